Source: an optimization exercise on an open RTL-to-GDS flow (aim: small area, a short achievable clock period and few clock cycles per item). Production flows keep margins and buffers that such runs may drop. Where RTL was checked, it was by simulation tests only, not by an equivalence proof against the original. Order is by start time. A run may have started before the one above it ended, and the first run may already hold edits. Some runs may be left out. An edit can pass the tests and still lose a function that they never use. The RTL of runs 2, 3, 6, 8 and 9 was laid out without a check of its function.

===== flow/config.mk =====
export PLATFORM = sky130hd
export DESIGN_NAME = instr_reader
export DESIGN_NICKNAME = instr_reader
export VERILOG_FILES = /design/flow/design.v
export SDC_FILE = /design/flow/constraint.sdc
export NUM_CORES = 8
export LEC_CHECK = 0
export CAP_MARGIN = 20
export CORE_MARGIN = 2
export CORE_UTILIZATION = 40
export SETUP_SLACK_MARGIN = 5
export SLEW_MARGIN = 20

===== flow/constraint.sdc =====
create_clock -name core_clock -period 210.0 [get_ports {clk}]
set_input_delay 42.0000 -clock core_clock [delete_from_list [all_inputs] [get_ports {clk}]]
set_output_delay 42.0000 -clock core_clock [all_outputs]
set_load 0.01 [all_outputs]

===== flow/design.v =====
package instr_register_pkg;
   localparam int unsigned NUM_REGS = 32;
   typedef logic [4:0]         address_t;
   typedef logic signed [31:0] operand_t;
   typedef logic signed [63:0] result_t;
   typedef enum logic [3:0] {
      ZERO  = 4'd0,
      PASSA = 4'd1,
      PASSB = 4'd2,
      ADD   = 4'd3,
      SUB   = 4'd4,
      MULT  = 4'd5,
      DIV   = 4'd6,
      MOD   = 4'd7
   } opcode_t;
   typedef struct packed {
      opcode_t  opc;
      operand_t a;
      operand_t b;
   } instruction_t;
endpackage
module instr_reader_alu
(
   input  instr_register_pkg::opcode_t  opcode,
   input  instr_register_pkg::operand_t a,
   input  instr_register_pkg::operand_t b,
   output instr_register_pkg::result_t  result,
   output logic     div_by_zero
);
   instr_register_pkg::result_t a_ext;
   instr_register_pkg::result_t b_ext;
   assign a_ext = {{32{a[31]}}, a};
   assign b_ext = {{32{b[31]}}, b};
   always_comb begin
      result      = '0;
      div_by_zero = 1'b0;
      case (opcode)
         instr_register_pkg::ZERO:  result = '0;
         instr_register_pkg::PASSA: result = a_ext;
         instr_register_pkg::PASSB: result = b_ext;
         instr_register_pkg::ADD:   result = a_ext + b_ext;
         instr_register_pkg::SUB:   result = a_ext - b_ext;
         instr_register_pkg::MULT:  result = a_ext * b_ext;
         instr_register_pkg::DIV: begin
            if (b == '0) div_by_zero = 1'b1;
            else         result      = a_ext / b_ext;
         end
         instr_register_pkg::MOD: begin
            if (b == '0) div_by_zero = 1'b1;
            else         result      = a_ext % b_ext;
         end
         default: result = '0;
      endcase
   end
endmodule
module instr_reader
(
   input  logic         clk,
   input  logic         reset,
   input  logic         start,
   input  instr_register_pkg::address_t     start_addr,
   input  logic [5:0]   num_instr,
   output instr_register_pkg::address_t     read_pointer,
   input  instr_register_pkg::instruction_t instruction_word,
   output logic         result_valid,
   input  logic         result_ready,
   output instr_register_pkg::result_t      result,
   output instr_register_pkg::address_t     result_addr,
   output instr_register_pkg::opcode_t      result_opc,
   output logic         div_by_zero,
   output logic         busy,
   output logic         done
);
   typedef enum logic [2:0] {
      S_IDLE   = 3'd0,
      S_FETCH  = 3'd1,
      S_EXEC   = 3'd2,
      S_OUTPUT = 3'd3,
      S_DONE   = 3'd4
   } state_t;
   state_t       state;
   logic [5:0]   remaining;
   instr_register_pkg::instruction_t instr_q;
   instr_register_pkg::result_t alu_result;
   logic    alu_dbz;
   instr_reader_alu u_alu (
      .opcode      (instr_q.opc),
      .a           (instr_q.a),
      .b           (instr_q.b),
      .result      (alu_result),
      .div_by_zero (alu_dbz)
   );
   always_ff @(posedge clk or posedge reset) begin
      if (reset) begin
         state        <= S_IDLE;
         read_pointer <= '0;
         remaining    <= '0;
         instr_q      <= '0;
         result       <= '0;
         result_addr  <= '0;
         result_opc   <= instr_register_pkg::ZERO;
         result_valid <= 1'b0;
         div_by_zero  <= 1'b0;
         busy         <= 1'b0;
         done         <= 1'b0;
      end else begin
         case (state)
            S_IDLE: begin
               if (start) begin
                  busy <= 1'b1;
                  if (num_instr != 6'd0) begin
                     read_pointer <= start_addr;
                     remaining    <= num_instr;
                     state        <= S_FETCH;
                  end else begin
                     done  <= 1'b1;
                     state <= S_DONE;
                  end
               end
            end
            S_FETCH: begin
               instr_q <= instruction_word;
               state   <= S_EXEC;
            end
            S_EXEC: begin
               result       <= alu_result;
               result_addr  <= read_pointer;
               result_opc   <= instr_q.opc;
               div_by_zero  <= alu_dbz;
               result_valid <= 1'b1;
               state        <= S_OUTPUT;
            end
            S_OUTPUT: begin
               if (result_ready) begin
                  result_valid <= 1'b0;
                  read_pointer <= read_pointer + 5'd1;
                  remaining    <= remaining - 6'd1;
                  if (remaining == 6'd1) begin
                     done  <= 1'b1;
                     state <= S_DONE;
                  end else begin
                     state <= S_FETCH;
                  end
               end
            end
            S_DONE: begin
               done  <= 1'b0;
               busy  <= 1'b0;
               state <= S_IDLE;
            end
            default: state <= S_IDLE;
         endcase
      end
   end
endmodule

===== flow/run.sh =====
#!/bin/bash
# synth_recipe.tcl (not shown) runs the flow's synth.tcl, then flattens the netlist and writes it again
# the make line also repeats each setting of config.mk as NAME=value (left out here)
make -C /OpenROAD-flow-scripts/flow DESIGN_CONFIG=/design/flow/config.mk WORK_HOME=/design/flow/orfs CLKGATE_MAP_FILE= SYNTH_SCRIPT=/design/flow/synth_recipe.tcl finish

==> impl_metrics.json, run 1 <==
{
  "run_status": "no timing/DRC/antenna violations",
  "place.gp.congestion": 1.144,
  "post_drt_wl_per_cell_um": 31.76,
  "cpPeakStageDelay_ps": 910,
  "ff2ff_setup_slack_ps": 9640,
  "fp-row-count": 247,
  "cts_buffer_depth": 3,
  "max_slew.worst_pin.slew_ps": 1390,
  "synth.top_cells.by_count": "3,436 x sky130_fd_sc_hd__nand2_1, 2,337 x sky130_fd_sc_hd__ha_1, 2,184 x sky130_fd_sc_hd__nor2_1",
  "cts_inserted_buffers": 25,
  "synth-edff-count": 0,
  "fin_crit_ps": 200360,
  "worstSetupStartpoint": "instr_q[1]$_DFFE_PP0P_",
  "reg2regPathDepth": 764,
  "crit_path_frequent_cell": "sky130_fd_sc_hd__buf_4",
  "fin_util_pct": 52.33,
  "htree_num_levels": 4,
  "vias_cell": 6.350,
  "overflow": 0,
  "seq_area_frac_synth_pct": 2.190,
  "crit-reg2reg-capture": "result[63]$_DFFE_PP0P_",
  "critical_path.n_buffers_inverters": 150,
  "number_of_drc_violations_after_detailed_routing_iteration_0": 31530,
  "avgSynthCellArea_um2": 7.026,
  "post_synthesis_cells": 25860,
  "worst_hold_startpoint": "result[46]$_DFFE_PP0P_",
  "cts.hold.buffers_added": 0,
  "die_h_um": 677.9,
  "yosys-top-cells-area": "sky130_fd_sc_hd__ha_1 16%, sky130_fd_sc_hd__fa_1 12%, sky130_fd_sc_hd__nand2_1 7.1%",
  "clock_insertion_delay_worst_skew_ps": 630,
  "port_buffers": 164,
  "wirelength_mm": 1189,
  "timing.max_slew.rel_slack_pct": 6.894,
  "synth_largest_area_cell": "sky130_fd_sc_hd__ha_1",
  "initial_core_utilization_pct": 40.15,
  "clock_sinks": 159,
  "accumulated_negative_setup_slack_ps": 0,
  "timing.critical_path.slowest_stage_cell": "sky130_fd_sc_hd__a22oi_1",
  "finalHoldViolCount": 0,
  "grtUsageTotal_pct": 49.34,
  "routed-via-count": 237700,
  "timing.hold.worst_path_depth": 2,
  "cp_endpoint_kind": "register",
  "final-setup-viol-count": 0,
  "grt_start_max_net_pins": 90,
  "detail_route.first_pass.iterations": 10,
  "cts_root_buffer": "sky130_fd_sc_hd__clkbuf_16",
  "synth_warnings": 2,
  "chipWidth_um": 677.9,
  "synth-seq-cells": 159,
  "whs_endpoint": "result[46]$_DFFE_PP0P_",
  "distinct_cells_synth": 128,
  "timing.critical_path.arrival_ps": 200730,
  "fin_worst_skew_ps": 85.01,
  "drtAntennaViolNets": 0,
  "drc_errors": 0,
  "design.die.area_um2": 459600,
  "area.growth.synth_to_final_pct": 30.31,
  "post_synth_instance_area_um2": 181700,
  "area_share_of_the_leading_cell_type_in_the_synthesized_netlist_pct": 16.10,
  "hold_path_class": "register to register",
  "final_nets": 34800,
  "slew_violations": 0,
  "grt_antenna_before_repair": 125,
  "timing_worst_setup_path_type": "register to register",
  "critical_path.endpoint": "result[63]$_DFFE_PP0P_",
  "first_global_vias": 222600,
  "clock_tree_from_tritoncts": "done",
  "worstReg2RegStart": "instr_q[1]$_DFFE_PP0P_",
  "ys_async_sr_fraction_pct": 100.0,
  "grt_pass1_wl_mm": 1645,
  "post_synth_top_flop": "sky130_fd_sc_hd__dfrtp_1",
  "clkTransAtPathRegs_ps": 90,
  "required_time_of_the_critical_path_ps": 210370,
  "worst_setup_path_start_kind": "register",
  "final_layout_size_suffix_gt1_share_pct": 21.78,
  "wp_depth": 905,
  "setup_repair_after_global_routing_missed_its_margin": "no",
  "achievable-frequency_ghz": 0.004991,
  "max_cap_violations": 0,
  "yosysMostFrequentCell": "sky130_fd_sc_hd__nand2_1",
  "final_min_period_over_clock_period_pct": 95.41,
  "critical_path.top_delay_family": "compound AO/OA/AOI/OAI gates",
  "critPathMaxFanout": 47,
  "floorplan.core_area_um2": 452400,
  "floorplan.io_pins": 165,
  "post-dp-hpwl_mm": 987.3
}
==> state kept, by name (all words and copies together) (netlist names), 3 cells and up <==
name	cells
result_addr	5
remaining	6
result_opc	4
read_pointer	5
instr_q	68
state	3
result	64
==> through the flow <==
step / worst slack (ps) / std cells / hold slack, ps / cell area [µm²]
after CTS: 5028 / 37240 / 493.8 / 235100
after global placement: -7351 / 37190 / 462.8 / 233800
after detailed placement: -4988 / 37200 / 476.6 / 234100
after floorplan: 6458 / 26420 / 471.3 / 183800
after global routing: 4828 / 37330 / 509.1 / 236500
final: 9645 / 37430 / 490.0 / 236700
==> logic make-up after synthesis <==
group,share of synthesized area (%)
and+or+nand+nor,23.23
adders and majority gates,28.05
AOI/OAI and AO/OA,30.17
DFF,2.190
buffers and inverters,6.174
muxes,1.811
other,0.004134
xor gates and xnor gates,8.369
==> what timing repair did <==
action / in CTS / in global routing
setup buffers: 11 / 35
pin swaps: 4 / 14
endpoints found under the setup margin: 64 / 64
resized for setup: 55 / 213
gates cloned: 1 / 2
==> layer usage <==
metal  GRT usage [%]  vias up  wire, µm
met1           61.13   113400    448900
met5               0        -       453
met4           40.50       62    121600
met3           15.82     3981    154900
met2           69.43    16150    462900
li1                -   104100         -
==> cell usage in the layout, fill, tap and decap left out, drive strengths merged, types with 342 or more instances in the layout <==
cell type	instances
xnor2	1081
and2	342
o21ai	1520
ha	2337
a21o	760
buf	5708
nor3	645
o21a	444
conb	560
a31oi	353
fa	1085
inv	1917
nand3	532
nand2	3438
xor2	655
a21oi	2145
nor2	2191
==> cell type report <==
| type | instances | area (µm²) |
|---|---|---|
| Fill cell | 45260 | 215700 |
| Multi-Input combinational cell | 23310 | 170900 |
| Timing Repair Buffer | 5874 | 45940 |
| Tap cell | 5976 | 7477 |
| Inverter | 1932 | 7284 |
| Sequential cell | 159 | 4041 |
| Clock buffer | 28 | 656.9 |
| Antenna cell | 152 | 380.4 |
| Clock inverter | 5 | 56.30 |
Testbench counts, summed over its fixed seeds: cycles 19,693, items 6,351.
Power of run 1 is not shown: the default activity estimate is doubtful for this run.
==> run 2: changes to the inputs <==
==> flow/design.v (replaced) <==
package instr_register_pkg;
   localparam int unsigned NUM_REGS = 32;
   typedef logic [4:0]         address_t;
   typedef logic signed [31:0] operand_t;
   typedef logic signed [63:0] result_t;
   typedef enum logic [3:0] {
      ZERO  = 4'd0,
      PASSA = 4'd1,
      PASSB = 4'd2,
      ADD   = 4'd3,
      SUB   = 4'd4,
      MULT  = 4'd5,
      DIV   = 4'd6,
      MOD   = 4'd7
   } opcode_t;
   typedef struct packed {
      opcode_t  opc;
      operand_t a;
      operand_t b;
   } instruction_t;
endpackage
module instr_reader_alu
(
   input  logic [31:0] v,
   input  logic [31:0] y,
   input  logic [2:0]  bd,         
   output logic [31:0] v_next,
   output logic [1:0]  pbits
);
   logic one, two, neg;
   assign one = bd[1] ^ bd[0];
   assign two = (bd[2] & ~bd[1] & ~bd[0]) | (~bd[2] & bd[1] & bd[0]);
   assign neg = bd[2];
   logic [33:0] xa, ya, s;
   logic [34:0] c;
   always_comb begin
      xa = {{2{v[31]}}, v};
      ya = ({34{one}} & {{2{y[31]}}, y}) | ({34{two}} & {y[31], y, 1'b0});
      ya = ya ^ {34{neg}};
      c[0] = neg;
      for (int j = 0; j < 34; j++) begin
         s[j]   = xa[j] ^ ya[j] ^ c[j];
         c[j+1] = (xa[j] & ya[j]) | (xa[j] & c[j]) | (ya[j] & c[j]);
      end
   end
   assign v_next = s[33:2];
   assign pbits  = s[1:0];
endmodule
module instr_reader_div_row
(
   input  logic [31:0] v,
   input  logic [31:0] dn,
   input  logic        dc,
   input  logic        qin,
   output logic [31:0] v_next,
   output logic        qbit
);
   logic [32:0] xa, ya, s;
   logic [32:0] g0, p0;
   logic [33:0] gg, pp;
   always_comb begin
      xa = {1'b0, v};
      ya = {1'b1, dn};
      g0 = xa & ya;
      p0 = xa ^ ya;
      gg = {g0, dc};
      pp = {p0, 1'b0};
      for (int d = 1; d < 34; d = d * 2)
         for (int k = 2 * d - 1; k < 34; k = k + 2 * d) begin
            gg[k] = gg[k] | (pp[k] & gg[k - d]);
            pp[k] = pp[k] & pp[k - d];
         end
      for (int d = 16; d >= 1; d = d / 2)
         for (int k = 3 * d - 1; k < 34; k = k + 2 * d) begin
            gg[k] = gg[k] | (pp[k] & gg[k - d]);
            pp[k] = pp[k] & pp[k - d];
         end
      for (int i = 0; i < 33; i++) s[i] = p0[i] ^ gg[i];
   end
   assign qbit   = ~s[32];
   assign v_next = qbit ? {s[30:0], qin} : {v[30:0], qin};
endmodule
module instr_reader
(
   input  logic         clk,
   input  logic         reset,
   input  logic         start,
   input  instr_register_pkg::address_t     start_addr,
   input  logic [5:0]   num_instr,
   output instr_register_pkg::address_t     read_pointer,
   input  instr_register_pkg::instruction_t instruction_word,
   output logic         result_valid,
   input  logic         result_ready,
   output instr_register_pkg::result_t      result,
   output instr_register_pkg::address_t     result_addr,
   output instr_register_pkg::opcode_t      result_opc,
   output logic         div_by_zero,
   output logic         busy,
   output logic         done
);
   localparam int RM  = 8;         
   localparam int NGM = 32 / RM;
   localparam int RD  = 4;         
   localparam int NGD = 32 / RD;
   logic [5:0]  fetch_cnt;        
   logic        instr_v;          
   logic [2:0]  step;             
   instr_register_pkg::instruction_t instr_q;
   logic [63:0] res_q;
   wire [3:0]   opc = instr_q.opc;
   wire [31:0]  a   = instr_q.a;
   wire [31:0]  b   = instr_q.b;
   function automatic logic [3:0] groups_u(input logic [31:0] x);
      groups_u = '0;
      for (int j = 0; j < NGD; j++)
         if (x[j*RD +: RD] != '0) groups_u = 4'(j + 1);
   endfunction
   function automatic logic [2:0] groups_s(input logic [31:0] x);
      groups_s = 3'(NGM);
      for (int n = NGM - 1; n >= 1; n--)
         if (($signed(x) >>> (n*RM - 1)) == 32'sd0 || ($signed(x) >>> (n*RM - 1)) == -32'sd1)
            groups_s = 3'(n);
   endfunction
   wire        op_mul  = (opc == instr_register_pkg::MULT);
   wire        op_div  = (opc == instr_register_pkg::DIV);
   wire        op_mod  = (opc == instr_register_pkg::MOD);
   wire        op_add  = (opc == instr_register_pkg::ADD);
   wire        op_sub  = (opc == instr_register_pkg::SUB);
   wire        op_pa   = (opc == instr_register_pkg::PASSA);
   wire        op_pb   = (opc == instr_register_pkg::PASSB);
   wire        sa      = a[31];
   wire        sb      = b[31];
   wire        b_zero  = (b == '0);
   function automatic logic [31:0] cneg(input logic [31:0] x, input logic n);
      logic c;
      c = n;
      for (int i = 0; i < 32; i++) begin
         cneg[i] = x[i] ^ n ^ c;
         c       = (x[i] ^ n) & c;
      end
   endfunction
   wire [31:0] abs_a   = cneg(a, sa);
   wire [31:0] bm      = b ^ {32{sb}};         
   wire [3:0]  na      = groups_u(abs_a);
   wire [3:0]  nb      = groups_u(bm);
   wire        quick   = (na < nb);             
   wire [3:0]  kd_raw  = na - nb;               
   wire [2:0]  kd_m1   = (kd_raw > 4'(NGD - 1)) ? 3'(NGD - 1) : 3'(kd_raw);
   wire        long_div = (op_div || op_mod) && !b_zero && !quick;
   wire [2:0]  ga      = groups_s(a);
   wire [2:0]  gb      = groups_s(b);
   wire        swap    = (ga < gb);
   wire [1:0]  gm_m1   = op_mul ? 2'((swap ? ga : gb) - 3'd1) : 2'd0;
   wire [2:0]  last_step = long_div ? kd_m1 : {1'b0, gm_m1};
   wire        first   = (step == '0);
   wire        last    = (step == last_step);
   logic [31:0] h0, mb, hi0, lo0;
   always_comb begin
      if (op_add || op_sub || op_pa || (op_mod && !b_zero)) h0 = a;
      else if (op_pb)                                       h0 = b;
      else                                                  h0 = '0;
      if (op_mul)      mb = swap ? a : b;
      else if (op_add) mb = 32'd1;
      else if (op_sub) mb = '1;
      else             mb = '0;
      if (long_div) begin
         hi0 = abs_a >> (int'(kd_m1) * RD + RD - 1);
         lo0 = abs_a << (32 - (int'(kd_m1) * RD + RD));
      end else begin
         hi0 = h0;
         lo0 = mb;
      end
   end
   logic [31:0] hi_in, lo_in;
   assign hi_in = first ? hi0 : res_q[63:32];
   assign lo_in = first ? lo0 : res_q[31:0];
   wire        use_a   = op_mul && !swap;
   wire [31:0] mop     = use_a ? a : b;
   logic        bprev;                       
   logic [31:0] vm [0:RM/2];
   logic [RM-1:0] pbit;
   logic [RM:0] bwin;
   assign vm[0] = hi_in;
   assign bwin  = {lo_in[RM-1:0], first ? 1'b0 : bprev};
   for (genvar i = 0; i < RM / 2; i++) begin : g_mrow
      instr_reader_alu u_row (
         .v      (vm[i]),
         .y      (mop),
         .bd     (bwin[2*i +: 3]),
         .v_next (vm[i+1]),
         .pbits  (pbit[2*i +: 2])
      );
   end
   wire [31:0] dn      = ~bm;
   logic [31:0] vd [0:RD];
   logic [RD-1:0] qbit;
   assign vd[0] = hi_in;
   for (genvar i = 0; i < RD; i++) begin : g_drow
      instr_reader_div_row u_row (
         .v      (vd[i]),
         .dn     (dn),
         .dc     (~sb),
         .qin    (lo_in[30 - i]),
         .v_next (vd[i+1]),
         .qbit   (qbit[RD-1-i])
      );
   end
   logic [63:0] mul_res, div_res, next_res;
   logic [31:0] lo_m, lo_d, dv;
   logic        dneg;
   always_comb begin
      lo_m    = {pbit, lo_in[31:RM]};         
      lo_d    = {lo_in[31-RD:0], qbit};       
      mul_res = $signed({vm[RM/2], lo_m}) >>> (32 - (int'(gm_m1) + 1) * RM);
      dv      = op_div ? lo_d : {1'b0, vd[RD][31:1]};
      dneg    = op_div ? (sa ^ sb) : sa;
      div_res = {{32{dneg && (dv != '0)}}, cneg(dv, dneg)};
      if (long_div) next_res = last ? div_res : {vd[RD], lo_d};
      else          next_res = last ? mul_res : {vm[RM/2], lo_m};
   end
   wire out_free = !result_valid || result_ready;
   wire go       = instr_v && out_free;
   wire retire   = go && last;
   wire fetch    = busy && (fetch_cnt != '0) && (!instr_v || retire);
   always_ff @(posedge clk or posedge reset) begin
      if (reset) begin
         busy         <= 1'b0;
         done         <= 1'b0;
         result_valid <= 1'b0;
         instr_v      <= 1'b0;
         step         <= '0;
      end else begin
         if (!busy) begin
            if (start) begin
               busy <= 1'b1;
               done <= (num_instr == '0);
            end
         end else if (done) begin
            busy <= 1'b0;
            done <= 1'b0;
         end else if (result_valid && result_ready && !instr_v && fetch_cnt == '0) begin
            done <= 1'b1;
         end
         if (go) result_valid <= last;
         else if (result_ready) result_valid <= 1'b0;
         if (go) step <= last ? '0 : step + 3'd1;
         if (fetch) instr_v <= 1'b1;
         else if (retire) instr_v <= 1'b0;
      end
   end
   always_ff @(posedge clk) begin
      if (!busy && start) begin
         read_pointer <= start_addr;
         fetch_cnt    <= num_instr;
      end else if (fetch) begin
         read_pointer <= read_pointer + 5'd1;
         fetch_cnt    <= fetch_cnt - 6'd1;
      end
      if (fetch) instr_q <= instruction_word;
      if (go) res_q <= next_res;
      if (go) bprev <= lo_in[RM-1];
      if (retire) begin
         result_addr <= read_pointer - 5'd1;
         result_opc  <= instr_register_pkg::opcode_t'(opc);
         div_by_zero <= (op_div || op_mod) && b_zero;
      end
   end
   assign result = res_q;
endmodule
==> flow/flow/run.sh (new file) <==
#!/bin/bash
# Layout flow: the standard flow (standard.sh) with two changes.
#  1. Synthesis maps the logic with an area-oriented ABC script
#     (flow/area.abc: &nf area-recovering mapping under a delay target)
#     instead of ORFS's speed script. Everything else in synthesis is
#     the standard flow's script (synth_recipe.tcl) and ORFS's synth.tcl unchanged, so
#     the registers are the standard synthesis's.
#  2. Port buffers are sky130_fd_sc_hd__buf_2 cells.
# Each tool's output goes to a log of its own in this folder.
set -euo pipefail
W=$(pwd)
F=$W/flow
ABC_DELAY_PS=30000

# ORFS's synth.tcl with the ABC script and delay target replaced
sed "s|^  log_cmd abc {\*}\$abc_args|  set abc_args [lreplace \$abc_args 1 1 $F/area.abc]\n  set abc_args [lreplace \$abc_args end end $ABC_DELAY_PS]\n  log_cmd abc {*}\$abc_args|" \
   "$FLOW_HOME/scripts/synth.tcl" > "$W/synth_area.tcl"
grep -q "area.abc" "$W/synth_area.tcl"
sed "s|source \$::env(SCRIPTS_DIR)/synth.tcl|source $W/synth_area.tcl|" \
   "$W/synth_recipe.tcl" > "$W/synth_recipe_area.tcl"
grep -q "synth_area.tcl" "$W/synth_recipe_area.tcl"
sed "s|SYNTH_SCRIPT=[^ ]*|SYNTH_SCRIPT=$W/synth_recipe_area.tcl|" \
   "$W/standard.sh" > "$W/standard_area.sh"
grep -q "synth_recipe_area.tcl" "$W/standard_area.sh"

export BUFFER_PORTS_ARGS="-buffer_cell sky130_fd_sc_hd__buf_2"

bash "$W/standard_area.sh" synth > "$W/synth.log" 2>&1
bash "$W/standard.sh" > "$W/layout.log" 2>&1
test -s "$W/out/final.def"
==> flow/flow/area.abc (new file) <==
strash
&get -n
&fraig -x
&put
scorr
dc2
strash
&get -n
&dch -f
&nf {D}
&put
topo
stime -c
buffer -c
upsize {D}
dnsize {D}
==> flow/standard.sh (new file) <==
#!/bin/bash
# synth_recipe.tcl (not shown) runs the flow's synth.tcl, then flattens the netlist and writes it again
# the make line also repeats each setting of config.mk as NAME=value (left out here)
make -C /OpenROAD-flow-scripts/flow DESIGN_CONFIG=/design/flow/config.mk WORK_HOME=/design/flow/orfs CLKGATE_MAP_FILE= SYNTH_SCRIPT=/design/flow/synth_recipe.tcl "${@:-finish}"
removed: flow/run.sh
==> impl_metrics.json, run 2 <==
{
  "grt_antenna_before_repair": 9,
  "timing.critical_path.slowest_stage_cell": "sky130_fd_sc_hd__buf_4",
  "synth-seq-cells": 161,
  "slew_violations": 0,
  "fin_crit_ps": 44550,
  "ys_async_sr_fraction_pct": 4.348,
  "clock_tree_from_tritoncts": "done",
  "chipWidth_um": 259.9,
  "area.growth.synth_to_final_pct": 10.30,
  "design.die.area_um2": 67550,
  "place.gp.congestion": 1.067,
  "grtUsageTotal_pct": 34.92,
  "required_time_of_the_critical_path_ps": 210100,
  "detail_route.first_pass.iterations": 6,
  "post_synth_top_flop": "sky130_fd_sc_hd__edfxtp_1",
  "fin_util_pct": 44.74,
  "synth-edff-count": 154,
  "cpPeakStageDelay_ps": 780,
  "crit_path_frequent_cell": "sky130_fd_sc_hd__nand2_1",
  "final-setup-viol-count": 0,
  "overflow": 0,
  "worst_hold_startpoint": "result_valid$_DFFE_PP0P_",
  "port_buffers": 164,
  "synth_largest_area_cell": "sky130_fd_sc_hd__edfxtp_1",
  "final_min_period_over_clock_period_pct": 21.21,
  "grt_pass1_wl_mm": 170.9,
  "number_of_drc_violations_after_detailed_routing_iteration_0": 4057,
  "clock_sinks": 161,
  "cts_setup_buffers": 0,
  "fp-row-count": 93,
  "cts_root_buffer": "sky130_fd_sc_hd__clkbuf_16",
  "seq_area_frac_synth_pct": 18.32,
  "ff2ff_setup_slack_ps": 170540,
  "yosysMostFrequentCell": "sky130_fd_sc_hd__nor2_1",
  "fin_worst_skew_ps": 19.61,
  "fill_cells": 6580,
  "floorplan.io_pins": 165,
  "accumulated_negative_setup_slack_ps": 0,
  "postPlaceCellArea_um2": 28260,
  "grt_start_max_net_pins": 85,
  "timing.max_slew.rel_slack_pct": 18.67,
  "crit-reg2reg-capture": "res_q[31]$_DFFE_PP_",
  "worstReg2RegStart": "instr_q[63]$_DFFE_PP_",
  "die_h_um": 259.9,
  "distinct_cells_synth": 87,
  "mostFrequentLayoutCells": "309 x sky130_fd_sc_hd__nor2_1, 269 x sky130_fd_sc_hd__nand2_1, 264 x sky130_fd_sc_hd__a21oi_1",
  "critPathMaxFanout": 69,
  "max_cap_violations": 0,
  "cp_endpoint_kind": "register",
  "hold_path_class": "register to register",
  "synth.top_cells.by_count": "311 x sky130_fd_sc_hd__nor2_1, 270 x sky130_fd_sc_hd__nand2_1, 266 x sky130_fd_sc_hd__a21oi_1",
  "final_nets": 3697,
  "max_slew.worst_pin.slew_ps": 1189,
  "largest_register_ff_count": 68,
  "drtAntennaViolNets": 0,
  "crit_path_cell_trace": "buf_2 -> nand2b_1 -> nand2_1 -> inv_2 -> buf_4 -> nand2_1 -> nand2_1 -> nand3_1 -> inv_2 -> buf_4",
  "final_common_cell": "sky130_fd_sc_hd__nor2_1",
  "floorplan.core_area_um2": 64580,
  "regMostFlops": "instr_q",
  "clock_insertion_delay_worst_skew_ps": 470,
  "timing_worst_setup_path_type": "input port to register",
  "achievable-frequency_ghz": 0.02245,
  "avgSynthCellArea_um2": 8.319,
  "synth_warnings": 7,
  "initial_core_utilization_pct": 40.56,
  "post_synth_instance_area_um2": 26200,
  "reg2regPathDepth": 182,
  "clkTransAtPathRegs_ps": 80,
  "first_global_vias": 24570,
  "final.hold.worst_slack_ps": 531.7,
  "reg_top3": "instr_q x68, res_q x64, fetch_cnt x6",
  "wirelength_mm": 119.3,
  "worstSetupStartpoint": "result_ready",
  "critical_path.endpoint": "instr_q[34]$_DFFE_PP_",
  "final_layout_size_suffix_gt1_share_pct": 12.06,
  "worst_setup_path_start_kind": "input port",
  "setup_repair_after_global_routing_missed_its_margin": "no",
  "finalHoldViolCount": 0,
  "post_synthesis_cells": 3149,
  "area_share_of_the_leading_cell_type_in_the_synthesized_netlist_pct": 17.65,
  "cts_buffer_depth": 2,
  "yosys-top-cells-area": "sky130_fd_sc_hd__edfxtp_1 18%, sky130_fd_sc_hd__fa_1 14%, sky130_fd_sc_hd__ha_1 9.5%",
  "cts_inserted_buffers": 17,
  "htree_num_levels": 4,
  "drc_errors": 0,
  "timing.critical_path.arrival_ps": 44650,
  "post_cts_resize_count": 0,
  "vias_cell": 6.382,
  "post_drt_wl_per_cell_um": 29.07,
  "design_area_um2": 28900,
  "routed-via-count": 26180,
  "run_status": "no timing/DRC/antenna violations",
  "post-dp-hpwl_mm": 94.05,
  "cts.hold.buffers_added": 0
}
## run 2: area by class of cell
class	instances	area [µm²]	area share, %
Antenna cell	4	10.01	0.03464
Clock buffer	17	425.4	1.472
Clock inverter	15	202.7	0.7015
Inverter	158	593.1	2.052
Multi-Input combinational cell	2619	20160	69.75
Sequential cell	161	4800	16.61
Tap cell	855	1070	3.702
Timing Repair Buffer	273	1639	5.672
## run 2: stage by stage
step	instances	setup WS, ps
after global placement	4066	164980
after global routing	4098	165160
after CTS	4098	165460
final	4102	165450
after detailed placement	4066	165000
after floorplan	3149	164230
## run 2: cell families (layout without fill, tap and decap cells)
kind of cell               count (synthesis)  count (layout)  share of synthesized area [%]
xor gates and xnor gates                 311             311                          10.40
buffers and inverters                    369             463                          5.435
adders and majority gates                387             387                          23.76
muxes                                    149             149                          5.817
AOI/OAI and AO/OA                        988             988                          23.07
other                                      0               4                              0
and+or+nand+nor                          784             784                          13.20
DFF                                      161             161                          18.32
## run 2: layer usage
metal,track usage (%),wire length [µm]
met1,47.03,46870
met2,50.47,48750
met3,11.46,16600
met4,16.00,6995
met5,0,41
## run 2: worst min-delay path by stage
stage	endpoint	slack, ps	cells after the start
floorplan	result_opc[0]$_DFFE_PP_	460	0
global placement	result_valid$_DFFE_PP0P_	510	2
detailed placement	result_valid$_DFFE_PP0P_	510	2
CTS	result_valid$_DFFE_PP0P_	530	2
global route	step[0]$_DFFE_PP0P_	570	1
finish	result_valid$_DFFE_PP0P_	530	2
## run 2: critical path: cells and delay by family
kind	cells	cell delay, ps
buf+inv	5	1900
simple gates	5	730
Power of run 2 is left out: the tool's default activity adds up to more than one toggle a clock period on the data nets, which glitch-free logic cannot reach.
==> run 3: changes to the inputs <==
--- a/flow/design.v
+++ b/flow/design.v
@@ -22,62 +22,61 @@
 module instr_reader_alu
 (
+   input  logic        mul,
    input  logic [31:0] v,
    input  logic [31:0] y,
-   input  logic [2:0]  bd,         
+   input  logic [2:0]  bd,
+   input  logic        ysgn,
+   input  logic        qin,
    output logic [31:0] v_next,
-   output logic [1:0]  pbits
+   output logic [1:0]  obits
 );
    logic one, two, neg;
-   assign one = bd[1] ^ bd[0];
-   assign two = (bd[2] & ~bd[1] & ~bd[0]) | (~bd[2] & bd[1] & bd[0]);
-   assign neg = bd[2];
+   always_comb begin
+      if (mul) begin
+         one = bd[1] ^ bd[0];
+         two = (bd[2] & ~bd[1] & ~bd[0]) | (~bd[2] & bd[1] & bd[0]);
+         neg = bd[2];
+      end else begin
+         one = 1'b1;
+         two = 1'b0;
+         neg = ~ysgn;
+      end
+   end
    logic [33:0] xa, ya, s;
-   logic [34:0] c;
-   always_comb begin
-      xa = {{2{v[31]}}, v};
+   always_comb begin
+      xa = {{2{mul & v[31]}}, v};
       ya = ({34{one}} & {{2{y[31]}}, y}) | ({34{two}} & {y[31], y, 1'b0});
       ya = ya ^ {34{neg}};
-      c[0] = neg;
-      for (int j = 0; j < 34; j++) begin
-         s[j]   = xa[j] ^ ya[j] ^ c[j];
-         c[j+1] = (xa[j] & ya[j]) | (xa[j] & c[j]) | (ya[j] & c[j]);
-      end
-   end
-   assign v_next = s[33:2];
-   assign pbits  = s[1:0];
-endmodule
-module instr_reader_div_row
-(
-   input  logic [31:0] v,
-   input  logic [31:0] dn,
-   input  logic        dc,
-   input  logic        qin,
-   output logic [31:0] v_next,
-   output logic        qbit
-);
-   logic [32:0] xa, ya, s;
-   logic [32:0] g0, p0;
-   logic [33:0] gg, pp;
-   always_comb begin
-      xa = {1'b0, v};
-      ya = {1'b1, dn};
+   end
+   logic [33:0] g0, p0;
+   logic [34:0] gg, pp;
+   always_comb begin
       g0 = xa & ya;
       p0 = xa ^ ya;
-      gg = {g0, dc};
+      gg = {g0, neg};
       pp = {p0, 1'b0};
-      for (int d = 1; d < 34; d = d * 2)
-         for (int k = 2 * d - 1; k < 34; k = k + 2 * d) begin
+      for (int d = 1; d < 35; d = d * 2)
+         for (int k = 2 * d - 1; k < 35; k = k + 2 * d) begin
             gg[k] = gg[k] | (pp[k] & gg[k - d]);
             pp[k] = pp[k] & pp[k - d];
          end
       for (int d = 16; d >= 1; d = d / 2)
-         for (int k = 3 * d - 1; k < 34; k = k + 2 * d) begin
+         for (int k = 3 * d - 1; k < 35; k = k + 2 * d) begin
             gg[k] = gg[k] | (pp[k] & gg[k - d]);
             pp[k] = pp[k] & pp[k - d];
          end
-      for (int i = 0; i < 33; i++) s[i] = p0[i] ^ gg[i];
-   end
-   assign qbit   = ~s[32];
-   assign v_next = qbit ? {s[30:0], qin} : {v[30:0], qin};
+      for (int i = 0; i < 34; i++) s[i] = p0[i] ^ gg[i];
+   end
+   logic take;
+   assign take = ~s[32];
+   always_comb begin
+      if (mul) begin
+         v_next = s[33:2];
+         obits  = s[1:0];
+      end else begin
+         v_next = take ? {s[30:0], qin} : {v[30:0], qin};
+         obits  = {1'b0, take};
+      end
+   end
 endmodule
 module instr_reader
@@ -133,9 +132,16 @@
    wire        b_zero  = (b == '0);
    function automatic logic [31:0] cneg(input logic [31:0] x, input logic n);
-      logic c;
-      c = n;
-      for (int i = 0; i < 32; i++) begin
-         cneg[i] = x[i] ^ n ^ c;
-         c       = (x[i] ^ n) & c;
+      logic [31:0] xi;
+      logic [8:0]  cb;
+      logic        c;
+      xi    = x ^ {32{n}};
+      cb[0] = n;
+      for (int k = 0; k < 8; k++) cb[k+1] = cb[k] & (&xi[4*k +: 4]);
+      for (int k = 0; k < 8; k++) begin
+         c = cb[k];
+         for (int i = 4*k; i < 4*k + 4; i++) begin
+            cneg[i] = xi[i] ^ c;
+            c       = xi[i] & c;
+         end
       end
    endfunction
@@ -178,31 +184,26 @@
    wire [31:0] mop     = use_a ? a : b;
    logic        bprev;                       
-   logic [31:0] vm [0:RM/2];
-   logic [RM-1:0] pbit;
    logic [RM:0] bwin;
-   assign vm[0] = hi_in;
    assign bwin  = {lo_in[RM-1:0], first ? 1'b0 : bprev};
-   for (genvar i = 0; i < RM / 2; i++) begin : g_mrow
+   logic [31:0] vr [0:RD];
+   logic [1:0]  ob [0:RD-1];
+   assign vr[0] = hi_in;
+   for (genvar i = 0; i < RD; i++) begin : g_row
       instr_reader_alu u_row (
-         .v      (vm[i]),
+         .mul    (!long_div),
+         .v      (vr[i]),
          .y      (mop),
          .bd     (bwin[2*i +: 3]),
-         .v_next (vm[i+1]),
-         .pbits  (pbit[2*i +: 2])
+         .ysgn   (sb),
+         .qin    (lo_in[30 - i]),
+         .v_next (vr[i+1]),
+         .obits  (ob[i])
       );
    end
-   wire [31:0] dn      = ~bm;
-   logic [31:0] vd [0:RD];
+   logic [RM-1:0] pbit;
    logic [RD-1:0] qbit;
-   assign vd[0] = hi_in;
-   for (genvar i = 0; i < RD; i++) begin : g_drow
-      instr_reader_div_row u_row (
-         .v      (vd[i]),
-         .dn     (dn),
-         .dc     (~sb),
-         .qin    (lo_in[30 - i]),
-         .v_next (vd[i+1]),
-         .qbit   (qbit[RD-1-i])
-      );
+   for (genvar i = 0; i < RD; i++) begin : g_bits
+      assign pbit[2*i +: 2] = ob[i];
+      assign qbit[RD-1-i]   = ob[i][0];
    end
    logic [63:0] mul_res, div_res, next_res;
@@ -212,15 +213,16 @@
       lo_m    = {pbit, lo_in[31:RM]};         
       lo_d    = {lo_in[31-RD:0], qbit};       
-      mul_res = $signed({vm[RM/2], lo_m}) >>> (32 - (int'(gm_m1) + 1) * RM);
-      dv      = op_div ? lo_d : {1'b0, vd[RD][31:1]};
+      mul_res = $signed({vr[RD], lo_m}) >>> (32 - (int'(gm_m1) + 1) * RM);
+      dv      = op_div ? lo_d : {1'b0, vr[RD][31:1]};
       dneg    = op_div ? (sa ^ sb) : sa;
       div_res = {{32{dneg && (dv != '0)}}, cneg(dv, dneg)};
-      if (long_div) next_res = last ? div_res : {vd[RD], lo_d};
-      else          next_res = last ? mul_res : {vm[RM/2], lo_m};
-   end
-   wire out_free = !result_valid || result_ready;
-   wire go       = instr_v && out_free;
-   wire retire   = go && last;
-   wire fetch    = busy && (fetch_cnt != '0) && (!instr_v || retire);
+      if (long_div) next_res = last ? div_res : {vr[RD], lo_d};
+      else          next_res = last ? mul_res : {vr[RD], lo_m};
+   end
+   logic replay;
+   wire  out_free = !result_valid || result_ready;
+   wire  go       = instr_v && !replay && out_free;
+   wire  retire   = go && last;
+   wire  fetch    = busy && (fetch_cnt != '0) && !replay && (!instr_v || last);
    always_ff @(posedge clk or posedge reset) begin
       if (reset) begin
@@ -229,4 +231,5 @@
          result_valid <= 1'b0;
          instr_v      <= 1'b0;
+         replay       <= 1'b0;
          step         <= '0;
       end else begin
@@ -245,6 +248,7 @@
          else if (result_ready) result_valid <= 1'b0;
          if (go) step <= last ? '0 : step + 3'd1;
+         replay <= fetch && instr_v && !go;
          if (fetch) instr_v <= 1'b1;
-         else if (retire) instr_v <= 1'b0;
+         else if (replay || retire) instr_v <= 1'b0;
       end
    end
@@ -256,4 +260,7 @@
          read_pointer <= read_pointer + 5'd1;
          fetch_cnt    <= fetch_cnt - 6'd1;
+      end else if (replay) begin
+         read_pointer <= read_pointer - 5'd2;
+         fetch_cnt    <= fetch_cnt + 6'd2;
       end
       if (fetch) instr_q <= instruction_word;
--- a/flow/flow/run.sh
+++ b/flow/flow/run.sh
@@ -2,5 +2,6 @@
 # Layout flow: the standard flow (standard.sh) with two changes.
 #  1. Synthesis maps the logic with an area-oriented ABC script
-#     (flow/area.abc: &nf area-recovering mapping under a delay target)
+#     (flow/area.abc: choice computation and &nf mapping, without the
+#     repeated delay-oriented restructuring of the speed script)
 #     instead of ORFS's speed script. Everything else in synthesis is
 #     the standard flow's script (synth_recipe.tcl) and ORFS's synth.tcl unchanged, so
==> flow/flow/area.abc (replaced) <==
strash
&get -n
&dch -f
&nf
&put
topo
stime -c
buffer -c
upsize -c
dnsize -c
==> impl_metrics.json, run 3 <==
{
  "timing_worst_setup_path_type": "input port to register",
  "mostFrequentLayoutCells": "333 x sky130_fd_sc_hd__nand2_1, 330 x sky130_fd_sc_hd__nor2_1, 325 x sky130_fd_sc_hd__a21oi_1",
  "grt_antenna_before_repair": 1,
  "final-setup-viol-count": 0,
  "synth.top_cells.by_count": "334 x sky130_fd_sc_hd__nand2_1, 331 x sky130_fd_sc_hd__nor2_1, 325 x sky130_fd_sc_hd__a21oi_1",
  "routed-via-count": 27100,
  "fin_crit_ps": 43230,
  "post-dp-hpwl_mm": 86.22,
  "regMostFlops": "instr_q",
  "accumulated_negative_setup_slack_ps": 0,
  "avgSynthCellArea_um2": 7.640,
  "fin_worst_skew_ps": 15.18,
  "timing.max_slew.rel_slack_pct": 18.03,
  "post_synthesis_cells": 3287,
  "post_drt_wl_per_cell_um": 27.21,
  "setup_repair_after_global_routing_missed_its_margin": "no",
  "overflow": 0,
  "drtAntennaViolNets": 0,
  "final_nets": 3663,
  "cts_setup_buffers": 0,
  "vias_cell": 6.501,
  "ys_async_sr_fraction_pct": 4.938,
  "first_global_vias": 24130,
  "final_common_cell": "sky130_fd_sc_hd__nand2_1",
  "run_status": "no timing/DRC/antenna violations",
  "clock_sinks": 162,
  "finalHoldViolCount": 0,
  "wirelength_mm": 113.4,
  "yosysMostFrequentCell": "sky130_fd_sc_hd__nand2_1",
  "detail_route.first_pass.iterations": 9,
  "cts_root_buffer": "sky130_fd_sc_hd__clkbuf_16",
  "postPlaceCellArea_um2": 26840,
  "post_synth_top_flop": "sky130_fd_sc_hd__edfxtp_1",
  "cts_buffer_depth": 2,
  "drc_errors": 0,
  "htree_num_levels": 4,
  "critPathMaxFanout": 67,
  "synth-edff-count": 154,
  "synth-seq-cells": 162,
  "largest_register_ff_count": 68,
  "synth_largest_area_cell": "sky130_fd_sc_hd__edfxtp_1",
  "fp-row-count": 91,
  "chipWidth_um": 254.6,
  "slew_violations": 0,
  "max_cap_violations": 0,
  "die_h_um": 254.6,
  "cts.hold.buffers_added": 0,
  "max_slew.worst_pin.slew_ps": 1230,
  "yosys-top-cells-area": "sky130_fd_sc_hd__edfxtp_1 18%, sky130_fd_sc_hd__ha_1 9.8%, sky130_fd_sc_hd__a21oi_1 6.5%",
  "design_area_um2": 27460,
  "area.growth.synth_to_final_pct": 9.326,
  "final_min_period_over_clock_period_pct": 20.59,
  "seq_area_frac_synth_pct": 19.21,
  "design.die.area_um2": 64810,
  "number_of_drc_violations_after_detailed_routing_iteration_0": 4204,
  "reg_top3": "instr_q x68, res_q x64, fetch_cnt x6",
  "grtUsageTotal_pct": 34.02,
  "floorplan.core_area_um2": 61940,
  "grt_start_max_net_pins": 81,
  "post_synth_instance_area_um2": 25110,
  "cp_endpoint_kind": "register",
  "place.gp.congestion": 1.052,
  "synth_warnings": 5,
  "floorplan.io_pins": 165,
  "fill_cells": 6494,
  "initial_core_utilization_pct": 40.55,
  "timing.critical_path.arrival_ps": 43530,
  "clkTransAtPathRegs_ps": 70,
  "distinct_cells_synth": 87,
  "required_time_of_the_critical_path_ps": 210300,
  "achievable-frequency_ghz": 0.02313,
  "final.hold.worst_slack_ps": 531.2,
  "worst_setup_path_start_kind": "input port",
  "hold_path_class": "register to register",
  "cts_inserted_buffers": 17,
  "post_cts_resize_count": 0,
  "area_share_of_the_leading_cell_type_in_the_synthesized_netlist_pct": 18.41,
  "final_layout_size_suffix_gt1_share_pct": 10.60,
  "grt_pass1_wl_mm": 162.9,
  "clock_tree_from_tritoncts": "done",
  "port_buffers": 164,
  "fin_util_pct": 44.33,
  "clock_insertion_delay_worst_skew_ps": 460
}
[run 3: changes by cell type in the layout (fill, tap and decap cells not counted), sizes merged, moves of 17 or more]
cell	previous run	this run
fa	185	65
nor2	311	331
a21oi	269	329
nand2	271	335
a22o	1	18
o211ai	18	49
o22ai	144	113
mux2i	132	95
o22a	2	53
buf	273	245
[run 3: area by class of cell]
type / instances / area (µm²) / area share [%]
Tap cell: 837 / 1047 / 3.814
Inverter: 150 / 563.0 / 2.051
Clock inverter: 15 / 180.2 / 0.6562
Sequential cell: 162 / 4825 / 17.57
Clock buffer: 17 / 425.4 / 1.549
Timing Repair Buffer: 246 / 1436 / 5.232
Multi-Input combinational cell: 2741 / 18980 / 69.12
Antenna cell: 1 / 2.502 / 0.009114
[run 3: cells by family after synthesis]
| family | synth area share (%) |
|---|---|
| simple gates | 16.38 |
| buf+inv | 5.874 |
| compound gates | 29.01 |
| fa+ha+maj | 15.00 |
| xor+xnor | 10.39 |
| mux | 4.145 |
| flops | 19.21 |
[run 3: metrics by stage]
step / instances / setup slack (ps)
after CTS: 4167 / 166800
after global placement: 4135 / 166320
final: 4169 / 166770
after floorplan: 3287 / 165930
after detailed placement: 4135 / 166330
after global routing: 4168 / 166640
[run 3: worst paths after layout]
kind / cells past startpoint / start / end / slack (ps)
min: 1 / done$_DFFE_PP0P_ / busy$_DFF_PP0_ / 530
min in group asynchronous: 2 / reset / done$_DFFE_PP0P_ / 41490
max in group asynchronous: 2 / reset / step[1]$_DFFE_PP0P_ / 168270
max reg2reg: 112 / instr_q[63]$_DFFE_PP_ / res_q[31]$_DFFE_PP_ / 178680
max: 8 / result_ready / step[2]$_DFFE_PP0P_ / 166770
min reg2reg: 1 / done$_DFFE_PP0P_ / busy$_DFF_PP0_ / 530
[run 3: critical path: stages]
cell	delay, ps
sky130_fd_sc_hd__buf_2	80
sky130_fd_sc_hd__nand2b_1	110
sky130_fd_sc_hd__nand2b_1	150
sky130_fd_sc_hd__inv_2	70
sky130_fd_sc_hd__buf_4	720
sky130_fd_sc_hd__nand2_1	150
sky130_fd_sc_hd__xor2_1	190
sky130_fd_sc_hd__nor2_1	50
[run 3: metal layers]
metal	track usage, %	up-vias	wire [µm]
met3	9.002	347	14670
met5	0	-	0
met4	17.11	0	6910
li1	-	12090	-
met2	49.75	1873	46350
met1	46.03	12800	45500
Power of run 3 is left out for the same reason.
==> run 4: changes to the inputs <==
--- a/flow/design.v
+++ b/flow/design.v
@@ -118,5 +118,5 @@
       groups_s = 3'(NGM);
       for (int n = NGM - 1; n >= 1; n--)
-         if (($signed(x) >>> (n*RM - 1)) == 32'sd0 || ($signed(x) >>> (n*RM - 1)) == -32'sd1)
+         if (((x ^ {32{x[31]}}) >> (n*RM - 1)) == '0)
             groups_s = 3'(n);
    endfunction
@@ -207,5 +207,6 @@
       assign qbit[RD-1-i]   = ob[i][0];
    end
-   logic [63:0] mul_res, div_res, next_res;
+   logic [63:0] mul_t, mul_res, div_res, next_res;
+   logic [1:0]  msh;
    logic [31:0] lo_m, lo_d, dv;
    logic        dneg;
@@ -213,10 +214,12 @@
       lo_m    = {pbit, lo_in[31:RM]};         
       lo_d    = {lo_in[31-RD:0], qbit};       
-      mul_res = $signed({vr[RD], lo_m}) >>> (32 - (int'(gm_m1) + 1) * RM);
+      msh     = last ? ~gm_m1 : 2'd0;
+      mul_t   = msh[1] ? {{16{vr[RD][31]}}, vr[RD], lo_m[31:16]} : {vr[RD], lo_m};
+      mul_res = msh[0] ? {{8{mul_t[63]}}, mul_t[63:8]} : mul_t;
       dv      = op_div ? lo_d : {1'b0, vr[RD][31:1]};
       dneg    = op_div ? (sa ^ sb) : sa;
       div_res = {{32{dneg && (dv != '0)}}, cneg(dv, dneg)};
       if (long_div) next_res = last ? div_res : {vr[RD], lo_d};
-      else          next_res = last ? mul_res : {vr[RD], lo_m};
+      else          next_res = mul_res;
    end
    logic replay;
@@ -265,6 +268,6 @@
       end
       if (fetch) instr_q <= instruction_word;
-      if (go) res_q <= next_res;
-      if (go) bprev <= lo_in[RM-1];
+      if (out_free) res_q <= next_res;
+      bprev <= lo_in[RM-1];
       if (retire) begin
          result_addr <= read_pointer - 5'd1;
==> flow/flow/run.sh (replaced) <==
#!/bin/bash
# Layout flow: the standard flow (standard.sh) with two changes.
#  1. Synthesis maps the combinational logic with flow/area.abc (ABC choice
#     computation and &nf mapping, without the repeated delay-oriented
#     restructuring of ORFS's speed script). Everything else in synthesis
#     is the standard flow's synth_recipe.tcl and ORFS's synth.tcl unchanged, so the
#     registers are those of the standard synthesis.
#  2. Port buffers are sky130_fd_sc_hd__buf_2 cells.
# Each tool's output goes to a log of its own in this folder.
set -euo pipefail
W=$(pwd)
F=$W/flow

# ORFS's synth.tcl with the ABC script replaced
sed "s|^  log_cmd abc {\*}\$abc_args|  set abc_args [lreplace \$abc_args 1 1 $F/area.abc]\n  log_cmd abc {*}\$abc_args|" \
   "$FLOW_HOME/scripts/synth.tcl" > "$W/synth_area.tcl"
grep -q "area.abc" "$W/synth_area.tcl"
sed "s|source \$::env(SCRIPTS_DIR)/synth.tcl|source $W/synth_area.tcl|" \
   "$W/synth_recipe.tcl" > "$W/synth_recipe_area.tcl"
grep -q "synth_area.tcl" "$W/synth_recipe_area.tcl"
sed "s|SYNTH_SCRIPT=[^ ]*|SYNTH_SCRIPT=$W/synth_recipe_area.tcl|" \
   "$W/standard.sh" > "$W/standard_area.sh"
grep -q "synth_recipe_area.tcl" "$W/standard_area.sh"

export BUFFER_PORTS_ARGS="-buffer_cell sky130_fd_sc_hd__buf_2"

bash "$W/standard_area.sh" synth > "$W/synth.log" 2>&1
bash "$W/standard.sh" > "$W/layout.log" 2>&1
test -s "$W/out/final.def"
==> impl_metrics.json, run 4 <==
{
  "run_status": "no timing/DRC/antenna violations",
  "worst_setup_path_start_kind": "input port",
  "area.growth.synth_to_final_pct": 8.599,
  "accumulated_negative_setup_slack_ps": 0,
  "yosys-top-cells-area": "sky130_fd_sc_hd__edfxtp_1 19%, sky130_fd_sc_hd__ha_1 9.9%, sky130_fd_sc_hd__xnor2_1 6.2%",
  "final_common_cell": "sky130_fd_sc_hd__nand2_1",
  "synth_comb_area_leader": "compound AO/OA/AOI/OAI gates",
  "whs_endpoint": "busy$_DFF_PP0_",
  "cts_root_buffer": "sky130_fd_sc_hd__clkbuf_16",
  "wirelength_mm": 110.1,
  "worstReg2RegStart": "instr_q[63]$_DFFE_PP_",
  "slew_violations": 0,
  "area_share_of_the_leading_cell_type_in_the_synthesized_netlist_pct": 18.55,
  "largest_register_ff_count": 68,
  "worst_hold_startpoint": "done$_DFFE_PP0P_",
  "post_synth_instance_area_um2": 24760,
  "post_synth_top_flop": "sky130_fd_sc_hd__edfxtp_1",
  "synthesized_area_fraction_occupied_by_ao_oa_aoi_and_oai_cells_pct": 28.42,
  "vias_cell": 6.495,
  "final_nets": 3476,
  "htree_num_levels": 4,
  "floorplan.core_area_um2": 61480,
  "reg2regPathDepth": 108,
  "post_synthesis_cells": 3090,
  "cts.hold.buffers_added": 0,
  "post_cts_resize_count": 0,
  "final-setup-viol-count": 0,
  "cts_setup_buffers": 0,
  "first_global_vias": 23030,
  "hold_path_class": "register to register",
  "synth-edff-count": 153,
  "seq_area_frac_synth_pct": 19.44,
  "max_slew.worst_pin.slew_ps": 1196,
  "timing.max_slew.rel_slack_pct": 17.99,
  "synth.top_cells.by_count": "276 x sky130_fd_sc_hd__nand2_1, 276 x sky130_fd_sc_hd__nor2_1, 265 x sky130_fd_sc_hd__a21oi_1",
  "crit-reg2reg-capture": "res_q[31]$_DFFE_PN_",
  "place.gp.congestion": 1.046,
  "design.die.area_um2": 63920,
  "timing_worst_setup_path_type": "input port to register",
  "post_drt_wl_per_cell_um": 27.96,
  "grtUsageTotal_pct": 33.34,
  "clock_sinks": 162,
  "final_layout_size_suffix_gt1_share_pct": 12.72,
  "synthSimpleGateAreaFrac_pct": 14.53,
  "initial_core_utilization_pct": 40.28,
  "overflow": 0,
  "cts_buffer_depth": 2,
  "timing.critical_path.arrival_ps": 43800,
  "required_time_of_the_critical_path_ps": 210090,
  "routed-via-count": 25570,
  "distinct_cells_synth": 105,
  "ff2ff_setup_slack_ps": 180330,
  "clkTransAtPathRegs_ps": 70,
  "drc_errors": 0,
  "fin_crit_ps": 43720,
  "xor_and_xnor_area_share_after_synthesis_pct": 11.39,
  "reg_top3": "instr_q x68, res_q x64, fetch_cnt x6",
  "timing.hold.worst_path_depth": 1,
  "grt_start_max_net_pins": 82,
  "cts_inserted_buffers": 17,
  "regMostFlops": "instr_q",
  "final_min_period_over_clock_period_pct": 20.82,
  "max_cap_violations": 0,
  "chipWidth_um": 252.8,
  "setup_repair_after_global_routing_missed_its_margin": "no",
  "avgSynthCellArea_um2": 8.014,
  "fin_worst_skew_ps": 13.19,
  "achievable-frequency_ghz": 0.02288,
  "cp_endpoint_kind": "register",
  "worstSetupStartpoint": "result_ready",
  "finalHoldViolCount": 0,
  "number_of_drc_violations_after_detailed_routing_iteration_0": 3788,
  "synth-seq-cells": 162,
  "synth_largest_area_cell": "sky130_fd_sc_hd__edfxtp_1",
  "fp-row-count": 91,
  "synth.area.mux_share_pct": 4.881,
  "critPathMaxFanout": 66,
  "grt_antenna_before_repair": 4,
  "post-dp-hpwl_mm": 85.10,
  "detail_route.first_pass.iterations": 6,
  "grt_pass1_wl_mm": 157.3,
  "die_h_um": 252.8,
  "synth_warnings": 5,
  "fill_cells": 6367,
  "ys_async_sr_fraction_pct": 4.938,
  "clock_insertion_delay_worst_skew_ps": 460,
  "drtAntennaViolNets": 0,
  "floorplan.io_pins": 165,
  "clock_tree_from_tritoncts": "done",
  "port_buffers": 164,
  "mostFrequentLayoutCells": "276 x sky130_fd_sc_hd__nand2_1, 270 x sky130_fd_sc_hd__nor2_1, 264 x sky130_fd_sc_hd__a21oi_1",
  "synthAdderAreaFrac_pct": 15.16
}
run 4: worst max path at each step:
stage               slack [ps]                        to  depth (start not counted)
detailed placement      165440   result_opc[0]$_DFFE_PP_                          4
floorplan               165000     div_by_zero$_DFFE_PP_                          3
global placement        165520     div_by_zero$_DFFE_PP_                          4
CTS                     165910  result_addr[1]$_DFFE_PP_                          4
finish                  166290  result_addr[1]$_DFFE_PP_                          4
global route            166120  result_addr[1]$_DFFE_PP_                          4
run 4: area by class of cell:
class / count / area (µm²) / area share (%)
Timing Repair Buffer: 240 / 1394 / 5.183
Tap cell: 790 / 988.4 / 3.675
Sequential cell: 162 / 4815 / 17.90
Inverter: 156 / 585.6 / 2.177
Multi-Input combinational cell: 2555 / 18540 / 68.92
Antenna cell: 2 / 5.005 / 0.01861
Clock buffer: 18 / 429.2 / 1.596
Clock inverter: 14 / 141.4 / 0.5257
run 4: cell families (layout without fill, tap and decap cells):
kind of cell    Yosys count  count (layout)
simple gates            780             780
mux                     119             119
xor+xnor                317             317
fa+ha+maj               261             261
other cells               0               2
compound gates         1078            1078
buf+inv                 373             428
flops                   162             162
run 4: layer usage:
metal / vias to the layer above / track usage, % / share of wire (%) / wire length [µm]
li1: 11460 / - / - / -
met1: 12210 / 45.79 / 41 / 44880
met2: 1616 / 49.10 / 42 / 46310
met3: 280 / 8.388 / 12 / 13260
met4: 4 / 14.91 / 5.1 / 5592
met5: - / 0 / 0.025 / 27
run 4: metrics by stage:
stage / setup WS (ps) / hold WS, ps / util (%) / instances / cell area (µm²)
final: 166290 / 521.2 / 43.74 / 3937 / 26890
after global routing: 166120 / 557.8 / 43.73 / 3935 / 26890
after CTS: 165910 / 519.2 / 43.68 / 3933 / 26850
after detailed placement: 165440 / 510.8 / 42.75 / 3901 / 26280
after global placement: 165520 / 508.7 / 42.74 / 3900 / 26280
after floorplan: 165000 / 424.4 / - / 3090 / 24760
run 4: critical path: stages:
cell                       delay [ps]
sky130_fd_sc_hd__buf_2             90
sky130_fd_sc_hd__nand2b_4         720
sky130_fd_sc_hd__nand2b_1         340
sky130_fd_sc_hd__nor2_2           630
Testbench counts for the RTL of run 4, summed over its fixed seeds: cycles 10,452, items 6,351.
Power of run 4 is left out for the same reason.
==> run 5: changes to the inputs <==
--- a/flow/flow/run.sh
+++ b/flow/flow/run.sh
@@ -1,10 +1,10 @@
 #!/bin/bash
 # Layout flow: the standard flow (standard.sh) with two changes.
-#  1. Synthesis maps the combinational logic with flow/area.abc (ABC choice
-#     computation and &nf mapping, without the repeated delay-oriented
-#     restructuring of ORFS's speed script). Everything else in synthesis
+#  1. Synthesis maps the combinational logic with flow/area.abc (two rounds
+#     of dc2 AIG restructuring, then choice computation and &nf mapping,
+#     instead of the delay-oriented restructuring of ORFS's speed script). Everything else in synthesis
 #     is the standard flow's synth_recipe.tcl and ORFS's synth.tcl unchanged, so the
 #     registers are those of the standard synthesis.
-#  2. Port buffers are sky130_fd_sc_hd__buf_2 cells.
+#  2. Port buffers are sky130_fd_sc_hd__buf_1 cells.
 # Each tool's output goes to a log of its own in this folder.
 set -euo pipefail
@@ -23,5 +23,5 @@
 grep -q "synth_recipe_area.tcl" "$W/standard_area.sh"
 
-export BUFFER_PORTS_ARGS="-buffer_cell sky130_fd_sc_hd__buf_2"
+export BUFFER_PORTS_ARGS="-buffer_cell sky130_fd_sc_hd__buf_1"
 
 bash "$W/standard_area.sh" synth > "$W/synth.log" 2>&1
==> flow/flow/area.abc (replaced) <==
strash
dc2
dc2
&get -n
&dch -f
&nf
&put
topo
stime -c
buffer -c
upsize -c
dnsize -c
==> impl_metrics.json, run 5 <==
{
  "multi_input_gate_area_um2": 17270,
  "wirelength_mm": 110.0,
  "timing.hold.worst_path_depth": 1,
  "required_time_of_the_critical_path_ps": 210080,
  "instances_no_fill": 3772,
  "setup_repair_after_global_routing_missed_its_margin": "no",
  "number_of_drc_violations_after_detailed_routing_iteration_0": 3299,
  "initial_core_utilization_pct": 40.43,
  "worst_setup_path_start_kind": "input port",
  "final_common_cell": "sky130_fd_sc_hd__a21oi_1",
  "routed-via-count": 24820,
  "detail_route.first_pass.iterations": 7,
  "ff2ff_setup_slack_ps": 171960,
  "fin_worst_skew_ps": 20.10,
  "cts_inserted_buffers": 17,
  "reg2regPathDepth": 167,
  "vias_cell": 6.579,
  "synth_largest_area_cell": "sky130_fd_sc_hd__edfxtp_1",
  "seq_area_frac_synth_pct": 20.68,
  "largest_register_ff_count": 68,
  "crit-reg2reg-capture": "res_q[31]$_DFFE_PN_",
  "timing.max_slew.rel_slack_pct": 21.42,
  "post_cts_resize_count": 0,
  "crit_path_cell_trace": "buf_1 -> nand2b_4 -> nand2b_1 -> nor2_1",
  "design_area_um2": 25290,
  "port_buffers": 164,
  "grt_use_met2_pct": 55.65,
  "post_synth_top_flop": "sky130_fd_sc_hd__edfxtp_1",
  "yosys-top-cells-area": "sky130_fd_sc_hd__edfxtp_1 20%, sky130_fd_sc_hd__ha_1 11%, sky130_fd_sc_hd__a21oi_1 6.9%",
  "post_synthesis_cells": 2944,
  "max_cap_violations": 0,
  "timing.critical_path.arrival_ps": 44010,
  "clock_tree_from_tritoncts": "done",
  "drc_errors": 0,
  "timing_worst_setup_path_type": "input port to register",
  "dpl.cell_count": 3739,
  "chipWidth_um": 245.3,
  "grt_pass1_wl_mm": 159.8,
  "htree_num_levels": 4,
  "yosysMostFrequentCell": "sky130_fd_sc_hd__a21oi_1",
  "distinct_cells_synth": 78,
  "run_status": "no timing/DRC/antenna violations",
  "cpPeakStageDelay_ps": 800,
  "top_usage_layer": "met2",
  "fill_cells": 5877,
  "post-route-worst-setup-slack_ps": 166070,
  "drtAntennaViolNets": 0,
  "post_drt_wl_per_cell_um": 29.17,
  "final-setup-viol-count": 0,
  "regArea_um2": 4815,
  "synth_warnings": 5,
  "area_share_of_the_leading_cell_type_in_the_synthesized_netlist_pct": 19.73,
  "grt_start_max_net_pins": 74,
  "grt.met3_usage_pct": 7.282,
  "die_h_um": 245.3,
  "avgSynthCellArea_um2": 7.908,
  "max_slew.worst_pin.slew_ps": 1171,
  "first_global_vias": 23760,
  "post-dp-hpwl_mm": 86.88,
  "overflow": 0,
  "clock_sinks": 162,
  "cts.hold.buffers_added": 0,
  "fin_crit_ps": 43930,
  "critPathMaxFanout": 67,
  "worst_hold_startpoint": "done$_DFFE_PP0P_",
  "clock_insertion_delay_worst_skew_ps": 470,
  "finalHoldViolCount": 0,
  "timing.critical_path.slowest_stage_cell": "sky130_fd_sc_hd__nor2_1",
  "cts_buffer_depth": 2,
  "fp-row-count": 88,
  "placement.setup.worst_slack_ps": 165610,
  "synth.top_cells.by_count": "322 x sky130_fd_sc_hd__a21oi_1, 279 x sky130_fd_sc_hd__nand2_1, 260 x sky130_fd_sc_hd__o21ai_0",
  "cts_root_buffer": "sky130_fd_sc_hd__clkbuf_16",
  "final_min_period_over_clock_period_pct": 20.92,
  "worstReg2RegStart": "instr_q[63]$_DFFE_PP_",
  "accumulated_negative_setup_slack_ps": 0,
  "cts_setup_buffers": 0,
  "grtUsageTotal_pct": 36.00,
  "mostFrequentLayoutCells": "317 x sky130_fd_sc_hd__a21oi_1, 276 x sky130_fd_sc_hd__nand2_1, 260 x sky130_fd_sc_hd__o21ai_0",
  "place.gp.congestion": 1.050,
  "achievable-frequency_ghz": 0.02276,
  "floorplan.core_area_um2": 57590,
  "reg_top3": "instr_q x68, res_q x64, fetch_cnt x6",
  "grt_antenna_before_repair": 2,
  "grtUsageMet1_pct": 46.80,
  "floorplan.io_pins": 165,
  "final_layout_size_suffix_gt1_share_pct": 5.622,
  "slew_violations": 0,
  "post_synth_instance_area_um2": 23280,
  "design.die.area_um2": 60150,
  "hold_path_class": "register to register",
  "area.growth.synth_to_final_pct": 8.642,
  "final_nets": 3337,
  "synth-seq-cells": 162,
  "cp_endpoint_kind": "register",
  "postPlaceCellArea_um2": 24720,
  "regMostFlops": "instr_q",
  "clkTransAtPathRegs_ps": 60,
  "ys_async_sr_fraction_pct": 4.938,
  "synth-edff-count": 153,
  "whs_endpoint": "busy$_DFF_PP0_"
}
[run 5: cell types whose count changed in the layout (fill, tap and decap cells not counted), moves of 14 or more]
| cell | before | now |
|---|---|---|
| sky130_fd_sc_hd__o221ai_1 | 33 | 13 |
| sky130_fd_sc_hd__nor2_1 | 270 | 239 |
| sky130_fd_sc_hd__o22ai_1 | 116 | 145 |
| sky130_fd_sc_hd__buf_1 | 0 | 164 |
| sky130_fd_sc_hd__nand4_1 | 22 | 8 |
| sky130_fd_sc_hd__o221a_2 | 14 | 0 |
| sky130_fd_sc_hd__buf_2 | 166 | 0 |
| sky130_fd_sc_hd__xnor2_1 | 174 | 124 |
| sky130_fd_sc_hd__a21oi_1 | 264 | 317 |
| sky130_fd_sc_hd__a31oi_1 | 42 | 15 |
| sky130_fd_sc_hd__xor2_1 | 139 | 167 |
| sky130_fd_sc_hd__mux2i_1 | 102 | 86 |
[run 5: layout make-up]
cell class              count  area share (%)
well taps                 765           3.784
clock inverters            10          0.3809
inverters                 139           2.063
repair buffers            237           4.601
flip-flops and latches    162           19.04
multi-input cells        2436           68.29
clock buffers              22           1.835
diodes                      1        0.009894
[run 5: metal layers]
metal / part of all wire (%) / vias up
met5: 0.028 / -
met2: 44 / 1609
met4: 6.5 / 4
li1: - / 10820
met3: 11 / 317
met1: 39 / 12060
[run 5: per-stage QoR]
stage,hold slack (ps),util (%)
floorplan,493.4,-
global placement,490.5,42.93
detailed placement,512.1,42.93
CTS,521.4,43.91
global route,552.0,43.92
finish,517.3,43.92
[run 5: worst max path at each step]
stage,depth (start not counted),start,end
finish,4,result_ready,div_by_zero$_DFFE_PP_
global route,4,result_ready,div_by_zero$_DFFE_PP_
CTS,4,result_ready,result_opc[0]$_DFFE_PP_
detailed placement,4,result_ready,div_by_zero$_DFFE_PP_
global placement,4,result_ready,result_addr[0]$_DFFE_PP_
floorplan,3,result_ready,div_by_zero$_DFFE_PP_
[run 5: cell families (layout without fill, tap and decap cells)]
group,Yosys count,count (layout),share of synthesized area (%)
and+or+nand+nor,698,698,13.20
other,0,1,0
DFF,162,162,20.68
AOI/OAI and AO/OA,1093,1093,29.23
adders and majority gates,261,261,16.12
muxes,92,92,4.031
xor gates and xnor gates,292,292,10.99
buffers and inverters,346,408,5.751
[run 5: worst max-delay path, delay by kind of cell]
| kind | cells | cell delay [ps] |
|---|---|---|
| simple gates | 3 | 1870 |
| buf+inv | 1 | 120 |
Power of run 5 is left out for the same reason.
==> run 6: changes to the inputs <==
--- a/flow/design.v
+++ b/flow/design.v
@@ -163,9 +163,7 @@
    logic [31:0] h0, mb, hi0, lo0;
    always_comb begin
-      if (op_add || op_sub || op_pa || (op_mod && !b_zero)) h0 = a;
-      else if (op_pb)                                       h0 = b;
-      else                                                  h0 = '0;
-      if (op_mul)      mb = swap ? a : b;
-      else if (op_add) mb = 32'd1;
+      h0 = (op_add || op_sub || op_pa || (op_mod && !b_zero)) ? a : '0;
+      if (op_mul)                mb = swap ? a : b;
+      else if (op_add || op_pb)  mb = 32'd1;
       else if (op_sub) mb = '1;
       else             mb = '0;
@@ -268,11 +266,11 @@
       end
       if (fetch) instr_q <= instruction_word;
-      if (out_free) res_q <= next_res;
-      bprev <= lo_in[RM-1];
-      if (retire) begin
+      if (out_free) begin
+         res_q       <= next_res;
          result_addr <= read_pointer - 5'd1;
          result_opc  <= instr_register_pkg::opcode_t'(opc);
          div_by_zero <= (op_div || op_mod) && b_zero;
       end
+      bprev <= lo_in[RM-1];
    end
    assign result = res_q;
--- a/flow/flow/run.sh
+++ b/flow/flow/run.sh
@@ -3,7 +3,8 @@
 #  1. Synthesis maps the combinational logic with flow/area.abc (two rounds
 #     of dc2 AIG restructuring, then choice computation and &nf mapping,
-#     instead of the delay-oriented restructuring of ORFS's speed script). Everything else in synthesis
-#     is the standard flow's synth_recipe.tcl and ORFS's synth.tcl unchanged, so the
-#     registers are those of the standard synthesis.
+#     instead of the delay-oriented restructuring of ORFS's speed script).
+#     Everything else in synthesis is the standard flow's synth_recipe.tcl and ORFS's
+#     synth.tcl unchanged, so the registers are those of the standard
+#     synthesis.
 #  2. Port buffers are sky130_fd_sc_hd__buf_1 cells.
 # Each tool's output goes to a log of its own in this folder.
--- a/flow/config.mk
+++ b/flow/config.mk
@@ -9,4 +9,5 @@
 export CORE_MARGIN = 2
 export CORE_UTILIZATION = 40
+export CTS_BUF_LIST = sky130_fd_sc_hd__clkbuf_4 sky130_fd_sc_hd__clkbuf_8
 export SETUP_SLACK_MARGIN = 5
 export SLEW_MARGIN = 20
==> impl_metrics.json, run 6 <==
{
  "post-dp-hpwl_mm": 85.99,
  "final_common_cell": "sky130_fd_sc_hd__nand2_1",
  "clock_insertion_delay_worst_skew_ps": 510,
  "grt_start_max_net_pins": 114,
  "port_buffers": 164,
  "htree_num_levels": 4,
  "vias_cell": 6.589,
  "final_min_period_over_clock_period_pct": 20.62,
  "reg_top3": "instr_q x68, res_q x64, fetch_cnt x6",
  "hold_path_class": "register to register",
  "clock_tree_from_tritoncts": "done",
  "finalHoldViolCount": 0,
  "fin_worst_skew_ps": 28.72,
  "drtAntennaViolNets": 0,
  "cts_root_buffer": "sky130_fd_sc_hd__clkbuf_8",
  "max_slew.worst_pin.slew_ps": 1240,
  "slew_violations": 0,
  "detail_route.first_pass.iterations": 9,
  "mostFrequentLayoutCells": "303 x sky130_fd_sc_hd__nand2_1, 283 x sky130_fd_sc_hd__a21oi_1, 223 x sky130_fd_sc_hd__nor2_1",
  "area_share_of_the_leading_cell_type_in_the_synthesized_netlist_pct": 20.03,
  "cts.hold.buffers_added": 0,
  "cts_buffer_depth": 2,
  "yosys-top-cells-area": "sky130_fd_sc_hd__edfxtp_1 20%, sky130_fd_sc_hd__ha_1 11%, sky130_fd_sc_hd__a21oi_1 6.3%",
  "seq_area_frac_synth_pct": 20.98,
  "timing.hold.worst_path_depth": 0,
  "timing.critical_path.arrival_ps": 43740,
  "critPathMaxFanout": 66,
  "overflow": 0,
  "synth-seq-cells": 162,
  "required_time_of_the_critical_path_ps": 210440,
  "chipWidth_um": 243.5,
  "accumulated_negative_setup_slack_ps": 0,
  "clkTransAtPathRegs_ps": 100,
  "cts_inserted_buffers": 17,
  "grt_pass1_wl_mm": 159.3,
  "wirelength_mm": 109.4,
  "synth-edff-count": 153,
  "post_synth_instance_area_um2": 22940,
  "ys_async_sr_fraction_pct": 4.938,
  "reg2regPathDepth": 178,
  "worst_setup_path_start_kind": "input port",
  "routed-via-count": 24530,
  "synth_warnings": 5,
  "floorplan.io_pins": 165,
  "post_cts_resize_count": 0,
  "distinct_cells_synth": 90,
  "post_synthesis_cells": 2880,
  "synth_largest_area_cell": "sky130_fd_sc_hd__edfxtp_1",
  "initial_core_utilization_pct": 40.61,
  "cp_endpoint_kind": "register",
  "achievable-frequency_ghz": 0.02310,
  "final_layout_size_suffix_gt1_share_pct": 6.883,
  "place.gp.congestion": 1.099,
  "yosysMostFrequentCell": "sky130_fd_sc_hd__nand2_1",
  "drc_errors": 0,
  "fin_crit_ps": 43300,
  "first_global_vias": 23860,
  "post_synth_top_flop": "sky130_fd_sc_hd__edfxtp_1",
  "design.die.area_um2": 59290,
  "timing.max_slew.rel_slack_pct": 16.23,
  "regMostFlops": "instr_q",
  "largest_register_ff_count": 68,
  "post_drt_wl_per_cell_um": 29.38,
  "floorplan.core_area_um2": 56500,
  "final_nets": 3295,
  "setup_repair_after_global_routing_missed_its_margin": "no",
  "area.growth.synth_to_final_pct": 9.047,
  "final-setup-viol-count": 0,
  "max_cap_violations": 0,
  "fp-row-count": 87,
  "synth.top_cells.by_count": "304 x sky130_fd_sc_hd__nand2_1, 288 x sky130_fd_sc_hd__a21oi_1, 227 x sky130_fd_sc_hd__nor2_1",
  "number_of_drc_violations_after_detailed_routing_iteration_0": 3425,
  "avgSynthCellArea_um2": 7.966,
  "grtUsageTotal_pct": 35.97,
  "grt_antenna_before_repair": 7,
  "clock_sinks": 162,
  "run_status": "no timing/DRC/antenna violations",
  "timing_worst_setup_path_type": "input port to register",
  "cts_setup_buffers": 0,
  "die_h_um": 243.5
}
run 6: cell types whose count changed after synthesis, sizes merged, moves of 22 or more:
cell	previous run	this run
o21a	41	19
xor2	168	135
xnor2	124	162
o21ai	280	225
nand2	279	306
a21oi	332	294
run 6: metrics by stage:
step | utilization [%] | hold WS (ps) | instance area (µm²) | worst slack [ps] | cells
2_1_floorplan | - | 466.2 | 22940 | 165370 | 2880
3_3_place_gp | 43.42 | 521.7 | 24530 | 166210 | 3687
3_5_place_dp | 43.47 | 499.3 | 24560 | 166200 | 3688
4_1_cts | 44.23 | 534.0 | 24990 | 166730 | 3720
5_1_grt | 44.27 | 555.7 | 25010 | 166560 | 3720
6_report | 44.29 | 526.8 | 25020 | 166700 | 3723
run 6: cells by family after synthesis:
family	after synthesis	share of synthesized area, %
adders and majority gates	261	16.36
xor gates and xnor gates	297	11.34
and+or+nand+nor	718	13.87
AOI/OAI and AO/OA	1014	28.13
DFF	162	20.98
muxes	78	3.447
buffers and inverters	350	5.862
run 6: path summary, 6_finish.rpt:
path | slack [ps] | startpoint | endpoint
min in group asynchronous | 41400 | reset | busy$_DFF_PP0_
setup reg to reg | 171600 | instr_q[63]$_DFFE_PP_ | res_q[31]$_DFFE_PN_
hold / removal | 530 | instr_q[65]$_DFFE_PP_ | result_opc[1]$_DFFE_PN_
max in group asynchronous | 168330 | reset | step[1]$_DFFE_PP0P_
hold reg to reg | 530 | instr_q[65]$_DFFE_PP_ | result_opc[1]$_DFFE_PN_
setup / recovery | 166700 | result_ready | step[0]$_DFFE_PP0P_
run 6: cell type report:
cell class              instances  area (µm²)
fillers                      5776       31480
inverters                     149       559.3
diodes                          3       7.507
multi-input cells            2368       16960
flip-flops and latches        162        4815
clock inverters                14       190.2
well taps                     756       945.9
repair buffers                253        1296
clock buffers                  18       241.5
run 6: layer usage:
metal | track usage, % | up-vias | wire, µm
li1 | - | 10650 | -
met4 | 18.10 | 8 | 6426
met5 | 0 | - | 49
met1 | 45.21 | 11900 | 42490
met3 | 11.76 | 346 | 12970
met2 | 55.16 | 1621 | 47440
run 6: worst max-delay path: stages:
cell                       delay [ps]
sky130_fd_sc_hd__buf_1            100
sky130_fd_sc_hd__nand2b_4         230
sky130_fd_sc_hd__buf_4            750
sky130_fd_sc_hd__nand2b_1         270
sky130_fd_sc_hd__nor2_1           210
sky130_fd_sc_hd__nor2_1            60
sky130_fd_sc_hd__a21oi_1          110
Power of run 6 is left out for the same reason.
==> run 7: changes to the inputs <==
--- a/flow/design.v
+++ b/flow/design.v
@@ -224,4 +224,6 @@
    wire  out_free = !result_valid || result_ready;
    wire  go       = instr_v && !replay && out_free;
+   logic result_idle;                         
+   wire  res_free = result_idle || result_ready;
    wire  retire   = go && last;
    wire  fetch    = busy && (fetch_cnt != '0) && !replay && (!instr_v || last);
@@ -231,4 +233,5 @@
          done         <= 1'b0;
          result_valid <= 1'b0;
+         result_idle  <= 1'b1;
          instr_v      <= 1'b0;
          replay       <= 1'b0;
@@ -246,6 +249,11 @@
             done <= 1'b1;
          end
-         if (go) result_valid <= last;
-         else if (result_ready) result_valid <= 1'b0;
+         if (go) begin
+            result_valid <= last;
+            result_idle  <= !last;
+         end else if (result_ready) begin
+            result_valid <= 1'b0;
+            result_idle  <= 1'b1;
+         end
          if (go) step <= last ? '0 : step + 3'd1;
          replay <= fetch && instr_v && !go;
@@ -266,5 +274,5 @@
       end
       if (fetch) instr_q <= instruction_word;
-      if (out_free) begin
+      if (res_free) begin
          res_q       <= next_res;
          result_addr <= read_pointer - 5'd1;
--- a/flow/config.mk
+++ b/flow/config.mk
@@ -8,6 +8,7 @@
 export CAP_MARGIN = 20
 export CORE_MARGIN = 2
-export CORE_UTILIZATION = 40
+export CORE_UTILIZATION = 60
 export CTS_BUF_LIST = sky130_fd_sc_hd__clkbuf_4 sky130_fd_sc_hd__clkbuf_8
+export PLACE_DENSITY = 0.7
 export SETUP_SLACK_MARGIN = 5
 export SLEW_MARGIN = 20
==> impl_metrics.json, run 7 <==
{
  "cts_inserted_buffers": 17,
  "grt_antenna_before_repair": 4,
  "final_nets": 3250,
  "synthAdderAreaFrac_pct": 16.31,
  "post_synth_top_flop": "sky130_fd_sc_hd__edfxtp_1",
  "distinct_cells_synth": 95,
  "floorplan.io_pins": 165,
  "synth-edff-count": 153,
  "synth_comb_area_leader": "compound AO/OA/AOI/OAI gates",
  "drc_errors": 0,
  "overflow": 0,
  "max_cap_violations": 0,
  "vias_cell": 7.206,
  "die_h_um": 199.8,
  "slew_violations": 0,
  "post_drt_wl_per_cell_um": 29.89,
  "finalHoldViolCount": 0,
  "regMostFlops": "instr_q",
  "cp_endpoint_kind": "primary output",
  "detail_route.first_pass.iterations": 8,
  "design.die.area_um2": 39940,
  "fin_worst_skew_ps": 18.91,
  "grt_start_max_net_pins": 88,
  "clock_insertion_delay_worst_skew_ps": 560,
  "reg_top3": "instr_q x68, res_q x64, fetch_cnt x6",
  "whs_endpoint": "result_opc[1]$_DFFE_PP_",
  "yosys-top-cells-area": "sky130_fd_sc_hd__edfxtp_1 20%, sky130_fd_sc_hd__ha_1 11%, sky130_fd_sc_hd__xnor2_1 6.9%",
  "synth_largest_area_cell": "sky130_fd_sc_hd__edfxtp_1",
  "clock_sinks": 163,
  "fin_crit_ps": 43280,
  "critical_path.n_buffers_inverters": 1,
  "critical_path.top_delay_family": "flip-flops",
  "final_layout_size_suffix_gt1_share_pct": 5.755,
  "cpPeakStageDelay_ps": 530,
  "xor_and_xnor_area_share_after_synthesis_pct": 11.26,
  "chipWidth_um": 199.8,
  "grtUsageTotal_pct": 51.18,
  "synthesized_area_fraction_occupied_by_ao_oa_aoi_and_oai_cells_pct": 27.35,
  "synth-seq-cells": 163,
  "achievable-frequency_ghz": 0.02311,
  "run_status": "no timing/DRC/antenna violations",
  "crit-reg2reg-capture": "res_q[30]$_DFFE_PP_",
  "crit_path_cell_trace": "buf_1",
  "post_cts_resize_count": 0,
  "cts_root_buffer": "sky130_fd_sc_hd__clkbuf_8",
  "htree_num_levels": 4,
  "area.growth.synth_to_final_pct": 6.367,
  "cts_setup_buffers": 0,
  "initial_core_utilization_pct": 60.95,
  "fp-row-count": 71,
  "port_buffers": 164,
  "post_synthesis_cells": 2862,
  "grt_pass1_wl_mm": 149.0,
  "synth.area.mux_share_pct": 4.349,
  "timing_worst_setup_path_type": "register to primary output",
  "worst_setup_path_start_kind": "register",
  "timing.critical_path.slowest_stage_cell": "sky130_fd_sc_hd__edfxtp_1",
  "largest_register_ff_count": 68,
  "worst_hold_startpoint": "instr_q[65]$_DFFE_PP_",
  "seq_area_frac_synth_pct": 21.04,
  "required_time_of_the_critical_path_ps": 168000,
  "timing.hold.worst_path_depth": 0,
  "mostFrequentLayoutCells": "287 x sky130_fd_sc_hd__a21oi_1, 252 x sky130_fd_sc_hd__nor2_1, 249 x sky130_fd_sc_hd__nand2_1",
  "worstReg2RegStart": "instr_q[63]$_DFFE_PP_",
  "cts.hold.buffers_added": 0,
  "post_synth_instance_area_um2": 23010,
  "timing.critical_path.arrival_ps": 1280,
  "clock_tree_from_tritoncts": "done",
  "place.gp.congestion": 1.083,
  "ff2ff_setup_slack_ps": 170400,
  "area_share_of_the_leading_cell_type_in_the_synthesized_netlist_pct": 19.96,
  "drtAntennaViolNets": 0,
  "setup_repair_after_global_routing_missed_its_margin": "no",
  "hold_path_class": "register to register",
  "reg2regPathDepth": 163,
  "routed-via-count": 24730,
  "first_global_vias": 23420,
  "avgSynthCellArea_um2": 8.041,
  "ys_async_sr_fraction_pct": 5.521,
  "post-dp-hpwl_mm": 77.68,
  "synthSimpleGateAreaFrac_pct": 14.20,
  "synth.top_cells.by_count": "292 x sky130_fd_sc_hd__a21oi_1, 255 x sky130_fd_sc_hd__nor2_1, 250 x sky130_fd_sc_hd__nand2_1",
  "timing.max_slew.rel_slack_pct": 18.02,
  "wirelength_mm": 102.6,
  "clkTransAtPathRegs_ps": 100,
  "critPathMaxFanout": 8,
  "final-setup-viol-count": 0,
  "accumulated_negative_setup_slack_ps": 0,
  "max_slew.worst_pin.slew_ps": 1230,
  "final_min_period_over_clock_period_pct": 20.61,
  "cts_buffer_depth": 2,
  "synth_warnings": 5,
  "final_common_cell": "sky130_fd_sc_hd__a21oi_1",
  "floorplan.core_area_um2": 37760,
  "yosysMostFrequentCell": "sky130_fd_sc_hd__a21oi_1",
  "number_of_drc_violations_after_detailed_routing_iteration_0": 4162
}
[run 7: routing by layer]
layer  vias to the layer above  track usage [%]  wire length, µm  share of wire, %
li1                      10530                -                -                 -
met1                     11630            62.61            35680                35
met2                      2086            73.25            41550                41
met3                       490            19.71            16360                16
met4                         2            37.42             8974               8.7
met5                         -                0               11             0.011
[run 7: worst reg2reg max path, delay by kind of cell (launching register included)]
family	cells	cell delay [ps]
adders and majority gates	19	6260
AOI/OAI and AO/OA	88	18710
xor gates and xnor gates	5	1540
and+or+nand+nor	45	10990
DFF	1	340
buffers and inverters	6	1430
[run 7: kinds of logic (layout without fill, tap and decap cells)]
group           after synthesis  after routing
xor+xnor                    295            295
other cells                   0              2
simple gates                715            715
flops                       163            163
buf+inv                     328            385
compound gates             1002           1002
fa+ha+maj                   261            261
mux                          98             98
[run 7: stage by stage]
| stage | hold WS (ps) | std cells | setup slack, ps | area (µm²) | utilization [%] |
|---|---|---|---|---|---|
| floorplan | 424.4 | 2862 | 166650 | 23010 | - |
| global placement | 495.6 | 3397 | 166480 | 24040 | 63.68 |
| detailed placement | 515.8 | 3397 | 166440 | 24040 | 63.68 |
| CTS | 542.1 | 3429 | 166720 | 24440 | 64.74 |
| global route | 557.9 | 3431 | 166690 | 24480 | 64.83 |
| finish | 545.6 | 3432 | 166730 | 24480 | 64.84 |
[run 7: area by class of cell]
type | count | area [µm²]
Multi-Input combinational cell | 2371 | 17040
Inverter | 129 | 485.5
Sequential cell | 163 | 4841
Clock inverter | 14 | 157.7
Tap cell | 511 | 639.4
Antenna cell | 2 | 5.005
Timing Repair Buffer | 224 | 1066
Clock buffer | 18 | 241.5
Fill cell | 3275 | 13280
[run 7: worst max-delay path by stage]
stage,startpoint,end,slack (ps),cells past startpoint
6_report,read_pointer[2]$_DFFE_PP_,read_pointer[2],166730,1
5_1_grt,read_pointer[2]$_DFFE_PP_,read_pointer[2],166690,1
4_1_cts,read_pointer[2]$_DFFE_PP_,read_pointer[2],166720,1
3_5_place_dp,result_ready,res_q[29]$_DFFE_PP_,166440,3
3_3_place_gp,result_ready,res_q[31]$_DFFE_PP_,166480,3
2_1_floorplan,result_ready,div_by_zero$_DFFE_PP_,166650,1
Testbench counts for the RTL of run 7, summed over its fixed seeds: cycles 10,452, items 6,351.
Power of run 7 is left out for the same reason.
==> run 8: changes to the inputs <==
--- a/flow/design.v
+++ b/flow/design.v
@@ -166,6 +166,6 @@
       if (op_mul)                mb = swap ? a : b;
       else if (op_add || op_pb)  mb = 32'd1;
-      else if (op_sub) mb = '1;
-      else             mb = '0;
+      else if (op_sub)           mb = '1;
+      else                       mb = '0;
       if (long_div) begin
          hi0 = abs_a >> (int'(kd_m1) * RD + RD - 1);
==> flow/config.mk (replaced) <==
export PLATFORM = sky130hd
export DESIGN_NAME = instr_reader
export DESIGN_NICKNAME = instr_reader
export VERILOG_FILES = /design/flow/design.v
export SDC_FILE = /design/flow/constraint.sdc
export NUM_CORES = 8
export LEC_CHECK = 0
export CAP_MARGIN = 5
export CORE_MARGIN = 2
export CORE_UTILIZATION = 60
export CTS_BUF_LIST = sky130_fd_sc_hd__clkbuf_8
export PLACE_DENSITY = 0.7
export SETUP_SLACK_MARGIN = 5
export SLEW_MARGIN = 5
==> impl_metrics.json, run 8 <==
{
  "run_status": "no timing/DRC/antenna violations",
  "final_common_cell": "sky130_fd_sc_hd__a21oi_1",
  "worst_setup_path_start_kind": "register",
  "critical_path.n_buffers_inverters": 1,
  "area_share_of_the_leading_cell_type_in_the_synthesized_netlist_pct": 19.96,
  "htree_num_levels": 4,
  "synth-edff-count": 153,
  "synthesized_area_fraction_occupied_by_ao_oa_aoi_and_oai_cells_pct": 27.35,
  "mostFrequentLayoutCells": "287 x sky130_fd_sc_hd__a21oi_1, 252 x sky130_fd_sc_hd__nor2_1, 249 x sky130_fd_sc_hd__nand2_1",
  "clock_sinks": 163,
  "post-dp-hpwl_mm": 77.68,
  "final_nets": 3249,
  "drc_errors": 0,
  "timing.hold.worst_path_depth": 1,
  "wirelength_mm": 102.9,
  "synth-seq-cells": 163,
  "detail_route.first_pass.iterations": 9,
  "multi_input_gate_area_um2": 17020,
  "critPathMaxFanout": 8,
  "max_slew.worst_pin.slew_ps": 1393,
  "whs_endpoint": "done$_DFFE_PP0P_",
  "distinct_cells_synth": 95,
  "post_synth_instance_area_um2": 23010,
  "port_buffers": 164,
  "fin_worst_skew_ps": 20.06,
  "cpPeakStageDelay_ps": 520,
  "post_drt_wl_per_cell_um": 29.97,
  "achievable-frequency_ghz": 0.02311,
  "cts_inserted_buffers": 17,
  "yosysMostFrequentCell": "sky130_fd_sc_hd__a21oi_1",
  "synthAdderAreaFrac_pct": 16.31,
  "first_global_vias": 23400,
  "cp_endpoint_kind": "primary output",
  "clock_insertion_delay_worst_skew_ps": 560,
  "area.growth.synth_to_final_pct": 6.236,
  "reg_top3": "instr_q x68, res_q x64, fetch_cnt x6",
  "chipWidth_um": 199.8,
  "grt_start_max_net_pins": 88,
  "crit_path_cell_trace": "buf_1",
  "synth_warnings": 5,
  "post_synthesis_cells": 2862,
  "grtUsageTotal_pct": 51.19,
  "reg2regPathDepth": 162,
  "synth.top_cells.by_count": "292 x sky130_fd_sc_hd__a21oi_1, 255 x sky130_fd_sc_hd__nor2_1, 250 x sky130_fd_sc_hd__nand2_1",
  "final-setup-viol-count": 0,
  "clkTransAtPathRegs_ps": 110,
  "fin_crit_ps": 43270,
  "post_synth_top_flop": "sky130_fd_sc_hd__edfxtp_1",
  "regArea_um2": 4841,
  "cts_buffer_depth": 2,
  "number_of_drc_violations_after_detailed_routing_iteration_0": 4262,
  "seq_area_frac_synth_pct": 21.04,
  "initial_core_utilization_pct": 60.95,
  "largest_register_ff_count": 68,
  "final_min_period_over_clock_period_pct": 20.60,
  "synth_comb_area_leader": "compound AO/OA/AOI/OAI gates",
  "post_cts_resize_count": 0,
  "floorplan.core_area_um2": 37760,
  "ys_async_sr_fraction_pct": 5.521,
  "max_cap_violations": 0,
  "yosys-top-cells-area": "sky130_fd_sc_hd__edfxtp_1 20%, sky130_fd_sc_hd__ha_1 11%, sky130_fd_sc_hd__xnor2_1 6.9%",
  "routed-via-count": 24820,
  "vias_cell": 7.230,
  "synth_largest_area_cell": "sky130_fd_sc_hd__edfxtp_1",
  "design.die.area_um2": 39940,
  "overflow": 0,
  "grt_pass1_wl_mm": 149.0,
  "xor_and_xnor_area_share_after_synthesis_pct": 11.26,
  "cts_root_buffer": "sky130_fd_sc_hd__clkbuf_8",
  "grt_antenna_before_repair": 4,
  "cts.hold.buffers_added": 0,
  "avgSynthCellArea_um2": 8.041,
  "final_layout_size_suffix_gt1_share_pct": 5.449,
  "critical_path.top_delay_family": "flip-flops",
  "place.gp.congestion": 1.083,
  "hold_path_class": "register to register",
  "worst_hold_startpoint": "instr_v$_DFFE_PP0P_",
  "required_time_of_the_critical_path_ps": 168000,
  "drtAntennaViolNets": 0,
  "accumulated_negative_setup_slack_ps": 0,
  "floorplan.io_pins": 165,
  "cts_setup_buffers": 0,
  "fp-row-count": 71,
  "fill_cells": 3284,
  "die_h_um": 199.8,
  "clock_tree_from_tritoncts": "done",
  "timing.critical_path.slowest_stage_cell": "sky130_fd_sc_hd__edfxtp_1",
  "setup_repair_after_global_routing_missed_its_margin": "no",
  "synth.area.mux_share_pct": 4.349,
  "finalHoldViolCount": 0,
  "synthSimpleGateAreaFrac_pct": 14.20,
  "worstReg2RegStart": "instr_q[63]$_DFFE_PP_",
  "crit-reg2reg-capture": "res_q[30]$_DFFE_PP_",
  "regMostFlops": "instr_q",
  "timing.max_slew.rel_slack_pct": 4.500,
  "fin_util_pct": 64.76,
  "slew_violations": 0,
  "timing.critical_path.arrival_ps": 1270,
  "ff2ff_setup_slack_ps": 169520,
  "timing_worst_setup_path_type": "register to primary output"
}
run 8: cell counts after synthesis:
Identical to the previous run, type by type.
run 8: layer usage:
metal / global-route usage, % / part of all wire (%) / up-vias / routed length (µm)
met2: 73.15 / 40 / 2164 / 41440
li1: - / - / 10530 / -
met3: 19.69 / 16 / 491 / 16340
met5: 0 / 0 / - / 0
met4: 37.64 / 8.8 / 0 / 9061
met1: 62.64 / 35 / 11630 / 36030
run 8: worst max-delay path by stage:
stage / from / cells past startpoint / end / slack [ps]
after floorplan: result_ready / 1 / div_by_zero$_DFFE_PP_ / 166650
after global placement: result_ready / 3 / res_q[31]$_DFFE_PP_ / 166480
after detailed placement: result_ready / 3 / res_q[29]$_DFFE_PP_ / 166440
after CTS: read_pointer[2]$_DFFE_PP_ / 1 / read_pointer[2] / 166720
after global routing: read_pointer[2]$_DFFE_PP_ / 1 / read_pointer[2] / 166690
final: read_pointer[2]$_DFFE_PP_ / 1 / read_pointer[2] / 166730
run 8: cell type report:
type                    instances  share of cell area (%)
repair buffers                223                   4.330
clock inverters                15                  0.6602
well taps                     511                   2.615
flip-flops and latches        163                   19.80
diodes                          4                 0.04094
multi-input cells            2371                   69.61
clock buffers                  17                  0.9570
inverters                     129                   1.986
run 8: per-stage QoR:
step                area [µm²]  setup WS, ps  instances  hold WS (ps)
CTS                      24440        166720       3429         542.1
global route             24440        166690       3430         557.9
finish                   24450        166730       3433         538.5
floorplan                23010        166650       2862         424.4
global placement         24040        166480       3397         495.6
detailed placement       24040        166440       3397         515.8
run 8: cell families (layout without fill, tap and decap cells):
logic type                 count (synthesis)  in the layout
adders and majority gates                261            261
muxes                                     98             98
xor gates and xnor gates                 295            295
AOI/OAI and AO/OA                       1002           1002
other                                      0              4
DFF                                      163            163
and+or+nand+nor                          715            715
buffers and inverters                    328            384
Power of run 8 is left out for the same reason.
==> run 9: changes to the inputs <==
--- a/flow/design.v
+++ b/flow/design.v
@@ -205,5 +205,5 @@
       assign qbit[RD-1-i]   = ob[i][0];
    end
-   logic [63:0] mul_t, mul_res, div_res, next_res;
+   logic [63:0] wb, mul_t, next_res;
    logic [1:0]  msh;
    logic [31:0] lo_m, lo_d, dv;
@@ -212,12 +212,15 @@
       lo_m    = {pbit, lo_in[31:RM]};         
       lo_d    = {lo_in[31-RD:0], qbit};       
-      msh     = last ? ~gm_m1 : 2'd0;
-      mul_t   = msh[1] ? {{16{vr[RD][31]}}, vr[RD], lo_m[31:16]} : {vr[RD], lo_m};
-      mul_res = msh[0] ? {{8{mul_t[63]}}, mul_t[63:8]} : mul_t;
-      dv      = op_div ? lo_d : {1'b0, vr[RD][31:1]};
-      dneg    = op_div ? (sa ^ sb) : sa;
-      div_res = {{32{dneg && (dv != '0)}}, cneg(dv, dneg)};
-      if (long_div) next_res = last ? div_res : {vr[RD], lo_d};
-      else          next_res = mul_res;
+      dv      = (op_div || !last) ? lo_d : {1'b0, vr[RD][31:1]};
+      dneg    = last && (op_div ? (sa ^ sb) : sa);
+      if (long_div) begin
+         wb[31:0]  = cneg(dv, dneg);
+         wb[63:32] = last ? {32{dneg && wb[31]}} : vr[RD];
+      end else begin
+         wb        = {vr[RD], lo_m};
+      end
+      msh      = (last && !long_div) ? ~gm_m1 : 2'd0;
+      mul_t    = msh[1] ? {{16{wb[63]}}, wb[63:16]} : wb;
+      next_res = msh[0] ? {{8{mul_t[63]}}, mul_t[63:8]} : mul_t;
    end
    logic replay;
==> impl_metrics.json, run 9 <==
{
  "synth.top_cells.by_count": "276 x sky130_fd_sc_hd__a21oi_1, 261 x sky130_fd_sc_hd__nand2_1, 214 x sky130_fd_sc_hd__nor2_1",
  "cts_root_buffer": "sky130_fd_sc_hd__clkbuf_8",
  "fin_worst_skew_ps": 29.45,
  "cpPeakStageDelay_ps": 530,
  "routed-via-count": 23470,
  "avgSynthCellArea_um2": 8.172,
  "fin_util_pct": 65.00,
  "slew_violations": 0,
  "fp-row-count": 70,
  "achievable-frequency_ghz": 0.02311,
  "place.gp.congestion": 1.112,
  "reg_top3": "instr_q x68, res_q x64, fetch_cnt x6",
  "setup_repair_after_global_routing_missed_its_margin": "no",
  "design.die.area_um2": 38990,
  "timing_worst_setup_path_type": "register to primary output",
  "die_h_um": 197.5,
  "wirelength_mm": 94.87,
  "synth_largest_area_cell": "sky130_fd_sc_hd__edfxtp_1",
  "floorplan.io_pins": 165,
  "chipWidth_um": 197.5,
  "final.hold.worst_slack_ps": 534.1,
  "instances_no_fill": 3290,
  "max_slew.worst_pin.slew_ps": 1357,
  "synth-seq-cells": 163,
  "regMostFlops": "instr_q",
  "synth_warnings": 5,
  "critPathMaxFanout": 8,
  "ys_async_sr_fraction_pct": 5.521,
  "clock_insertion_delay_worst_skew_ps": 540,
  "post_synth_top_flop": "sky130_fd_sc_hd__edfxtp_1",
  "synth-edff-count": 153,
  "crit_path_cell_trace": "buf_1",
  "post-dp-hpwl_mm": 73.52,
  "cts_buffer_depth": 2,
  "cts_setup_buffers": 0,
  "yosysMostFrequentCell": "sky130_fd_sc_hd__a21oi_1",
  "mostFrequentLayoutCells": "273 x sky130_fd_sc_hd__a21oi_1, 259 x sky130_fd_sc_hd__nand2_1, 212 x sky130_fd_sc_hd__nor2_1",
  "post_synthesis_cells": 2748,
  "ff2ff_setup_slack_ps": 167340,
  "largest_register_ff_count": 68,
  "worst_setup_path_start_kind": "register",
  "post_cts_resize_count": 0,
  "htree_num_levels": 4,
  "final-setup-viol-count": 0,
  "accumulated_negative_setup_slack_ps": 0,
  "required_time_of_the_critical_path_ps": 168000,
  "port_buffers": 164,
  "grt_antenna_before_repair": 5,
  "grt_start_max_net_pins": 97,
  "final_nets": 3152,
  "initial_core_utilization_pct": 61.20,
  "cts_inserted_buffers": 17,
  "timing.critical_path.arrival_ps": 1270,
  "yosys-top-cells-area": "sky130_fd_sc_hd__edfxtp_1 20%, sky130_fd_sc_hd__ha_1 11%, sky130_fd_sc_hd__mux2i_1 6.4%",
  "dpl.cell_count": 3257,
  "overflow": 0,
  "worstReg2RegStart": "instr_q[63]$_DFFE_PP_",
  "distinct_cells_synth": 87,
  "fin_crit_ps": 43270,
  "timing.max_slew.rel_slack_pct": 6.956,
  "detail_route.first_pass.iterations": 8,
  "finalHoldViolCount": 0,
  "critical_path.top_delay_family": "flip-flops",
  "final_min_period_over_clock_period_pct": 20.60,
  "clock_sinks": 163,
  "number_of_drc_violations_after_detailed_routing_iteration_0": 3723,
  "post_drt_wl_per_cell_um": 28.84,
  "floorplan.core_area_um2": 36700,
  "worst_hold_startpoint": "done$_DFFE_PP0P_",
  "hold_path_class": "register to register",
  "grtUsageTotal_pct": 48.36,
  "final_common_cell": "sky130_fd_sc_hd__a21oi_1",
  "drtAntennaViolNets": 0,
  "clkTransAtPathRegs_ps": 90,
  "worstSetupStartpoint": "read_pointer[2]$_DFFE_PP_",
  "seq_area_frac_synth_pct": 21.56,
  "first_global_vias": 22220,
  "vias_cell": 7.134,
  "run_status": "no timing/DRC/antenna violations",
  "max_cap_violations": 0,
  "area_share_of_the_leading_cell_type_in_the_synthesized_netlist_pct": 20.46,
  "clock_tree_from_tritoncts": "done",
  "critical_path.n_buffers_inverters": 1,
  "timing.critical_path.slowest_stage_cell": "sky130_fd_sc_hd__edfxtp_1",
  "cp_endpoint_kind": "primary output",
  "area.growth.synth_to_final_pct": 6.212,
  "grt_pass1_wl_mm": 140.2,
  "final_layout_size_suffix_gt1_share_pct": 5.388,
  "drc_errors": 0,
  "cts.hold.buffers_added": 0,
  "post_synth_instance_area_um2": 22460
}
==> run 9: logic make-up after synthesis <==
family                     count (synthesis)  share of synthesized area [%]
xor gates and xnor gates                 288                          11.23
DFF                                      163                          21.56
buffers and inverters                    352                          6.023
muxes                                    151                          6.780
and+or+nand+nor                          650                          12.85
adders and majority gates                261                          16.71
AOI/OAI and AO/OA                        883                          24.85
==> run 9: layout make-up <==
class	count	area (µm²)
antenna	1	2.502
clock buffer	17	234.0
clock inverter	15	157.7
fill	3176	12840
inverter	178	668.1
multi-input combinational	2233	16370
sequential	163	4841
tap	468	585.6
timing repair buffer	215	998.5
==> run 9: layer usage <==
| layer | track usage [%] | part of all wire [%] | vias up |
|---|---|---|---|
| li1 | - | - | 10040 |
| met1 | 63.08 | 37 | 11050 |
| met2 | 69.03 | 41 | 1981 |
| met3 | 16.99 | 15 | 393 |
| met4 | 27.88 | 6.9 | 10 |
| met5 | 1.277 | 0.12 | - |
==> run 9: final timing paths <==
path / end / depth (start not counted)
min in group asynchronous: step[1]$_DFFE_PP0P_ / 2
max in group asynchronous: result_idle$_DFFE_PP1P_ / 2
worst min-delay path: busy$_DFF_PP0_ / 1
worst max register to register: res_q[37]$_DFFE_PP_ / 184
worst max-delay path: read_pointer[2] / 1
worst min register to register: busy$_DFF_PP0_ / 1
==> run 9: worst register-to-register path, delay by kind of cell (launching register included) <==
| family | cells | cell delay (ps) |
|---|---|---|
| buffers and inverters | 10 | 1940 |
| adder cells (fa/ha/maj) | 17 | 5030 |
| AO/OA/AOI/OAI | 88 | 18940 |
| multiplexers | 2 | 730 |
| AND/OR/NAND/NOR | 61 | 13330 |
| flip-flops | 1 | 330 |
| XOR/XNOR | 6 | 2060 |
==> run 9: stage by stage <==
stage	instance area, µm²	setup slack (ps)
detailed placement	23460	166510
finish	23850	166730
CTS	23850	166730
global route	23850	164720
floorplan	22460	166650
global placement	23460	166630
Power of run 9 is left out for the same reason.
==> run 10: changes to the inputs <==
--- a/flow/design.v
+++ b/flow/design.v
@@ -153,9 +153,11 @@
    wire [3:0]  kd_raw  = na - nb;               
    wire [2:0]  kd_m1   = (kd_raw > 4'(NGD - 1)) ? 3'(NGD - 1) : 3'(kd_raw);
-   wire        long_div = (op_div || op_mod) && !b_zero && !quick;
+   wire        b_unit   = (b[31:1] == '0 && b[0]) || (b == '1);
+   wire        long_div = (op_div || op_mod) && !b_zero && !b_unit && !quick;
+   wire        prod     = op_mul || (op_div && b_unit);
    wire [2:0]  ga      = groups_s(a);
    wire [2:0]  gb      = groups_s(b);
    wire        swap    = (ga < gb);
-   wire [1:0]  gm_m1   = op_mul ? 2'((swap ? ga : gb) - 3'd1) : 2'd0;
+   wire [1:0]  gm_m1   = prod ? 2'((swap ? ga : gb) - 3'd1) : 2'd0;
    wire [2:0]  last_step = long_div ? kd_m1 : {1'b0, gm_m1};
    wire        first   = (step == '0);
@@ -163,6 +165,6 @@
    logic [31:0] h0, mb, hi0, lo0;
    always_comb begin
-      h0 = (op_add || op_sub || op_pa || (op_mod && !b_zero)) ? a : '0;
-      if (op_mul)                mb = swap ? a : b;
+      h0 = (op_add || op_sub || op_pa || (op_mod && !b_zero && !b_unit)) ? a : '0;
+      if (prod)                  mb = swap ? a : b;
       else if (op_add || op_pb)  mb = 32'd1;
       else if (op_sub)           mb = '1;
@@ -179,5 +181,5 @@
    assign hi_in = first ? hi0 : res_q[63:32];
    assign lo_in = first ? lo0 : res_q[31:0];
-   wire        use_a   = op_mul && !swap;
+   wire        use_a   = prod && !swap;
    wire [31:0] mop     = use_a ? a : b;
    logic        bprev;                       
@@ -205,5 +207,5 @@
       assign qbit[RD-1-i]   = ob[i][0];
    end
-   logic [63:0] wb, mul_t, next_res;
+   logic [63:0] mul_t, mul_res, div_res, next_res;
    logic [1:0]  msh;
    logic [31:0] lo_m, lo_d, dv;
@@ -212,15 +214,12 @@
       lo_m    = {pbit, lo_in[31:RM]};         
       lo_d    = {lo_in[31-RD:0], qbit};       
+      msh     = last ? ~gm_m1 : 2'd0;
+      mul_t   = msh[1] ? {{16{vr[RD][31]}}, vr[RD], lo_m[31:16]} : {vr[RD], lo_m};
+      mul_res = msh[0] ? {{8{mul_t[63]}}, mul_t[63:8]} : mul_t;
       dv      = (op_div || !last) ? lo_d : {1'b0, vr[RD][31:1]};
       dneg    = last && (op_div ? (sa ^ sb) : sa);
-      if (long_div) begin
-         wb[31:0]  = cneg(dv, dneg);
-         wb[63:32] = last ? {32{dneg && wb[31]}} : vr[RD];
-      end else begin
-         wb        = {vr[RD], lo_m};
-      end
-      msh      = (last && !long_div) ? ~gm_m1 : 2'd0;
-      mul_t    = msh[1] ? {{16{wb[63]}}, wb[63:16]} : wb;
-      next_res = msh[0] ? {{8{mul_t[63]}}, mul_t[63:8]} : mul_t;
+      div_res[31:0]  = cneg(dv, dneg);
+      div_res[63:32] = last ? {32{dneg && div_res[31]}} : vr[RD];
+      next_res = long_div ? div_res : mul_res;
    end
    logic replay;
--- a/flow/config.mk
+++ b/flow/config.mk
@@ -6,5 +6,5 @@
 export NUM_CORES = 8
 export LEC_CHECK = 0
-export CAP_MARGIN = 5
+export CAP_MARGIN = 20
 export CORE_MARGIN = 2
 export CORE_UTILIZATION = 60
@@ -12,3 +12,3 @@
 export PLACE_DENSITY = 0.7
 export SETUP_SLACK_MARGIN = 5
-export SLEW_MARGIN = 5
+export SLEW_MARGIN = 20
==> impl_metrics.json, run 10 <==
{
  "regArea_um2": 4841,
  "final-setup-viol-count": 0,
  "distinct_cells_synth": 92,
  "fp-row-count": 71,
  "yosys-top-cells-area": "sky130_fd_sc_hd__edfxtp_1 20%, sky130_fd_sc_hd__ha_1 11%, sky130_fd_sc_hd__a21oi_1 6.4%",
  "overflow": 0,
  "reg2regPathDepth": 179,
  "die_h_um": 199.2,
  "final_common_cell": "sky130_fd_sc_hd__nand2_1",
  "dpl.cell_count": 3385,
  "worst_setup_path_start_kind": "register",
  "number_of_drc_violations_after_detailed_routing_iteration_0": 3623,
  "timing.max_slew.rel_slack_pct": 15.67,
  "detail_route.first_pass.iterations": 9,
  "accumulated_negative_setup_slack_ps": 0,
  "placement.setup.worst_slack_ps": 166510,
  "synth_largest_area_cell": "sky130_fd_sc_hd__edfxtp_1",
  "place.gp.congestion": 1.058,
  "fin_crit_ps": 43240,
  "critical_path.n_buffers_inverters": 1,
  "setup_repair_after_global_routing_missed_its_margin": "no",
  "hold_path_class": "register to register",
  "reg_top3": "instr_q x68, res_q x64, fetch_cnt x6",
  "initial_core_utilization_pct": 60.82,
  "slew_violations": 0,
  "largest_register_ff_count": 68,
  "ff2ff_setup_slack_ps": 170610,
  "cts.hold.buffers_added": 0,
  "htree_num_levels": 4,
  "post_synth_instance_area_um2": 22860,
  "achievable-frequency_ghz": 0.02313,
  "worstSetupStartpoint": "res_q[62]$_DFFE_PP_",
  "post_cts_resize_count": 0,
  "cts_buffer_depth": 2,
  "cts_root_buffer": "sky130_fd_sc_hd__clkbuf_8",
  "wp_depth": 1,
  "floorplan.io_pins": 165,
  "timing.critical_path.arrival_ps": 1230,
  "wirelength_mm": 95.41,
  "post_synthesis_cells": 2854,
  "area.growth.synth_to_final_pct": 6.208,
  "port_buffers": 164,
  "cts_inserted_buffers": 17,
  "crit_path_cell_trace": "buf_1",
  "post-dp-hpwl_mm": 74.29,
  "floorplan.core_area_um2": 37580,
  "drtAntennaViolNets": 0,
  "drc_errors": 0,
  "critical_path.top_delay_family": "flip-flops",
  "ys_async_sr_fraction_pct": 5.521,
  "mostFrequentLayoutCells": "292 x sky130_fd_sc_hd__nand2_1, 289 x sky130_fd_sc_hd__a21oi_1, 221 x sky130_fd_sc_hd__nor2_1",
  "synth-seq-cells": 163,
  "vias_cell": 7.085,
  "fill_cells": 3372,
  "final_min_period_over_clock_period_pct": 20.59,
  "seq_area_frac_synth_pct": 21.18,
  "clock_insertion_delay_worst_skew_ps": 510,
  "fin_util_pct": 64.60,
  "final_nets": 3239,
  "cp_endpoint_kind": "primary output",
  "design.die.area_um2": 39670,
  "post_drt_wl_per_cell_um": 27.90,
  "instances_no_fill": 3420,
  "first_global_vias": 22660,
  "routed-via-count": 24230,
  "grt_start_max_net_pins": 81,
  "grtUsageTotal_pct": 47.80,
  "timing.hold.worst_path_depth": 1,
  "clkTransAtPathRegs_ps": 100,
  "cts_setup_buffers": 0,
  "max_cap_violations": 0,
  "synth-edff-count": 153,
  "post_synth_top_flop": "sky130_fd_sc_hd__edfxtp_1",
  "finalHoldViolCount": 0,
  "fin_worst_skew_ps": 16.51,
  "final_layout_size_suffix_gt1_share_pct": 6.226,
  "regMostFlops": "instr_q",
  "multi_input_gate_area_um2": 16750,
  "timing.critical_path.slowest_stage_cell": "sky130_fd_sc_hd__edfxtp_1",
  "max_slew.worst_pin.slew_ps": 1230,
  "crit-reg2reg-capture": "res_q[61]$_DFFE_PP_",
  "run_status": "no timing/DRC/antenna violations",
  "clock_tree_from_tritoncts": "done",
  "synth.top_cells.by_count": "292 x sky130_fd_sc_hd__a21oi_1, 292 x sky130_fd_sc_hd__nand2_1, 224 x sky130_fd_sc_hd__nor2_1",
  "required_time_of_the_critical_path_ps": 168000,
  "post-route-worst-setup-slack_ps": 166770,
  "grt_antenna_before_repair": 3,
  "cpPeakStageDelay_ps": 520,
  "chipWidth_um": 199.2,
  "critical_path.endpoint": "result[62]",
  "worstReg2RegStart": "instr_q[63]$_DFFE_PP_",
  "clock_sinks": 163,
  "avgSynthCellArea_um2": 8.008,
  "synth_warnings": 5,
  "critPathMaxFanout": 2,
  "grt_pass1_wl_mm": 139.7,
  "area_share_of_the_leading_cell_type_in_the_synthesized_netlist_pct": 20.10,
  "timing_worst_setup_path_type": "register to primary output"
}
[run 10: metrics by stage]
step	cell area [µm²]	hold slack [ps]
finish	24270	541.6
global route	24270	554.3
CTS	24240	535.0
detailed placement	23840	518.3
global placement	23840	518.8
floorplan	22860	474.9
[run 10: cell families (layout without fill, tap and decap cells)]
logic type	after synthesis	in the layout	synth area share [%]
other	0	2	0
AOI/OAI and AO/OA	981	981	27.36
adders and majority gates	262	262	16.48
muxes	78	78	3.487
DFF	163	163	21.18
buffers and inverters	356	409	6.120
and+or+nand+nor	720	720	14.11
xor gates and xnor gates	294	294	11.27
[run 10: worst min-delay path by stage]
| stage | slack [ps] | end | start |
|---|---|---|---|
| final | 540 | busy$_DFF_PP0_ | done$_DFFE_PP0P_ |
| after global routing | 550 | busy$_DFF_PP0_ | done$_DFFE_PP0P_ |
| after CTS | 540 | busy$_DFF_PP0_ | done$_DFFE_PP0P_ |
| after detailed placement | 520 | result_opc[3]$_DFFE_PP_ | instr_q[67]$_DFFE_PP_ |
| after global placement | 520 | busy$_DFF_PP0_ | done$_DFFE_PP0P_ |
| after floorplan | 470 | result_opc[1]$_DFFE_PP_ | instr_q[65]$_DFFE_PP_ |
[run 10: layer usage]
metal	wire length, µm	part of all wire (%)	GRT usage, %	vias to the layer above
met5	11	0.012	0	-
met4	6940	7.3	30.07	2
met3	13220	14	13.30	421
met2	40320	42	71.58	1904
met1	34920	37	60.84	11480
li1	-	-	-	10430
[run 10: cell type report]
class	count	area share [%]
antenna	2	0.02062
clock buffer	17	0.9639
clock inverter	15	0.6958
inverter	154	2.381
multi-input combinational	2335	69.00
sequential	163	19.94
tap	511	2.634
timing repair buffer	223	4.361
[run 10: worst reg2reg max path: cells and delay by family, from the launching register on]
kind | cells | cell delay [ps]
DFF | 1 | 350
buffers and inverters | 12 | 3370
and+or+nand+nor | 59 | 11570
adders and majority gates | 17 | 5280
xor gates and xnor gates | 8 | 1980
AOI/OAI and AO/OA | 83 | 16570
Testbench counts for the RTL of run 10, summed over its fixed seeds: cycles 10,380, items 6,351.
Power of run 10 is left out for the same reason.
==> run 11: changes to the inputs <==
--- a/flow/config.mk
+++ b/flow/config.mk
@@ -6,5 +6,5 @@
 export NUM_CORES = 8
 export LEC_CHECK = 0
-export CAP_MARGIN = 20
+export CAP_MARGIN = 10
 export CORE_MARGIN = 2
 export CORE_UTILIZATION = 60
@@ -12,3 +12,3 @@
 export PLACE_DENSITY = 0.7
 export SETUP_SLACK_MARGIN = 5
-export SLEW_MARGIN = 20
+export SLEW_MARGIN = 10
==> impl_metrics.json, run 11 <==
{
  "post_synth_instance_area_um2": 22860,
  "critical_path.n_buffers_inverters": 1,
  "floorplan.io_pins": 165,
  "max_slew.worst_pin.slew_ps": 1294,
  "clkTransAtPathRegs_ps": 110,
  "finalHoldViolCount": 0,
  "die_h_um": 199.2,
  "detailroute.wirelength.met2_mm": 40.34,
  "vias_cell": 7.084,
  "overflow": 0,
  "fill_cells": 3376,
  "final_nets": 3238,
  "clock_sinks": 163,
  "grt_antenna_before_repair": 3,
  "post_synth_top_flop": "sky130_fd_sc_hd__edfxtp_1",
  "fp-row-count": 71,
  "port_buffers": 164,
  "post_synthesis_cells": 2854,
  "cts_root_buffer": "sky130_fd_sc_hd__clkbuf_8",
  "largest_register_ff_count": 68,
  "seq_area_frac_synth_pct": 21.18,
  "slew_violations": 0,
  "initial_core_utilization_pct": 60.82,
  "drc_errors": 0,
  "cts_inserted_buffers": 17,
  "crit_path_cell_trace": "buf_1",
  "final_layout_size_suffix_gt1_share_pct": 6.056,
  "ys_async_sr_fraction_pct": 5.521,
  "post_cts_resize_count": 0,
  "achievable-frequency_ghz": 0.02314,
  "final_common_cell": "sky130_fd_sc_hd__nand2_1",
  "grt_pass1_wl_mm": 139.7,
  "synth_largest_area_cell": "sky130_fd_sc_hd__edfxtp_1",
  "timing.max_slew.rel_slack_pct": 11.28,
  "chipWidth_um": 199.2,
  "critical_path.top_delay_family": "flip-flops",
  "route.met3.wl_mm": 13.06,
  "grtUsageTotal_pct": 47.80,
  "run_status": "no timing/DRC/antenna violations",
  "wirelength_mm": 95.61,
  "final-setup-viol-count": 0,
  "setup_repair_after_global_routing_missed_its_margin": "no",
  "whs_endpoint": "busy$_DFF_PP0_",
  "post-route-worst-setup-slack_ps": 166790,
  "grt_start_max_net_pins": 81,
  "clock_tree_from_tritoncts": "done",
  "fin_crit_ps": 43210,
  "detail_route.first_pass.iterations": 9,
  "post-dp-hpwl_mm": 74.29,
  "required_time_of_the_critical_path_ps": 168000,
  "htree_num_levels": 4,
  "worstReg2RegStart": "instr_q[63]$_DFFE_PP_",
  "placement.setup.worst_slack_ps": 166510,
  "cts_buffer_depth": 2,
  "avgSynthCellArea_um2": 8.008,
  "first_global_vias": 22660,
  "timing_worst_setup_path_type": "register to primary output",
  "hold_path_class": "register to register",
  "number_of_drc_violations_after_detailed_routing_iteration_0": 3714,
  "cts.hold.buffers_added": 0,
  "reg_top3": "instr_q x68, res_q x64, fetch_cnt x6",
  "max_cap_violations": 0,
  "drtAntennaViolNets": 0,
  "regMostFlops": "instr_q",
  "fin_worst_skew_ps": 16.98,
  "yosys-top-cells-area": "sky130_fd_sc_hd__edfxtp_1 20%, sky130_fd_sc_hd__ha_1 11%, sky130_fd_sc_hd__a21oi_1 6.4%",
  "ff2ff_setup_slack_ps": 170580,
  "post_drt_wl_per_cell_um": 27.95,
  "synth-edff-count": 153,
  "critPathMaxFanout": 2,
  "cpPeakStageDelay_ps": 530,
  "area.growth.synth_to_final_pct": 6.137,
  "reg2regPathDepth": 179,
  "synth-seq-cells": 163,
  "cp_endpoint_kind": "primary output",
  "clock_insertion_delay_worst_skew_ps": 500,
  "crit-reg2reg-capture": "res_q[61]$_DFFE_PP_",
  "synth_warnings": 5,
  "synth.top_cells.by_count": "292 x sky130_fd_sc_hd__a21oi_1, 292 x sky130_fd_sc_hd__nand2_1, 224 x sky130_fd_sc_hd__nor2_1",
  "design.die.area_um2": 39670,
  "place.gp.congestion": 1.058,
  "wirelength_met1_mm": 35.10,
  "fin_util_pct": 64.56,
  "worst_setup_path_start_kind": "register",
  "area_share_of_the_leading_cell_type_in_the_synthesized_netlist_pct": 20.10,
  "timing.hold.worst_path_depth": 1,
  "mostFrequentLayoutCells": "292 x sky130_fd_sc_hd__nand2_1, 289 x sky130_fd_sc_hd__a21oi_1, 221 x sky130_fd_sc_hd__nor2_1",
  "accumulated_negative_setup_slack_ps": 0,
  "routed-via-count": 24230,
  "final_min_period_over_clock_period_pct": 20.58,
  "timing.critical_path.arrival_ps": 1210,
  "highest-signal-layer": "met5",
  "worst_hold_startpoint": "done$_DFFE_PP0P_",
  "distinct_cells_synth": 92,
  "timing.critical_path.slowest_stage_cell": "sky130_fd_sc_hd__edfxtp_1",
  "cts_setup_buffers": 0,
  "floorplan.core_area_um2": 37580
}
-- run 11: cell type report --
type	instances	area (µm²)	share of cell area, %
Multi-Input combinational cell	2335	16740	68.99
Sequential cell	163	4841	19.96
Timing Repair Buffer	222	1051	4.333
Tap cell	511	639.4	2.636
Inverter	154	578.1	2.383
Clock buffer	17	234.0	0.9645
Clock inverter	15	168.9	0.6963
Antenna cell	4	10.01	0.04126
-- run 11: cells by family (layout without fill, tap and decap cells) --
group | after synthesis | count (layout) | synth area share [%]
AO/OA/AOI/OAI | 981 | 981 | 27.36
AND/OR/NAND/NOR | 720 | 720 | 14.11
buffers and inverters | 356 | 408 | 6.120
XOR/XNOR | 294 | 294 | 11.27
adder cells (fa/ha/maj) | 262 | 262 | 16.48
flip-flops | 163 | 163 | 21.18
multiplexers | 78 | 78 | 3.487
other | 0 | 4 | 0
-- run 11: worst max-delay path by stage --
stage | startpoint | to | slack (ps) | cells after the start
after floorplan | result_ready | div_by_zero$_DFFE_PP_ | 166650 | 1
after global placement | result_ready | res_q[52]$_DFFE_PP_ | 166540 | 3
after detailed placement | result_ready | res_q[48]$_DFFE_PP_ | 166510 | 3
after CTS | read_pointer[2]$_DFFE_PP_ | read_pointer[2] | 166780 | 1
after global routing | read_pointer[2]$_DFFE_PP_ | read_pointer[2] | 166730 | 1
final | res_q[62]$_DFFE_PP_ | result[62] | 166790 | 1
-- run 11: metrics by stage --
step	cell area, µm²	instances	hold WS, ps
final	24260	3421	538.3
after detailed placement	23840	3385	518.3
after global placement	23840	3385	518.8
after global routing	24250	3417	554.3
after floorplan	22860	2854	474.9
after CTS	24240	3417	535.0
-- run 11: routing by layer --
layer	vias to the layer above	track usage (%)
met4	2	30.07
met1	11470	60.84
met2	1886	71.58
met5	-	0
met3	451	13.30
li1	10420	-
Power of run 11 is left out for the same reason.
==> run 12: changes to the inputs <==
--- a/flow/config.mk
+++ b/flow/config.mk
@@ -6,9 +6,10 @@
 export NUM_CORES = 8
 export LEC_CHECK = 0
-export CAP_MARGIN = 10
+export CAP_MARGIN = 20
 export CORE_MARGIN = 2
 export CORE_UTILIZATION = 60
-export CTS_BUF_LIST = sky130_fd_sc_hd__clkbuf_8
+export CTS_BUF_LIST = sky130_fd_sc_hd__clkbuf_4 sky130_fd_sc_hd__clkbuf_8
+export CTS_CLUSTER_SIZE = 10
 export PLACE_DENSITY = 0.7
 export SETUP_SLACK_MARGIN = 5
-export SLEW_MARGIN = 10
+export SLEW_MARGIN = 20
==> impl_metrics.json, run 12 <==
{
  "regMostFlops": "instr_q",
  "finalHoldViolCount": 0,
  "cts_inserted_buffers": 17,
  "cts_buffer_depth": 2,
  "clkTransAtPathRegs_ps": 100,
  "slew_violations": 0,
  "post_synth_top_flop": "sky130_fd_sc_hd__edfxtp_1",
  "fin_worst_skew_ps": 16.51,
  "die_h_um": 199.2,
  "fin_crit_ps": 43240,
  "required_time_of_the_critical_path_ps": 168000,
  "place.gp.congestion": 1.058,
  "drtAntennaViolNets": 0,
  "synth-edff-count": 153,
  "mostFrequentLayoutCells": "292 x sky130_fd_sc_hd__nand2_1, 289 x sky130_fd_sc_hd__a21oi_1, 221 x sky130_fd_sc_hd__nor2_1",
  "post_synthesis_cells": 2854,
  "post_cts_resize_count": 0,
  "max_cap_violations": 0,
  "setup_repair_after_global_routing_missed_its_margin": "no",
  "drc_errors": 0,
  "synth-seq-cells": 163,
  "run_status": "no timing/DRC/antenna violations",
  "critical_path.top_delay_family": "flip-flops",
  "vias_cell": 7.085,
  "cpPeakStageDelay_ps": 520,
  "clock_tree_from_tritoncts": "done",
  "grt_antenna_before_repair": 3,
  "distinct_cells_synth": 92,
  "fill_cells": 3372,
  "synth_warnings": 5,
  "final_layout_size_suffix_gt1_share_pct": 6.226,
  "avgSynthCellArea_um2": 8.008,
  "synth_largest_area_cell": "sky130_fd_sc_hd__edfxtp_1",
  "detail_route.first_pass.iterations": 9,
  "clock_insertion_delay_worst_skew_ps": 510,
  "grt_pass1_wl_mm": 139.7,
  "initial_core_utilization_pct": 60.82,
  "final_common_cell": "sky130_fd_sc_hd__nand2_1",
  "timing.critical_path.slowest_stage_cell": "sky130_fd_sc_hd__edfxtp_1",
  "first_global_vias": 22660,
  "final-setup-viol-count": 0,
  "final_min_period_over_clock_period_pct": 20.59,
  "overflow": 0,
  "wirelength_mm": 95.41,
  "hold_path_class": "register to register",
  "final_nets": 3239,
  "largest_register_ff_count": 68,
  "max_slew.worst_pin.slew_ps": 1230,
  "cts_root_buffer": "sky130_fd_sc_hd__clkbuf_8",
  "design.die.area_um2": 39670,
  "timing_worst_setup_path_type": "register to primary output",
  "critical_path.n_buffers_inverters": 1,
  "floorplan.io_pins": 165,
  "critPathMaxFanout": 2,
  "achievable-frequency_ghz": 0.02313,
  "htree_num_levels": 4,
  "port_buffers": 164,
  "floorplan.core_area_um2": 37580,
  "post_synth_instance_area_um2": 22860,
  "post-dp-hpwl_mm": 74.29,
  "clock_sinks": 163,
  "ys_async_sr_fraction_pct": 5.521,
  "fp-row-count": 71,
  "timing.max_slew.rel_slack_pct": 15.67,
  "routed-via-count": 24230,
  "chipWidth_um": 199.2,
  "timing.critical_path.arrival_ps": 1230,
  "cts.hold.buffers_added": 0,
  "grtUsageTotal_pct": 47.80,
  "area.growth.synth_to_final_pct": 6.208,
  "crit_path_cell_trace": "buf_1",
  "synth.top_cells.by_count": "292 x sky130_fd_sc_hd__a21oi_1, 292 x sky130_fd_sc_hd__nand2_1, 224 x sky130_fd_sc_hd__nor2_1",
  "cts_setup_buffers": 0,
  "grt_start_max_net_pins": 81,
  "reg_top3": "instr_q x68, res_q x64, fetch_cnt x6",
  "post_drt_wl_per_cell_um": 27.90,
  "yosys-top-cells-area": "sky130_fd_sc_hd__edfxtp_1 20%, sky130_fd_sc_hd__ha_1 11%, sky130_fd_sc_hd__a21oi_1 6.4%",
  "number_of_drc_violations_after_detailed_routing_iteration_0": 3623,
  "worst_setup_path_start_kind": "register",
  "accumulated_negative_setup_slack_ps": 0,
  "seq_area_frac_synth_pct": 21.18,
  "area_share_of_the_leading_cell_type_in_the_synthesized_netlist_pct": 20.10,
  "cp_endpoint_kind": "primary output"
}
==> run 12: cell counts after synthesis <==
Identical to the previous run, type by type.
==> run 12: cells by family after synthesis <==
logic type,Yosys count,share of synthesized area [%]
xor gates and xnor gates,294,11.27
adders and majority gates,262,16.48
AOI/OAI and AO/OA,981,27.36
and+or+nand+nor,720,14.11
DFF,163,21.18
muxes,78,3.487
buffers and inverters,356,6.120
==> run 12: worst paths after layout <==
check | slack [ps] | startpoint | cells past startpoint | to
max in group asynchronous | 168290 | reset | 2 | result_idle$_DFFE_PP1P_
hold reg to reg | 540 | done$_DFFE_PP0P_ | 1 | busy$_DFF_PP0_
setup reg to reg | 170610 | instr_q[63]$_DFFE_PP_ | 179 | res_q[61]$_DFFE_PP_
setup / recovery | 166770 | res_q[62]$_DFFE_PP_ | 1 | result[62]
hold / removal | 540 | done$_DFFE_PP0P_ | 1 | busy$_DFF_PP0_
min in group asynchronous | 41410 | reset | 2 | step[0]$_DFFE_PP0P_
==> run 12: layout make-up <==
class / instances / area [µm²] / area share, %
antenna: 2 / 5.005 / 0.02062
clock buffer: 17 / 234.0 / 0.9639
clock inverter: 15 / 168.9 / 0.6958
inverter: 154 / 578.1 / 2.381
multi-input combinational: 2335 / 16750 / 69.00
sequential: 163 / 4841 / 19.94
tap: 511 / 639.4 / 2.634
timing repair buffer: 223 / 1059 / 4.361
==> run 12: stage by stage <==
step | setup WS, ps | util [%] | cells | hold slack, ps | area [µm²]
finish | 166770 | 64.60 | 3420 | 541.6 | 24270
global route | 166730 | 64.59 | 3418 | 554.3 | 24270
CTS | 166780 | 64.52 | 3417 | 535.0 | 24240
detailed placement | 166510 | 63.45 | 3385 | 518.3 | 23840
global placement | 166540 | 63.45 | 3385 | 518.8 | 23840
floorplan | 166650 | - | 2854 | 474.9 | 22860
==> run 12: metal layers <==
metal	GRT usage [%]	up-vias	wire length [µm]
li1	-	10430	-
met1	60.84	11480	34920
met2	71.58	1904	40320
met3	13.30	421	13220
met4	30.07	2	6940
met5	0	-	11
Power of run 12 is left out for the same reason.
==> run 13: changes to the inputs <==
--- a/flow/design.v
+++ b/flow/design.v
@@ -207,5 +207,5 @@
       assign qbit[RD-1-i]   = ob[i][0];
    end
-   logic [63:0] mul_t, mul_res, div_res, next_res;
+   logic [63:0] wb, mul_t, next_res;
    logic [1:0]  msh;
    logic [31:0] lo_m, lo_d, dv;
@@ -214,12 +214,15 @@
       lo_m    = {pbit, lo_in[31:RM]};         
       lo_d    = {lo_in[31-RD:0], qbit};       
-      msh     = last ? ~gm_m1 : 2'd0;
-      mul_t   = msh[1] ? {{16{vr[RD][31]}}, vr[RD], lo_m[31:16]} : {vr[RD], lo_m};
-      mul_res = msh[0] ? {{8{mul_t[63]}}, mul_t[63:8]} : mul_t;
       dv      = (op_div || !last) ? lo_d : {1'b0, vr[RD][31:1]};
       dneg    = last && (op_div ? (sa ^ sb) : sa);
-      div_res[31:0]  = cneg(dv, dneg);
-      div_res[63:32] = last ? {32{dneg && div_res[31]}} : vr[RD];
-      next_res = long_div ? div_res : mul_res;
+      if (long_div) begin
+         wb[31:0]  = cneg(dv, dneg);
+         wb[63:32] = last ? {32{dneg && wb[31]}} : vr[RD];
+      end else begin
+         wb        = {vr[RD], lo_m};
+      end
+      msh      = (last && !long_div) ? ~gm_m1 : 2'd0;
+      mul_t    = msh[1] ? {{16{wb[63]}}, wb[63:16]} : wb;
+      next_res = msh[0] ? {{8{mul_t[63]}}, mul_t[63:8]} : mul_t;
    end
    logic replay;
--- a/flow/config.mk
+++ b/flow/config.mk
@@ -9,6 +9,5 @@
 export CORE_MARGIN = 2
 export CORE_UTILIZATION = 60
-export CTS_BUF_LIST = sky130_fd_sc_hd__clkbuf_4 sky130_fd_sc_hd__clkbuf_8
-export CTS_CLUSTER_SIZE = 10
+export CTS_BUF_LIST = sky130_fd_sc_hd__clkbuf_8
 export PLACE_DENSITY = 0.7
 export SETUP_SLACK_MARGIN = 5
==> impl_metrics.json, run 13 <==
{
  "critPathMaxFanout": 8,
  "crit_path_cell_trace": "buf_1",
  "distinct_cells_synth": 85,
  "place.gp.congestion": 1.096,
  "floorplan.core_area_um2": 36790,
  "cts_buffer_depth": 2,
  "timing.critical_path.arrival_ps": 1240,
  "first_global_vias": 22320,
  "overflow": 0,
  "timing.max_slew.rel_slack_pct": 20.59,
  "clock_sinks": 163,
  "accumulated_negative_setup_slack_ps": 0,
  "post_synthesis_cells": 2770,
  "finalHoldViolCount": 0,
  "post_synth_instance_area_um2": 22520,
  "detail_route.first_pass.iterations": 7,
  "cts_setup_buffers": 0,
  "critical_path.top_delay_family": "flip-flops",
  "number_of_drc_violations_after_detailed_routing_iteration_0": 3911,
  "ys_async_sr_fraction_pct": 5.521,
  "vias_cell": 7.209,
  "wp_depth": 1,
  "synth_warnings": 5,
  "port_buffers": 164,
  "cts.hold.buffers_added": 0,
  "fp-row-count": 70,
  "yosysMostFrequentCell": "sky130_fd_sc_hd__a21oi_1",
  "final_nets": 3190,
  "hold_path_class": "register to register",
  "die_h_um": 197.8,
  "synth-seq-cells": 163,
  "critical_path.n_buffers_inverters": 1,
  "reg2regPathDepth": 176,
  "worst_setup_path_start_kind": "register",
  "timing.critical_path.slowest_stage_cell": "sky130_fd_sc_hd__edfxtp_1",
  "grtUsageTotal_pct": 48.72,
  "cp_endpoint_kind": "primary output",
  "synth-edff-count": 153,
  "final_common_cell": "sky130_fd_sc_hd__a21oi_1",
  "synth.top_cells.by_count": "304 x sky130_fd_sc_hd__a21oi_1, 257 x sky130_fd_sc_hd__nand2_1, 220 x sky130_fd_sc_hd__nor2_1",
  "routed-via-count": 23990,
  "mostFrequentLayoutCells": "301 x sky130_fd_sc_hd__a21oi_1, 256 x sky130_fd_sc_hd__nand2_1, 216 x sky130_fd_sc_hd__nor2_1",
  "fin_util_pct": 65.60,
  "floorplan.io_pins": 165,
  "design.die.area_um2": 39110,
  "post-dp-hpwl_mm": 74.55,
  "max_slew.worst_pin.slew_ps": 1158,
  "slew_violations": 0,
  "chipWidth_um": 197.8,
  "clock_tree_from_tritoncts": "done",
  "post_cts_resize_count": 0,
  "cts_inserted_buffers": 17,
  "yosys-top-cells-area": "sky130_fd_sc_hd__edfxtp_1 20%, sky130_fd_sc_hd__ha_1 11%, sky130_fd_sc_hd__a21oi_1 6.8%",
  "final_min_period_over_clock_period_pct": 20.59,
  "drc_errors": 0,
  "initial_core_utilization_pct": 61.23,
  "grt_antenna_before_repair": 1,
  "post_drt_wl_per_cell_um": 29.00,
  "avgSynthCellArea_um2": 8.131,
  "grt_start_max_net_pins": 78,
  "cpPeakStageDelay_ps": 530,
  "htree_num_levels": 4,
  "clock_insertion_delay_worst_skew_ps": 510,
  "synth_largest_area_cell": "sky130_fd_sc_hd__edfxtp_1",
  "post_synth_top_flop": "sky130_fd_sc_hd__edfxtp_1",
  "seq_area_frac_synth_pct": 21.49,
  "area_share_of_the_leading_cell_type_in_the_synthesized_netlist_pct": 20.40,
  "fin_worst_skew_ps": 23.76,
  "max_cap_violations": 0,
  "area.growth.synth_to_final_pct": 7.127,
  "timing.hold.worst_path_depth": 1,
  "clkTransAtPathRegs_ps": 110,
  "largest_register_ff_count": 68,
  "regMostFlops": "instr_q",
  "reg_top3": "instr_q x68, res_q x64, fetch_cnt x6",
  "required_time_of_the_critical_path_ps": 168000,
  "final.hold.worst_slack_ps": 521.1,
  "wirelength_mm": 96.48,
  "ff2ff_setup_slack_ps": 169550,
  "fill_cells": 3170,
  "setup_repair_after_global_routing_missed_its_margin": "no",
  "fin_crit_ps": 43240,
  "final-setup-viol-count": 0,
  "drtAntennaViolNets": 0,
  "final_layout_size_suffix_gt1_share_pct": 6.193,
  "run_status": "no timing/DRC/antenna violations",
  "cts_root_buffer": "sky130_fd_sc_hd__clkbuf_8",
  "timing_worst_setup_path_type": "register to primary output",
  "achievable-frequency_ghz": 0.02313,
  "grt_pass1_wl_mm": 140.8
}
[run 13: layout make-up]
type                    instances  area [µm²]  area share (%)
clock inverters                15       145.1          0.6015
multi-input cells            2258       16510           68.41
repair buffers                237        1184           4.905
diodes                          1       2.502         0.01037
flip-flops and latches        163        4841           20.06
clock buffers                  17       234.0          0.9697
well taps                     468       585.6           2.427
inverters                     168       630.6           2.613
[run 13: cell families (layout without fill, tap and decap cells)]
group,after synthesis,count (layout),share of synthesized area [%]
other,0,1,0
muxes,129,129,5.783
buffers and inverters,349,437,5.894
adders and majority gates,262,262,16.72
xor gates and xnor gates,289,289,11.24
DFF,163,163,21.49
AOI/OAI and AO/OA,907,907,25.73
and+or+nand+nor,671,671,13.15
[run 13: worst reg2reg max path: cells and delay by family (launching register included)]
kind	cells	cell delay [ps]
AO/OA/AOI/OAI	88	20050
XOR/XNOR	7	1240
adder cells (fa/ha/maj)	17	4780
buffers and inverters	10	2500
flip-flops	1	350
multiplexers	2	470
AND/OR/NAND/NOR	52	10750
[run 13: metrics by stage]
step                area, µm²  cells  worst slack [ps]
finish                  24130   3327            166760
detailed placement      23710   3292            166550
global route            24130   3326            166730
CTS                     24080   3324            166740
global placement        23690   3292            166610
floorplan               22520   2770            166650
[run 13: routing by layer]
| layer | part of all wire [%] | wire [µm] | global-route usage (%) |
|---|---|---|---|
| met1 | 37 | 35590 | 64.68 |
| met4 | 7.4 | 7114 | 29.07 |
| met3 | 16 | 15570 | 16.91 |
| met2 | 40 | 38200 | 68.05 |
| met5 | 0.013 | 13 | 0 |
[run 13: final timing paths]
path / from / endpoint
worst max-delay path: read_pointer[2]$_DFFE_PP_ / read_pointer[2]
worst min-delay path: done$_DFFE_PP0P_ / busy$_DFF_PP0_
worst max register to register: instr_q[63]$_DFFE_PP_ / res_q[30]$_DFFE_PP_
worst min register to register: done$_DFFE_PP0P_ / busy$_DFF_PP0_
max in group asynchronous: reset / result_idle$_DFFE_PP1P_
min in group asynchronous: reset / step[1]$_DFFE_PP0P_
Testbench counts for the RTL of run 13, summed over its fixed seeds: cycles 10,380, items 6,351.
Power of run 13 is left out for the same reason.

[what the ideal ports hide]
The results above use ideal ports. As a check the final layouts listed here were re-extracted and re-timed, cells and wires unchanged. Step 1, drivers: a clkbuf_16 drives clk and a buf_2 each remaining input, both assumed. Step 2 times the ports against the registers' clock, not the clock port: input delays grow and output delays shrink by t, the midpoint of the rising clock arrivals with the driver on. a / b / c = ideal / step 1 / step 2; a / b = the first two.
run | t (ns) | setup slack, ns | latest minus earliest clock arrival (ns)
run 1 | 0.651 | 9.645 / 9.645 / 9.645 | 0.085 / 0.085
run 2 | 0.510 | 165.453 / 165.455 / 164.944 | 0.020 / 0.019
run 3 | 0.502 | 166.769 / 166.769 / 166.284 | 0.016 / 0.015
run 4 | 0.496 | 166.285 / 166.302 / 165.805 | 0.013 / 0.013
run 5 | 0.506 | 166.068 / 166.093 / 165.587 | 0.020 / 0.020
run 6 | 0.544 | 166.703 / 166.679 / 166.181 | 0.029 / 0.029
run 7 | 0.609 | 166.725 / 166.667 / 166.375 | 0.020 / 0.019
run 8 | 0.608 | 166.730 / 166.672 / 166.379 | 0.020 / 0.020
run 9 | 0.571 | 166.734 / 166.684 / 166.489 | 0.030 / 0.030
run 10 | 0.551 | 166.765 / 166.714 / 166.404 | 0.017 / 0.016
run 11 | 0.548 | 166.786 / 166.734 / 166.407 | 0.017 / 0.017
run 12 | 0.551 | 166.765 / 166.714 / 166.404 | 0.017 / 0.016
run 13 | 0.553 | 166.761 / 166.711 / 166.533 | 0.024 / 0.024
After both steps every run listed still meets setup and hold. For run 6, which loses most, drivers alone change the setup slack by -0.024 ns; drivers and shift together by -0.522 ns.
